Context: an optimization exercise on an open-source flow, tuned for small area, a short achievable clock period and few clock cycles per item. The choices shown serve that exercise and are no tape-out recipe. Only simulation tests tie the RTL to the original design; equivalence was not proved. Order is by start time. A run may have started before the one above it ended, and the first run may already hold edits. The series may have gaps, and a smaller design here may also do less where the tests do not look.

## flow/run.sh

```bash
#!/bin/bash
# synth_recipe.tcl (not shown) runs the flow's synth.tcl, then flattens the netlist and writes it again
# the make line also repeats each setting of config.mk as NAME=value (left out here)
make -C /OpenROAD-flow-scripts/flow DESIGN_CONFIG=/design/flow/config.mk WORK_HOME=/design/flow/orfs CLKGATE_MAP_FILE= SYNTH_SCRIPT=/design/flow/synth_recipe.tcl finish
```

## flow/config.mk

```make
export PLATFORM = sky130hd
export DESIGN_NAME = tetrisGame
export DESIGN_NICKNAME = tetrisGame
export VERILOG_FILES = /design/flow/design.v
export SDC_FILE = /design/flow/constraint.sdc
export NUM_CORES = 8
export LEC_CHECK = 0
export CAP_MARGIN = 20
export CORE_MARGIN = 2
export CORE_UTILIZATION = 30
export SLEW_MARGIN = 20
```

## flow/constraint.sdc

```tcl
create_clock -name core_clock -period 10.0 [get_ports {count}]
set_input_delay 2.0000 -clock core_clock [delete_from_list [all_inputs] [get_ports {count}]]
set_output_delay 2.0000 -clock core_clock [all_outputs]
set_load 0.01 [all_outputs]
```

## flow/design.v

```verilog
`timescale 1ns/100ps
module shapeTable (
	input logic [4:0] anchorRow,
	input logic [4:0] anchorCol,
	input logic [3:0] shape,
	output logic [19:0] cellRow,
	output logic [19:0] cellCol,
	output logic inBounds
);
	function automatic logic [15:0] shapeOffsets(input logic [3:0] s);
		case (s)
			4'd2: shapeOffsets = 16'h0156;
			4'd3: shapeOffsets = 16'h4158;
			4'd4: shapeOffsets = 16'h0123;
			4'd5: shapeOffsets = 16'h048C;
			4'd6: shapeOffsets = 16'h0456;
			4'd7: shapeOffsets = 16'h0148;
			4'd8: shapeOffsets = 16'h0126;
			4'd9: shapeOffsets = 16'h8159;
			4'd10: shapeOffsets = 16'h0125;
			4'd11: shapeOffsets = 16'h4159;
			4'd12: shapeOffsets = 16'h4156;
			4'd13: shapeOffsets = 16'h0458;
			default: shapeOffsets = 16'h0145;
		endcase
	endfunction
	logic [15:0] offsets;
	assign offsets = shapeOffsets(shape);
	always_comb begin
		logic [5:0] rowSum;
		logic [5:0] colSum;
		logic [1:0] rowOffset;
		logic [1:0] colOffset;
		inBounds = 1'b1;
		cellRow = '0;
		cellCol = '0;
		for (int i = 0; i < 4; i++) begin
			rowOffset = offsets[15 - 4*i -: 2];
			colOffset = offsets[13 - 4*i -: 2];
			rowSum = {1'b0, anchorRow} + {4'd0, rowOffset};
			colSum = {1'b0, anchorCol} + {4'd0, colOffset};
			cellRow[5*i +: 5] = rowSum[4:0];
			cellCol[5*i +: 5] = colSum[4:0];
			if (rowSum >= 6'd20) begin
				inBounds = 1'b0;
			end
			if (colSum >= 6'd10) begin
				inBounds = 1'b0;
			end
		end
	end
endmodule
`timescale 1ns/100ps
module playfield (
	input logic count,
	input logic reset,
	input logic [19:0] probeRow,
	input logic [19:0] probeCol,
	output logic probeHit,
	input logic [19:0] activeRow,
	input logic [19:0] activeCol,
	input logic lockPiece,
	output logic clearDone,
	input logic [4:0] readRow,
	output logic [9:0] rowBits
);
	localparam int boardHeight = 20;
	logic [9:0] settled [0:boardHeight-1];
	logic scanning;
	logic [4:0] scanRow;
	logic rowFull;
	function automatic logic [9:0] settledRow(input logic [4:0] row);
		logic [9:0] bits;
		bits = '0;
		for (int r = 0; r < boardHeight; r++) begin
			if (row == 5'(r)) begin
				bits = settled[r];
			end
		end
		settledRow = bits;
	endfunction
	function automatic logic cellSet(input logic [4:0] row, input logic [4:0] col);
		logic [9:0] bits;
		bits = settledRow(row);
		cellSet = |(bits & (10'd1 << col));
	endfunction
	function automatic logic [9:0] pieceBits(input logic [4:0] row);
		logic [9:0] bits;
		bits = '0;
		for (int i = 0; i < 4; i++) begin
			if (activeRow[5*i +: 5] == row) begin
				bits = bits | (10'd1 << activeCol[5*i +: 5]);
			end
		end
		pieceBits = bits;
	endfunction
	always_comb begin
		probeHit = 1'b0;
		for (int i = 0; i < 4; i++) begin
			probeHit = probeHit | cellSet(probeRow[5*i +: 5], probeCol[5*i +: 5]);
		end
	end
	assign rowBits = settledRow(readRow) | pieceBits(readRow);
	assign rowFull = &settledRow(scanRow);
	always_ff @(posedge count) begin
		if (reset) begin
			for (int r = 0; r < boardHeight; r++) begin
				settled[r] <= '0;
			end
			scanning <= 1'b0;
			scanRow <= '0;
			clearDone <= 1'b0;
		end else begin
			clearDone <= 1'b0;
			if (lockPiece) begin
				for (int r = 0; r < boardHeight; r++) begin
					settled[r] <= settled[r] | pieceBits(5'(r));
				end
				scanning <= 1'b1;
				scanRow <= 5'(boardHeight - 1);
			end else if (scanning) begin
				if (rowFull) begin
					settled[0] <= '0;
					for (int r = 1; r < boardHeight; r++) begin
						if (5'(r) <= scanRow) begin
							settled[r] <= settled[r-1];
						end
					end
				end else if (scanRow == '0) begin
					scanning <= 1'b0;
					clearDone <= 1'b1;
				end else begin
					scanRow <= scanRow - 1'b1;
				end
			end
		end
	end
endmodule
`timescale 1ns/100ps
module gameController (
	input logic count,
	input logic reset,
	input logic cmdValid,
	output logic cmdReady,
	input logic [1:0] cmdCode,
	input logic [3:0] pieceKind,
	output logic [15:0] score,
	output logic gameOver,
	output logic [19:0] probeRow,
	output logic [19:0] probeCol,
	input logic probeHit,
	output logic [19:0] activeRow,
	output logic [19:0] activeCol,
	output logic lockPiece,
	input logic clearDone
);
	localparam logic [1:0] cmdNone = 2'd0;
	localparam logic [1:0] cmdLeft = 2'd1;
	localparam logic [1:0] cmdRight = 2'd2;
	localparam logic [1:0] cmdRotate = 2'd3;
	localparam logic [2:0] stSpawn = 3'd0;
	localparam logic [2:0] stIdle = 3'd1;
	localparam logic [2:0] stMoveCheck = 3'd2;
	localparam logic [2:0] stFallCheck = 3'd3;
	localparam logic [2:0] stLock = 3'd4;
	localparam logic [2:0] stClear = 3'd5;
	localparam logic [2:0] stGameOver = 3'd6;
	localparam logic [4:0] spawnCol = 5'd5;
	function automatic logic [3:0] rotateNext(input logic [3:0] s);
		case (s)
			4'd2: rotateNext = 4'd3;
			4'd3: rotateNext = 4'd2;
			4'd4: rotateNext = 4'd5;
			4'd5: rotateNext = 4'd4;
			4'd6: rotateNext = 4'd7;
			4'd7: rotateNext = 4'd8;
			4'd8: rotateNext = 4'd9;
			4'd9: rotateNext = 4'd6;
			4'd10: rotateNext = 4'd11;
			4'd11: rotateNext = 4'd12;
			4'd12: rotateNext = 4'd13;
			4'd13: rotateNext = 4'd10;
			default: rotateNext = 4'd1;
		endcase
	endfunction
	logic [2:0] state;
	logic [1:0] command;
	logic [4:0] anchorRow;
	logic [4:0] anchorCol;
	logic [3:0] shape;
	logic [4:0] candRow;
	logic [4:0] candCol;
	logic [3:0] candShape;
	logic candInBounds;
	logic candFits;
	logic takeCandidate;
	logic [3:0] spawnShape;
	always_comb begin
		case (pieceKind)
			4'd1, 4'd2, 4'd4, 4'd6, 4'd10: spawnShape = pieceKind;
			default: spawnShape = 4'd1;
		endcase
	end
	always_comb begin
		candRow = anchorRow;
		candCol = anchorCol;
		candShape = shape;
		case (state)
			stSpawn: begin
				candRow = '0;
				candCol = spawnCol;
				candShape = spawnShape;
			end
			stMoveCheck: begin
				case (command)
					cmdLeft: candCol = anchorCol - 1'b1;
					cmdRight: candCol = anchorCol + 1'b1;
					cmdRotate: candShape = rotateNext(shape);
					default: candShape = shape;
				endcase
			end
			stFallCheck: begin
				candRow = anchorRow + 1'b1;
			end
			default: begin
				candShape = shape;
			end
		endcase
	end
	shapeTable cells (
		.anchorRow(candRow),
		.anchorCol(candCol),
		.shape(candShape),
		.cellRow(probeRow),
		.cellCol(probeCol),
		.inBounds(candInBounds)
	);
	assign candFits = candInBounds && !probeHit;
	assign cmdReady = (state == stIdle);
	assign gameOver = (state == stGameOver);
	assign lockPiece = (state == stLock);
	always_ff @(posedge count) begin
		if (reset) begin
			state <= stSpawn;
			command <= cmdNone;
			score <= '0;
		end else begin
			case (state)
				stSpawn: begin
					state <= candFits ? stIdle : stGameOver;
				end
				stIdle: begin
					if (cmdValid) begin
						command <= cmdCode;
						state <= stMoveCheck;
					end
				end
				stMoveCheck: begin
					state <= stFallCheck;
				end
				stFallCheck: begin
					state <= candFits ? stIdle : stLock;
				end
				stLock: begin
					score <= score + 1'b1;
					state <= stClear;
				end
				stClear: begin
					if (clearDone) begin
						state <= stSpawn;
					end
				end
				stGameOver: begin
					state <= stGameOver;
				end
				default: begin
					state <= stSpawn;
				end
			endcase
		end
	end
	assign takeCandidate = (state == stSpawn) ||
		(candFits && (state == stMoveCheck || state == stFallCheck));
	always_ff @(posedge count) begin
		if (takeCandidate) begin
			anchorRow <= candRow;
			anchorCol <= candCol;
			shape <= candShape;
			activeRow <= probeRow;
			activeCol <= probeCol;
		end
	end
endmodule
`timescale 1ns/100ps
module tetrisGame (
	input logic count,
	input logic reset,
	input logic cmdValid,
	output logic cmdReady,
	input logic [1:0] cmdCode,
	input logic [3:0] pieceKind,
	input logic [4:0] readRow,
	output logic [9:0] rowBits,
	output logic [15:0] score,
	output logic gameOver
);
	logic [19:0] probeRow;
	logic [19:0] probeCol;
	logic probeHit;
	logic [19:0] activeRow;
	logic [19:0] activeCol;
	logic lockPiece;
	logic clearDone;
	gameController controller (
		.count(count),
		.reset(reset),
		.cmdValid(cmdValid),
		.cmdReady(cmdReady),
		.cmdCode(cmdCode),
		.pieceKind(pieceKind),
		.score(score),
		.gameOver(gameOver),
		.probeRow(probeRow),
		.probeCol(probeCol),
		.probeHit(probeHit),
		.activeRow(activeRow),
		.activeCol(activeCol),
		.lockPiece(lockPiece),
		.clearDone(clearDone)
	);
	playfield field (
		.count(count),
		.reset(reset),
		.probeRow(probeRow),
		.probeCol(probeCol),
		.probeHit(probeHit),
		.activeRow(activeRow),
		.activeCol(activeCol),
		.lockPiece(lockPiece),
		.clearDone(clearDone),
		.readRow(readRow),
		.rowBits(rowBits)
	);
endmodule
```

==> results by group, run 1 <==
Clocking
  • Post-CTS sizing: 0
  • CTS H-tree lvls: 2
  • CTS tree: done
  • Clk latency of the worst-skew pair: 0.64 ns
  • Clock Pin Slew Worst Setup and Hold Paths: 0.06 ns
  • Cts bufs inserted: 40
  • Post-CTS Hold Fix Bufs: 0
  • Clock Path Buffers: 3
  • CTS root buf: clkbuf_16
  • Post-CTS setup buffers: 0
  • Clock Sinks: 281

Die
  • Initial Utilization: 0.302
  • Ports: 42
  • Core area: 108000 sq um
  • Die area: 112000 sq um
  • Die height: 334 um
  • Die Width: 334 um
  • Rows: 121

Global routing
  • Total gr overflow: 0
  • Number of global-route vias before repair: 41600
  • Grt peak-use layer: met2
  • Initial antenna violation count: 43
  • GRT met2 Usage: 0.594
  • First-pass GRT wire length: 354000 um
  • GR met3 Demand/Resource: 0.250
  • Met1 Track Usage GR: 0.535
  • GRT Total Usage: 0.454
  • Largest net degree at the start of global routing: 143

Drt
  • Final wirelength: 264000 um
  • Vias: 46500
  • DRT antenna net count: 0
  • Wire length per cell: 43.2 um
  • DRC: 0
  • Via/cell ratio: 7.61
  • TritonRoute pass-1 iters: 11
  • Iter 0 DRT Violations: 9835

Synth
  • List of most frequent post-synthesis cells: nor2_1 (577), nand2_1 (503), clkbuf_1 (405), o22ai_1 (370), a21oi_1 (339)
  • Post-synth EDFFs: 49
  • Top post-synthesis cells by area: dfxtp_1 (14%), o22ai_1 (7.1%), nor2_1 (6.6%), nand2_1 (5.8%), a21oi_1 (5.2%)
  • Async SR Flop Fraction: 0
  • Synth warn: 4
  • Most frequent cell after synthesis: nor2_1
  • Synthesized cell area: 32700 sq um
  • Count of cell types in the netlist: 119
  • Average cell area after synthesis: 6.90 sq um
  • Main synth FF type: dfxtp_1
  • Sequential share of the synthesized area: 0.187
  • Cell count after synthesis: 4734
  • Post-Syn Nets: 4792
  • Synth Register Bits: 281
  • Post-synth top area share: 0.142
  • Synth area leader: dfxtp_1

Timing
  • Period utilization: 0.914
  • Post-route clock skew: 0.0571 ns
  • Slew headroom: 0.0857
  • Fmax: 109 MHz
  • RSZ-0062 raised after global routing: no
  • Minimum clock period: 9.14 ns
  • Count of pins over their slew limit: 0
  • Hold Vio Cnt, Final: 0
  • Sum of negative setup slack: 0 ns
  • Worst-margin pin slew: 1.37 ns
  • Final setup vio count: 0

Critical path
  • Crit-path slowest cell: nor4_1
  • CP endpoint kind: flop
  • Worst stage delay on the critical path: 0.60 ns
  • Worst setup SP type: input port
  • Critical Setup Path Class: input port to flop
  • Crit path DAT: 9.66 ns
  • WP data required: 10.52 ns
  • Maximum net fanout on the critical path: 15

Run status
  • Status: finished clean

Flow run
  • Max Cap Viol: 0

Hold path
  • Worst hold path class: flop to flop

Final layout
  • Filler cells: 11600
  • Share of cells above drive strength 1: 0.134
  • Synthesis-to-finish area growth: 13.3%
  • Layout Nets: 4668

Place
  • Placer congestion estimate: 1.15
  • Port bufs: 41
  • Hpwl dp: 181000 um
==> worst max-delay path: cells and delay by family <==
kind | cells | cell delay, ns
simple gates | 12 | 2.49
fa+ha+maj | 4 | 1.22
compound gates | 7 | 1.76
mux | 2 | 0.74
buf+inv | 7 | 1.44
==> area by class of cell <==
| type | count | area [sq um] | area share |
|---|---|---|---|
| Antenna cell | 56 | 140 | 0.00379 |
| Clock buffer | 46 | 1040 | 0.0282 |
| Clock inverter | 26 | 330 | 0.00892 |
| Inverter | 83 | 314 | 0.00848 |
| Multi-Input combinational cell | 3821 | 24300 | 0.655 |
| Sequential cell | 281 | 6120 | 0.165 |
| Tap cell | 1414 | 1770 | 0.0478 |
| Timing Repair Buffer | 383 | 3050 | 0.0825 |
==> registers in the layout (all words and copies together) (netlist names), 2 cells and up, named ones only <==
register	cells
controller.state	3
controller.command	2
controller.shape	4
controller.anchorCol	4
controller.activeCol	16
controller.anchorRow	5
controller.score	16
field.scanRow	5
controller.activeRow	20
field.settled	200
==> logic make-up (layout without fill, tap and decap cells) <==
kind of cell               Yosys count  in the layout  share of synthesized area
and+or+nand+nor                   1958           1958                      0.288
AOI/OAI and AO/OA                 1555           1555                      0.320
buffers and inverters              632            538                     0.0763
DFF                                281            281                      0.187
muxes                              208            208                     0.0939
xor gates and xnor gates            56             56                     0.0160
adders and majority gates           44             44                     0.0182
other                                0             56                          0
==> stage by stage <==
step / hold WS [ns] / setup slack, ns / util / cells / instance area [sq um]
final: 0.471 / 0.865 / 0.342 / 6110 / 37000
after global placement: 0.457 / 0.197 / 0.327 / 5981 / 35500
after detailed placement: 0.464 / 0.230 / 0.327 / 5981 / 35500
after floorplan: 0.454 / 0.950 / - / 4734 / 32700
after CTS: 0.471 / 0.842 / 0.340 / 6053 / 36900
after global routing: 0.497 / 0.257 / 0.340 / 6062 / 36900
==> cells in the final DEF, fill, tap and decap left out, drive strengths merged, types with 21 or more instances in the layout <==
master / count
nor4: 185
nand2: 504
a22oi: 62
o211ai: 50
mux4: 75
a221o: 22
edfxtp: 49
diode: 56
o21a: 24
a31oi: 46
dfxtp: 232
o2111ai: 25
nand2b: 22
o21ai: 200
o22ai: 375
ha: 38
mux2: 38
mux2i: 95
buf: 343
and2: 38
a211oi: 75
clkdlybuf4s50: 40
a221oi: 30
nor2b: 61
inv: 82
nor3: 146
nand3: 130
clkbuf: 46
or3: 120
xnor2: 29
a2111oi: 27
xor2: 27
o221ai: 60
a22o: 21
a21oi: 339
o31ai: 24
nor2: 585
and3: 51
nand4: 47
==> worst paths after layout <==
check | from | end | slack [ns] | depth (start not counted)
min | field.settled[3][4] | field.settled[3][4] | 0.47 | 2
max reg2reg | controller.state[1] | flop | 1.55 | 31
min reg2reg | field.settled[3][4] | field.settled[3][4] | 0.47 | 2
max | pieceKind[1] | flop | 0.86 | 32
==> metal layers <==
metal / part of all wire / wire length [um] / vias up
met3: 0.17 / 45200 / 1610
met5: 0.0024 / 636 / -
met1: 0.36 / 93900 / 22100
met2: 0.37 / 97100 / 4922
li1: - / - / 17800
met4: 0.10 / 27300 / 34
Testbench counts, summed over its fixed seeds: cycles 107,406, items 24,000.
Power of run 1 is not shown: the default activity estimate is doubtful for this run.
==> run 2, diff against run 1 <==
==> flow/design.v (replaced) <==
`timescale 1ns/100ps
module shapeTable (
	input logic [3:0] shape,
	input logic [2:0] rowMod,
	input logic [9:0] colHot,
	output logic [49:0] mask
);
	function automatic logic [3:0] shapeRow(input logic [3:0] s, input logic [2:0] dr);
		logic [15:0] rows;
		case (s)
			4'd2: rows = 16'h0063;
			4'd3: rows = 16'h0132;
			4'd4: rows = 16'h000F;
			4'd5: rows = 16'h1111;
			4'd6: rows = 16'h0071;
			4'd7: rows = 16'h0113;
			4'd8: rows = 16'h0047;
			4'd9: rows = 16'h0322;
			4'd10: rows = 16'h0027;
			4'd11: rows = 16'h0232;
			4'd12: rows = 16'h0072;
			4'd13: rows = 16'h0131;
			default: rows = 16'h0033;
		endcase
		case (dr)
			3'd0: shapeRow = rows[3:0];
			3'd1: shapeRow = rows[7:4];
			3'd2: shapeRow = rows[11:8];
			3'd3: shapeRow = rows[15:12];
			default: shapeRow = 4'd0;
		endcase
	endfunction
	function automatic logic [9:0] place(input logic [3:0] pat, input logic [9:0] hot);
		logic [9:0] bits;
		for (int x = 0; x < 10; x++) begin
			bits[x] = 1'b0;
			for (int d = 0; d < 4; d++) begin
				if (x - d >= 0) bits[x] = bits[x] | (hot[x - d] & pat[d]);
			end
		end
		place = bits;
	endfunction
	always_comb begin
		logic [2:0] dr;
		for (int m = 0; m < 5; m++) begin
			dr = (3'(m) >= rowMod) ? 3'(m) - rowMod : 3'(m) + 3'd5 - rowMod;
			mask[10*m +: 10] = place(shapeRow(shape, dr), colHot);
		end
	end
endmodule
`timescale 1ns/100ps
module playfield (
	input logic count,
	input logic reset,
	input logic [23:0] inWin,
	input logic [49:0] mask,
	input logic lockPiece,
	input logic [19:0] shiftRow,
	output logic [49:0] win,
	output logic [9:0] top0,
	output logic [9:0] top1,
	input logic [4:0] readRow,
	output logic [9:0] rowBits
);
	logic [9:0] board [0:19];
	always_comb begin
		for (int m = 0; m < 5; m++) begin
			win[10*m +: 10] = '0;
			for (int q = 0; q < 4; q++) begin
				if (inWin[m + 5*q]) win[10*m +: 10] = win[10*m +: 10] | board[m + 5*q];
			end
			if (m < 4 && inWin[20 + m]) win[10*m +: 10] = 10'h3FF;
		end
	end
	assign top0 = board[0];
	assign top1 = board[1];
	always_ff @(posedge count) begin
		for (int i = 0; i < 20; i++) begin
			logic hold, down, add;
			hold = !reset && !shiftRow[i];
			down = !reset && shiftRow[i];
			add = !reset && lockPiece && inWin[i];
			board[i] <= (hold ? board[i] : 10'd0)
				| ((down && i > 0) ? board[(i + 19) % 20] : 10'd0)
				| (add ? mask[10*(i % 5) +: 10] : 10'd0);
		end
	end
	logic [9:0] rowRead;
	logic [9:0] rowPiece;
	always_comb begin
		rowRead = '0;
		rowPiece = '0;
		for (int i = 0; i < 20; i++) begin
			if (readRow == 5'(i)) begin
				rowRead = board[i];
				if (inWin[i]) rowPiece = mask[10*(i % 5) +: 10];
			end
		end
	end
	assign rowBits = rowRead | rowPiece;
endmodule
`timescale 1ns/100ps
module gameController (
	input logic count,
	input logic reset,
	input logic cmdValid,
	output logic cmdReady,
	input logic [1:0] cmdCode,
	input logic [3:0] pieceKind,
	output logic [15:0] score,
	output logic gameOver,
	output logic [3:0] testShape,
	output logic [2:0] rowMod,
	output logic [9:0] testHot,
	input logic [49:0] mask,
	output logic [23:0] inWin,
	input logic [49:0] win,
	input logic [9:0] top0,
	input logic [9:0] top1,
	output logic lockPiece,
	output logic [19:0] shiftRow
);
	localparam logic [2:0] stReady = 3'd0;
	localparam logic [2:0] stExec = 3'd1;
	localparam logic [2:0] stLock = 3'd2;
	localparam logic [2:0] stClear = 3'd3;
	localparam logic [2:0] stOver = 3'd4;
	function automatic logic [1:0] shapeWidth(input logic [3:0] s);
		case (s)
			4'd4: shapeWidth = 2'd3;
			4'd5: shapeWidth = 2'd0;
			4'd2, 4'd6, 4'd8, 4'd10, 4'd12: shapeWidth = 2'd2;
			default: shapeWidth = 2'd1;
		endcase
	endfunction
	function automatic logic [3:0] rotateNext(input logic [3:0] s);
		case (s)
			4'd2: rotateNext = 4'd3;
			4'd3: rotateNext = 4'd2;
			4'd4: rotateNext = 4'd5;
			4'd5: rotateNext = 4'd4;
			4'd6: rotateNext = 4'd7;
			4'd7: rotateNext = 4'd8;
			4'd8: rotateNext = 4'd9;
			4'd9: rotateNext = 4'd6;
			4'd10: rotateNext = 4'd11;
			4'd11: rotateNext = 4'd12;
			4'd12: rotateNext = 4'd13;
			4'd13: rotateNext = 4'd10;
			default: rotateNext = 4'd1;
		endcase
	endfunction
	function automatic logic [3:0] spawnShape(input logic [3:0] k);
		case (k)
			4'd1, 4'd2, 4'd4, 4'd6, 4'd10: spawnShape = k;
			default: spawnShape = 4'd1;
		endcase
	endfunction
	logic [2:0] state;
	logic [4:0] pRow;
	logic [2:0] pRowMod;
	logic [3:0] pCol;
	logic [3:0] pShape;
	logic [15:0] pieces;
	logic [1:0] cmd;
	logic fallBlockedN;
	assign cmdReady = (state == stReady);
	assign gameOver = (state == stOver);
	assign score = pieces;
	assign rowMod = pRowMod;
	always_comb begin
		for (int i = 0; i < 24; i++) begin
			inWin[i] = (5'(i) >= pRow) && ({1'b0, 5'(i)} <= {1'b0, pRow} + 6'd4);
		end
		inWin[20] = (pRow >= 5'd16);
		inWin[21] = (pRow >= 5'd17);
		inWin[22] = (pRow >= 5'd18);
		inWin[23] = (pRow >= 5'd19);
	end
	logic [4:0] floorSlot;
	assign floorSlot = {1'b0, inWin[23:20]};
	logic [9:0] colHot;
	always_comb begin
		for (int x = 0; x < 10; x++) colHot[x] = (pCol == 4'(x));
	end
	logic [3:0] rotShape;
	assign rotShape = rotateNext(pShape);
	logic inBounds;
	always_comb begin
		testShape = pShape;
		testHot = colHot;
		inBounds = 1'b1;
		if (state == stExec) begin
			case (cmd)
				2'd1: begin
					testHot = colHot >> 1;
					inBounds = (pCol != 4'd0);
				end
				2'd2: begin
					testHot = colHot << 1;
					inBounds = ({1'b0, pCol} + {3'd0, shapeWidth(pShape)} < 5'd9);
				end
				2'd3: begin
					testShape = rotShape;
					inBounds = ({1'b0, pCol} + {3'd0, shapeWidth(rotShape)} <= 5'd9);
				end
				default: ;
			endcase
		end
	end
	logic hitHere, hitBelow;
	always_comb begin
		hitHere = 1'b0;
		hitBelow = 1'b0;
		for (int m = 0; m < 5; m++) begin
			hitHere = hitHere | (|(mask[10*m +: 10] & win[10*m +: 10]));
			hitBelow = hitBelow | (|(mask[10*m +: 10] & win[10*((m + 1) % 5) +: 10]));
		end
	end
	logic accept;
	assign accept = cmdValid && (state == stReady);
	logic moveOk;
	assign moveOk = inBounds && !hitHere;
	logic fallOk;
	assign fallOk = moveOk ? !hitBelow : !fallBlockedN;
	assign lockPiece = (state == stExec && moveOk && !fallOk) || (state == stLock);
	logic [4:0] fullAfterLock;
	logic [4:0] fullNow;
	always_comb begin
		for (int m = 0; m < 5; m++) begin
			fullAfterLock[m] = (&(win[10*m +: 10] | mask[10*m +: 10])) && !floorSlot[m];
			fullNow[m] = (&win[10*m +: 10]) && !floorSlot[m];
		end
	end
	logic [4:0] pick;
	always_comb begin
		pick = '0;
		for (int m = 4; m >= 0; m--) begin
			if (fullNow[m]) pick = 5'd1 << m;
		end
	end
	always_comb begin
		logic above;
		above = 1'b0;
		for (int i = 19; i >= 0; i--) begin
			above = above | (inWin[i] & pick[i % 5]);
			shiftRow[i] = above && (state == stClear);
		end
	end
	logic [9:0] new0, new1;
	always_comb begin
		if (state == stClear) begin
			new0 = top0;
			new1 = top1;
		end else begin
			new0 = top0 | (inWin[0] ? mask[9:0] : 10'd0);
			new1 = top1 | (inWin[1] ? mask[19:10] : 10'd0);
		end
	end
	logic spawnFits;
	always_comb begin
		case (spawnShape(pieceKind))
			4'd2: spawnFits = !(new0[5] | new0[6] | new1[6] | new1[7]);
			4'd4: spawnFits = !(new0[5] | new0[6] | new0[7] | new0[8]);
			4'd6: spawnFits = !(new0[5] | new1[5] | new1[6] | new1[7]);
			4'd10: spawnFits = !(new0[5] | new0[6] | new0[7] | new1[6]);
			default: spawnFits = !(new0[5] | new0[6] | new1[5] | new1[6]);
		endcase
	end
	logic spawnNow;
	assign spawnNow = (lockPiece && !(|fullAfterLock)) || (state == stClear && !(|fullNow));
	always_ff @(posedge count) begin
		if (reset) begin
			state <= stReady;
			pieces <= '0;
			pRow <= '0;
			pRowMod <= '0;
			pCol <= 4'd5;
			pShape <= spawnShape(pieceKind);
		end else begin
			if (lockPiece) pieces <= pieces + 16'd1;
			if (accept) begin
				cmd <= cmdCode;
				fallBlockedN <= hitBelow;
				state <= stExec;
			end else if (spawnNow) begin
				state <= spawnFits ? stReady : stOver;
				pRow <= '0;
				pRowMod <= '0;
				pCol <= 4'd5;
				pShape <= spawnShape(pieceKind);
			end else if (lockPiece) begin
				state <= stClear;
			end else if (state == stExec) begin
				if (moveOk) begin
					pShape <= testShape;
					if (cmd == 2'd1) pCol <= pCol - 4'd1;
					if (cmd == 2'd2) pCol <= pCol + 4'd1;
				end
				if (fallOk) begin
					pRow <= pRow + 5'd1;
					pRowMod <= (pRowMod == 3'd4) ? 3'd0 : pRowMod + 3'd1;
					state <= stReady;
				end else begin
					state <= stLock;
				end
			end
		end
	end
endmodule
`timescale 1ns/100ps
module tetrisGame (
	input logic count,
	input logic reset,
	input logic cmdValid,
	output logic cmdReady,
	input logic [1:0] cmdCode,
	input logic [3:0] pieceKind,
	input logic [4:0] readRow,
	output logic [9:0] rowBits,
	output logic [15:0] score,
	output logic gameOver
);
	logic [23:0] inWin;
	logic [49:0] mask;
	logic [49:0] win;
	logic [9:0] top0;
	logic [9:0] top1;
	logic lockPiece;
	logic [19:0] shiftRow;
	logic [3:0] testShape;
	logic [2:0] rowMod;
	logic [9:0] testHot;
	gameController controller (
		.count(count),
		.reset(reset),
		.cmdValid(cmdValid),
		.cmdReady(cmdReady),
		.cmdCode(cmdCode),
		.pieceKind(pieceKind),
		.score(score),
		.gameOver(gameOver),
		.testShape(testShape),
		.rowMod(rowMod),
		.testHot(testHot),
		.mask(mask),
		.inWin(inWin),
		.win(win),
		.top0(top0),
		.top1(top1),
		.lockPiece(lockPiece),
		.shiftRow(shiftRow)
	);
	shapeTable cells (
		.shape(testShape),
		.rowMod(rowMod),
		.colHot(testHot),
		.mask(mask)
	);
	playfield field (
		.count(count),
		.reset(reset),
		.inWin(inWin),
		.mask(mask),
		.lockPiece(lockPiece),
		.shiftRow(shiftRow),
		.win(win),
		.top0(top0),
		.top1(top1),
		.readRow(readRow),
		.rowBits(rowBits)
	);
endmodule
==> run 2 against run 1 <==
Against the previous run: worst setup slack gained 0.096 ns; critical path depth shrank 11; via count shrank 46%; maximum frequency grew 1.1%; sequential share of layout area grew 5.3 points; register-to-register slack gained 0.03 ns.
==> results by group, run 2 <==
Run status
  • Status: finished clean

Timing
  • RSZ-0062 raised after global routing: no
  • Period utilization: 0.904 (-0.00964)
  • Post-route clock skew: 0.0417 ns (-0.0154 ns)
  • Slew headroom: 0.0785 (-0.00715)
  • Final hold slack: 0.527 ns (+0.0559 ns)
  • Hold Vio Cnt, Final: 0 (unchanged)
  • Sum of negative setup slack: 0 ns (unchanged)
  • Fmax: 111 MHz (+1.1%)
  • Worst-margin pin slew: 1.38 ns (+0.00751 ns)
  • Minimum clock period: 9.04 ns (-0.0964 ns)
  • Count of pins over their slew limit: 0 (unchanged)
  • Final setup vio count: 0 (unchanged)

Hold path
  • Worst hold stages: 2 (unchanged)
  • HP Start: controller.pieces[15]
  • Worst hold endpoint: controller.pieces[15]
  • Worst hold path class: flop to flop

Critical path
  • Crit path DAT: 7.04 ns (-2.62 ns)
  • WP data required: 8.00 ns (-2.52 ns)
  • Worst setup SP type: flop
  • Reg2reg start: controller.cmd[0]
  • Critical Setup Path Class: flop to primary output
  • RR Endpoint: field.board[12][1]
  • CP endpoint kind: primary output
  • R2R Setup Slk: 1.58 ns (+0.03 ns)
  • Reg2reg path depth: 23 (-26%)
  • Maximum net fanout on the critical path: 12 (-3)

Synth
  • Post-synth top area share: 0.239 (+0.0973)
  • List of most frequent post-synthesis cells: dfxtp_1 (235), o21ai_0 (214), nand2_1 (194), nor2_1 (177), a22oi_1 (159)
  • Average cell area after synthesis: 7.71 sq um (+12%)
  • Complex-gate fraction of the synthesized area: 0.396 (+0.0763)
  • Cell count after synthesis: 2548 (-46%)
  • Synth warn: 5 (+1)
  • Synth Register Bits: 242 (-14%)
  • Post-Syn Nets: 2606 (-46%)
  • Post-synthesis xor/xnor area fraction: 0.0107 (-0.00534)
  • Synthesized cell area: 19700 sq um (-40%)
  • Adder-cell share of the synthesized area: 0.0288 (+0.0106)
  • Fraction of synthesized area in multiplexers: 0.0589 (-0.0350)
  • Most frequent cell after synthesis: dfxtp_1
  • Simple-Gate Fraction of Synth Area: 0.204 (-0.0842)
  • Sequential share of the synthesized area: 0.250 (+0.0630)
  • Count of cell types in the netlist: 96 (-19%)
  • Synth area leader: dfxtp_1
  • Async SR Flop Fraction: 0 (unchanged)
  • Post-synth EDFFs: 7 (-86%)
  • Largest family of logic cells by synthesized area: compound AO/OA/AOI/OAI gates
  • Main synth FF type: dfxtp_1
  • Top post-synthesis cells by area: dfxtp_1 (24%), a22oi_1 (6.1%), o21ai_0 (5.5%), a221o_1 (4.5%), mux2i_1 (4.5%)

Drt
  • Via/cell ratio: 7.22 (-5.1%)
  • Final wirelength: 134000 um (-49%)
  • DRT antenna net count: 0 (unchanged)
  • TritonRoute pass-1 iters: 10 (-1)
  • Wire length per cell: 38.7 um (-11%)
  • Vias: 25000 (-46%)
  • DRC: 0 (unchanged)
  • Iter 0 DRT Violations: 4697 (-52%)

Die
  • Core area: 64600 sq um (-40%)
  • Initial Utilization: 0.304 (+0.00275)
  • Rows: 93 (-23%)
  • Ports: 42 (unchanged)
  • Die Width: 260 um (-22%)
  • Die height: 260 um (-22%)
  • Die area: 67600 sq um (-39%)

Final layout
  • Share of cells above drive strength 1: 0.104 (-0.0308)
  • Commonest cells after routing, fill and taps aside: dfxtp_1 (234), o21ai_0 (214), nand2_1 (194)
  • Fin util: 0.349 (+0.00727)
  • Layout Nets: 2629 (-44%)
  • Synthesis-to-finish area growth: 14.6%
  • Top flop regs: field.board (200), controller.pieces (16), controller.pRow (5)
  • Largest register FFs: 200 (unchanged)
  • Cell Count, Final, Fillers Out: 3457 (-43%)
  • Largest Register: field.board
  • Filler cells: 6896 (-41%)
  • Most common cell after layout, fill and taps aside: dfxtp_1

Global routing
  • Grt peak-use layer: met2
  • Initial antenna violation count: 14 (-67%)
  • Largest net degree at the start of global routing: 61 (-57%)
  • Number of global-route vias before repair: 22700 (-45%)
  • Met1 Track Usage GR: 0.478 (-0.0573)
  • GRT met2 Usage: 0.517 (-0.0772)
  • GRT Total Usage: 0.382 (-0.0720)
  • GR met3 Demand/Resource: 0.142 (-0.108)
  • First-pass GRT wire length: 183000 um (-48%)
  • Total gr overflow: 0 (unchanged)

Clocking
  • CTS H-tree lvls: 1 (-1)
  • Clk latency of the worst-skew pair: 0.62 ns (-0.02 ns)
  • CTS tree: done
  • Clock Pin Slew Worst Setup and Hold Paths: 0.06 ns (about the same)
  • CTS root buf: clkbuf_16
  • Clock Sinks: 242 (-14%)
  • Post-CTS setup buffers: 0 (unchanged)
  • Post-CTS Hold Fix Bufs: 0 (unchanged)
  • Cts bufs inserted: 31 (-23%)
  • Clock Path Buffers: 3 (unchanged)
  • Post-CTS sizing: 0 (unchanged)

Place
  • Placer congestion estimate: 1.15 (+0.24%)
  • Port bufs: 41 (unchanged)
  • Hpwl dp: 100000 um (-45%)
  • DP Cell Count: 3392 (-43%)

Flow run
  • Max Cap Viol: 0 (unchanged)
[run 2: cell count changes in the layout (fill, tap and decap cells not counted), sizes merged, moves of 44 or more]
cell    change
nor4      -159
a22oi     +100
o22ai     -248
nand3      -73
nor2      -405
or3       -102
nand2     -308
buf       -223
diode      -48
a211oi     -44
a21oi     -189
a221o      +66
mux4       -71
[run 2: layer usage]
layer,share of wire,vias up
met5,0.0012,-
met4,0.10,10
met3,0.14,616
met2,0.38,2263
met1,0.37,11900
li1,-,10200
[run 2: cell type report]
class                   instances  area [sq um]  area share
clock buffers                  36           826      0.0367
flip-flops and latches        242          4920       0.218
inverters                      76           285      0.0127
diodes                          8          20.0    0.000889
repair buffers                161          1310      0.0581
well taps                     855          1070      0.0475
clock inverters                20           264      0.0117
multi-input cells            2059         13800       0.614
[run 2: critical path, stage by stage (launching register included)]
cell and delay, ns:
edfxtp_1 0.41, ha_1 0.25, nand4bb_1 0.50, nand2_1 0.09
and2_1 0.24, inv_1 0.16, ha_1 0.31, nand2_1 0.09
a21oi_1 0.28, o21ai_2 0.24, a21oi_1 0.75, o21bai_1 0.24
nor2_1 0.91, o22ai_1 0.21, o31ai_1 0.24, o211ai_1 0.14
and3_1 0.19, nor4_1 0.23, o21ai_0 0.14, nand4_1 0.12
nand3_1 0.13, clkdlybuf4s50_1 0.54
[run 2: cell families (layout without fill, tap and decap cells)]
| kind of cell | after synthesis | in the layout |
|---|---|---|
| xor gates and xnor gates | 24 | 24 |
| and+or+nand+nor | 793 | 793 |
| buffers and inverters | 247 | 293 |
| other | 0 | 8 |
| adders and majority gates | 44 | 44 |
| muxes | 108 | 108 |
| AOI/OAI and AO/OA | 1090 | 1090 |
| DFF | 242 | 242 |
[run 2: how the worst max path moves through the flow]
stage                            from         end  slack (ns)  cells after the start
floorplan           controller.cmd[0]  rowBits[4]        3.37                     21
global placement           readRow[4]  rowBits[4]        1.86                     14
detailed placement  controller.cmd[0]  rowBits[5]        1.91                     22
CTS                 controller.cmd[0]  rowBits[5]        1.23                     22
global route        controller.cmd[0]  rowBits[3]        0.72                     20
finish              controller.cmd[0]  rowBits[5]        0.96                     21
[run 2: metrics by stage]
| step | setup slack (ns) | area, sq um |
|---|---|---|
| after floorplan | 3.37 | 19700 |
| after global placement | 1.86 | 21400 |
| after detailed placement | 1.91 | 21400 |
| after CTS | 1.23 | 22500 |
| after global routing | 0.720 | 22500 |
| final | 0.961 | 22500 |
Testbench counts for the RTL of run 2, summed over its fixed seeds: cycles 49,009, items 24,000.
Power of run 2 is not shown: the default activity estimate is doubtful for this run.
==> run 3, diff against run 2 <==
--- a/flow/design.v
+++ b/flow/design.v
@@ -3,3 +3,4 @@
 	input logic [3:0] shape,
-	input logic [2:0] rowMod,
+	input logic rotated,
+	input logic [4:0] rowHot,
 	input logic [9:0] colHot,
@@ -7,42 +8,33 @@
 );
-	function automatic logic [3:0] shapeRow(input logic [3:0] s, input logic [2:0] dr);
-		logic [15:0] rows;
-		case (s)
-			4'd2: rows = 16'h0063;
-			4'd3: rows = 16'h0132;
-			4'd4: rows = 16'h000F;
-			4'd5: rows = 16'h1111;
-			4'd6: rows = 16'h0071;
-			4'd7: rows = 16'h0113;
-			4'd8: rows = 16'h0047;
-			4'd9: rows = 16'h0322;
-			4'd10: rows = 16'h0027;
-			4'd11: rows = 16'h0232;
-			4'd12: rows = 16'h0072;
-			4'd13: rows = 16'h0131;
-			default: rows = 16'h0033;
-		endcase
-		case (dr)
-			3'd0: shapeRow = rows[3:0];
-			3'd1: shapeRow = rows[7:4];
-			3'd2: shapeRow = rows[11:8];
-			3'd3: shapeRow = rows[15:12];
-			default: shapeRow = 4'd0;
-		endcase
-	endfunction
-	function automatic logic [9:0] place(input logic [3:0] pat, input logic [9:0] hot);
-		logic [9:0] bits;
-		for (int x = 0; x < 10; x++) begin
-			bits[x] = 1'b0;
-			for (int d = 0; d < 4; d++) begin
-				if (x - d >= 0) bits[x] = bits[x] | (hot[x - d] & pat[d]);
+	localparam logic [255:0] shapeRows = {
+		16'h0033, 16'h0033, 16'h0131, 16'h0072, 16'h0232, 16'h0027, 16'h0322, 16'h0047,
+		16'h0113, 16'h0071, 16'h1111, 16'h000F, 16'h0132, 16'h0063, 16'h0033, 16'h0033
+	};
+	localparam logic [255:0] rotatedRows = {
+		16'h0033, 16'h0033, 16'h0027, 16'h0131, 16'h0072, 16'h0232, 16'h0071, 16'h0322,
+		16'h0047, 16'h0113, 16'h000F, 16'h1111, 16'h0063, 16'h0132, 16'h0033, 16'h0033
+	};
+	logic [15:0] rowsNow;
+	logic [15:0] rowsRot;
+	logic [19:0] rows;
+	assign rowsNow = shapeRows[16*shape +: 16];
+	assign rowsRot = rotatedRows[16*shape +: 16];
+	assign rows = {4'd0, rotated ? rowsRot : rowsNow};
+	logic [3:0] slotRow [0:4];
+	always_comb begin
+		for (int m = 0; m < 5; m++) begin
+			slotRow[m] = '0;
+			for (int j = 0; j < 5; j++) begin
+				if (rowHot[j]) slotRow[m] = slotRow[m] | rows[4*((m - j + 5) % 5) +: 4];
 			end
 		end
-		place = bits;
-	endfunction
+	end
 	always_comb begin
-		logic [2:0] dr;
 		for (int m = 0; m < 5; m++) begin
-			dr = (3'(m) >= rowMod) ? 3'(m) - rowMod : 3'(m) + 3'd5 - rowMod;
-			mask[10*m +: 10] = place(shapeRow(shape, dr), colHot);
+			for (int x = 0; x < 10; x++) begin
+				mask[10*m + x] = 1'b0;
+				for (int d = 0; d < 4; d++) begin
+					if (x - d >= 0) mask[10*m + x] = mask[10*m + x] | (colHot[x - d] & slotRow[m][d]);
+				end
+			end
 		end
@@ -88,2 +80,3 @@
 	logic [9:0] rowRead;
+	logic [4:0] slotSel;
 	logic [9:0] rowPiece;
@@ -91,3 +84,3 @@
 		rowRead = '0;
-		rowPiece = '0;
+		slotSel = '0;
 		for (int i = 0; i < 20; i++) begin
@@ -95,5 +88,9 @@
 				rowRead = board[i];
-				if (inWin[i]) rowPiece = mask[10*(i % 5) +: 10];
+				slotSel[i % 5] = inWin[i];
 			end
 		end
+		rowPiece = '0;
+		for (int m = 0; m < 5; m++) begin
+			if (slotSel[m]) rowPiece = rowPiece | mask[10*m +: 10];
+		end
 	end
@@ -111,4 +108,5 @@
 	output logic gameOver,
-	output logic [3:0] testShape,
-	output logic [2:0] rowMod,
+	output logic [3:0] shape,
+	output logic rotated,
+	output logic [4:0] rowHot,
 	output logic [9:0] testHot,
@@ -127,31 +125,24 @@
 	localparam logic [2:0] stOver = 3'd4;
-	function automatic logic [1:0] shapeWidth(input logic [3:0] s);
-		case (s)
-			4'd4: shapeWidth = 2'd3;
-			4'd5: shapeWidth = 2'd0;
-			4'd2, 4'd6, 4'd8, 4'd10, 4'd12: shapeWidth = 2'd2;
-			default: shapeWidth = 2'd1;
-		endcase
-	endfunction
-	function automatic logic [3:0] rotateNext(input logic [3:0] s);
-		case (s)
-			4'd2: rotateNext = 4'd3;
-			4'd3: rotateNext = 4'd2;
-			4'd4: rotateNext = 4'd5;
-			4'd5: rotateNext = 4'd4;
-			4'd6: rotateNext = 4'd7;
-			4'd7: rotateNext = 4'd8;
-			4'd8: rotateNext = 4'd9;
-			4'd9: rotateNext = 4'd6;
-			4'd10: rotateNext = 4'd11;
-			4'd11: rotateNext = 4'd12;
-			4'd12: rotateNext = 4'd13;
-			4'd13: rotateNext = 4'd10;
-			default: rotateNext = 4'd1;
-		endcase
-	endfunction
-	function automatic logic [3:0] spawnShape(input logic [3:0] k);
-		case (k)
-			4'd1, 4'd2, 4'd4, 4'd6, 4'd10: spawnShape = k;
-			default: spawnShape = 4'd1;
+	localparam logic [31:0] shapeWidth = {
+		2'd1, 2'd1, 2'd1, 2'd2, 2'd1, 2'd2, 2'd1, 2'd2,
+		2'd1, 2'd2, 2'd0, 2'd3, 2'd1, 2'd2, 2'd1, 2'd1
+	};
+	localparam logic [31:0] rotatedWidth = {
+		2'd1, 2'd1, 2'd2, 2'd1, 2'd2, 2'd1, 2'd2, 2'd1,
+		2'd2, 2'd1, 2'd3, 2'd0, 2'd2, 2'd1, 2'd1, 2'd1
+	};
+	localparam logic [63:0] rotateNext = {
+		4'd1, 4'd1, 4'd10, 4'd13, 4'd12, 4'd11, 4'd6, 4'd9,
+		4'd8, 4'd7, 4'd4, 4'd5, 4'd2, 4'd3, 4'd1, 4'd1
+	};
+	localparam logic [63:0] spawnShape = {
+		4'd1, 4'd1, 4'd1, 4'd1, 4'd1, 4'd10, 4'd1, 4'd1,
+		4'd1, 4'd6, 4'd1, 4'd4, 4'd1, 4'd2, 4'd1, 4'd1
+	};
+	function automatic logic fitsRight(input logic [9:0] hot, input logic [1:0] w);
+		case (w)
+			2'd0: fitsRight = 1'b1;
+			2'd1: fitsRight = !hot[9];
+			2'd2: fitsRight = !(hot[9] | hot[8]);
+			default: fitsRight = !(hot[9] | hot[8] | hot[7]);
 		endcase
@@ -160,7 +151,7 @@
 	logic [4:0] pRow;
-	logic [2:0] pRowMod;
-	logic [3:0] pCol;
+	logic [4:0] pRowHot;
+	logic [9:0] pColHot;
 	logic [3:0] pShape;
 	logic [15:0] pieces;
-	logic [1:0] cmd;
+	logic goLeft, goRight, goRotate;
 	logic fallBlockedN;
@@ -169,11 +160,14 @@
 	assign score = pieces;
-	assign rowMod = pRowMod;
+	assign shape = pShape;
+	assign rotated = goRotate;
+	assign rowHot = pRowHot;
+	logic [23:0] rowIs;
 	always_comb begin
+		for (int i = 0; i < 24; i++) rowIs[i] = (i < 20) && (pRow == 5'(i));
 		for (int i = 0; i < 24; i++) begin
-			inWin[i] = (5'(i) >= pRow) && ({1'b0, 5'(i)} <= {1'b0, pRow} + 6'd4);
+			inWin[i] = 1'b0;
+			for (int k = 0; k < 5; k++) begin
+				if (i - k >= 0) inWin[i] = inWin[i] | rowIs[i - k];
+			end
 		end
-		inWin[20] = (pRow >= 5'd16);
-		inWin[21] = (pRow >= 5'd17);
-		inWin[22] = (pRow >= 5'd18);
-		inWin[23] = (pRow >= 5'd19);
 	end
@@ -181,30 +175,9 @@
 	assign floorSlot = {1'b0, inWin[23:20]};
-	logic [9:0] colHot;
-	always_comb begin
-		for (int x = 0; x < 10; x++) colHot[x] = (pCol == 4'(x));
-	end
-	logic [3:0] rotShape;
-	assign rotShape = rotateNext(pShape);
+	assign testHot = goLeft ? (pColHot >> 1) : goRight ? (pColHot << 1) : pColHot;
 	logic inBounds;
 	always_comb begin
-		testShape = pShape;
-		testHot = colHot;
 		inBounds = 1'b1;
-		if (state == stExec) begin
-			case (cmd)
-				2'd1: begin
-					testHot = colHot >> 1;
-					inBounds = (pCol != 4'd0);
-				end
-				2'd2: begin
-					testHot = colHot << 1;
-					inBounds = ({1'b0, pCol} + {3'd0, shapeWidth(pShape)} < 5'd9);
-				end
-				2'd3: begin
-					testShape = rotShape;
-					inBounds = ({1'b0, pCol} + {3'd0, shapeWidth(rotShape)} <= 5'd9);
-				end
-				default: ;
-			endcase
-		end
+		if (goLeft) inBounds = !pColHot[0];
+		if (goRight) inBounds = !pColHot[9] && fitsRight(pColHot << 1, shapeWidth[2*pShape +: 2]);
+		if (goRotate) inBounds = fitsRight(pColHot, rotatedWidth[2*pShape +: 2]);
 	end
@@ -235,2 +208,3 @@
 	logic [4:0] pick;
+	logic lastFull;
 	always_comb begin
@@ -240,2 +214,3 @@
 		end
+		lastFull = (fullNow == pick);
 	end
@@ -252,4 +227,4 @@
 		if (state == stClear) begin
-			new0 = top0;
-			new1 = top1;
+			new0 = shiftRow[0] ? 10'd0 : top0;
+			new1 = shiftRow[1] ? top0 : top1;
 		end else begin
@@ -261,3 +236,3 @@
 	always_comb begin
-		case (spawnShape(pieceKind))
+		case (spawnShape[4*pieceKind +: 4])
 			4'd2: spawnFits = !(new0[5] | new0[6] | new1[6] | new1[7]);
@@ -270,3 +245,14 @@
 	logic spawnNow;
-	assign spawnNow = (lockPiece && !(|fullAfterLock)) || (state == stClear && !(|fullNow));
+	assign spawnNow = (lockPiece && !(|fullAfterLock)) || (state == stClear && lastFull);
+	always_ff @(posedge count) begin
+		if (reset) begin
+			goLeft <= 1'b0;
+			goRight <= 1'b0;
+			goRotate <= 1'b0;
+		end else begin
+			goLeft <= accept && cmdCode == 2'd1;
+			goRight <= accept && cmdCode == 2'd2;
+			goRotate <= accept && cmdCode == 2'd3;
+		end
+	end
 	always_ff @(posedge count) begin
@@ -276,5 +262,5 @@
 			pRow <= '0;
-			pRowMod <= '0;
-			pCol <= 4'd5;
-			pShape <= spawnShape(pieceKind);
+			pRowHot <= 5'd1;
+			pColHot <= 10'd1 << 5;
+			pShape <= spawnShape[4*pieceKind +: 4];
 		end else begin
@@ -282,3 +268,2 @@
 			if (accept) begin
-				cmd <= cmdCode;
 				fallBlockedN <= hitBelow;
@@ -288,5 +273,5 @@
 				pRow <= '0;
-				pRowMod <= '0;
-				pCol <= 4'd5;
-				pShape <= spawnShape(pieceKind);
+				pRowHot <= 5'd1;
+				pColHot <= 10'd1 << 5;
+				pShape <= spawnShape[4*pieceKind +: 4];
 			end else if (lockPiece) begin
@@ -295,5 +280,4 @@
 				if (moveOk) begin
-					pShape <= testShape;
-					if (cmd == 2'd1) pCol <= pCol - 4'd1;
-					if (cmd == 2'd2) pCol <= pCol + 4'd1;
+					if (goRotate) pShape <= rotateNext[4*pShape +: 4];
+					pColHot <= testHot;
 				end
@@ -301,3 +285,3 @@
 					pRow <= pRow + 5'd1;
-					pRowMod <= (pRowMod == 3'd4) ? 3'd0 : pRowMod + 3'd1;
+					pRowHot <= {pRowHot[3:0], pRowHot[4]};
 					state <= stReady;
@@ -330,4 +314,5 @@
 	logic [19:0] shiftRow;
-	logic [3:0] testShape;
-	logic [2:0] rowMod;
+	logic [3:0] shape;
+	logic rotated;
+	logic [4:0] rowHot;
 	logic [9:0] testHot;
@@ -342,4 +327,5 @@
 		.gameOver(gameOver),
-		.testShape(testShape),
-		.rowMod(rowMod),
+		.shape(shape),
+		.rotated(rotated),
+		.rowHot(rowHot),
 		.testHot(testHot),
@@ -354,4 +340,5 @@
 	shapeTable cells (
-		.shape(testShape),
-		.rowMod(rowMod),
+		.shape(shape),
+		.rotated(rotated),
+		.rowHot(rowHot),
 		.colHot(testHot),
--- a/flow/config.mk
+++ b/flow/config.mk
@@ -9,3 +9,4 @@
 export CORE_MARGIN = 2
-export CORE_UTILIZATION = 30
+export CORE_UTILIZATION = 60
+export SETUP_SLACK_MARGIN = 4
 export SLEW_MARGIN = 20
==> run 3 against run 2 <==
Against the previous run: the run now fails in global routing; synthesized area down 14%; synthesized cell count fell by 19%.
==> results by group, run 3 <==
Synth
  • Synth area leader: dfxtp_1
  • Async SR Flop Fraction: 0 (unchanged)
  • Synth warn: 6 (+1)
  • Synthesized cell area: 17000 sq um (-14%)
  • Post-synth EDFFs: 5 (-2)
  • Main synth FF type: dfxtp_1
  • Sequential share of the synthesized area: 0.294 (+0.0443)
  • List of most frequent post-synthesis cells: o22ai_1 (258), dfxtp_1 (242), mux2i_1 (208), nor2_1 (159), nand2_1 (132)
  • Synth Register Bits: 247 (+2.1%)
  • Post-synth top area share: 0.286 (+0.0461)
  • Post-Syn Nets: 2090 (-20%)
  • Average cell area after synthesis: 8.23 sq um (+6.7%)
  • Cell count after synthesis: 2061 (-19%)
  • Top post-synthesis cells by area: dfxtp_1 (29%), mux2i_1 (12%), o22ai_1 (9.5%), a221oi_1 (4.2%), nor2_1 (3.5%)
  • Most frequent cell after synthesis: o22ai_1
  • Count of cell types in the netlist: 98 (+2.1%)

Clocking
  • CTS root buf: clkbuf_16
  • Cts bufs inserted: 28 (-9.7%)
  • Post-CTS Hold Fix Bufs: 0 (unchanged)
  • Clock Sinks: 247 (+2.1%)
  • CTS H-tree lvls: 1 (unchanged)
  • Clock Path Buffers: 3 (unchanged)

Place
  • Post-Place Cell Area: 17900 sq um (-16%)
  • Port bufs: 41 (unchanged)
  • Placer congestion estimate: 1.25 (+8.4%)
  • Hpwl dp: 68900 um (-31%)

Global routing
  • Largest net degree at the start of global routing: 92
  • First-pass GRT wire length: 155000 um
  • GRT Total Usage: 0.723
  • Total gr overflow: 1
  • Number of global-route vias before repair: 22100

Run status
  • Stop stage: global routing
  • Run-stopping error: [ERROR GRT-0116] Global routing finished with congestion. Check the congestion regions in the DRC Viewer.
  • Status: aborted with a tool error

Die
  • Initial Utilization: 0.611 (+0.306)
  • Rows: 61 (-34%)
  • Die height: 172 um (-34%)
  • Die Width: 172 um (-34%)
  • Ports: 42 (unchanged)
[run 3: kinds of logic after synthesis]
group,after synthesis,synth area share
AO/OA/AOI/OAI,831,0.346
AND/OR/NAND/NOR,544,0.162
flip-flops,247,0.294
multiplexers,218,0.133
buffers and inverters,189,0.0456
XOR/XNOR,16,0.00826
adder cells (fa/ha/maj),16,0.0117
[run 3: through the flow]
stage	setup slack, ns	instances
after CTS	3.94	2544
after global placement	2.40	2413
after detailed placement	2.44	2413
after floorplan	4.02	2061
[run 3: repair_timing]
action                                  in CTS
endpoints found under the setup margin     246
gates resized for setup                    240
gates cloned                                 4
pin swaps                                   53
setup buffers                               75
[run 3: routing by layer]
| metal | global-route usage | GRT overflow |
|---|---|---|
| met1 | 0.756 | 0 |
| met2 | 0.865 | 1 |
| met3 | 0.585 | 0 |
| met5 | 0.388 | 0 |
| met4 | 0.631 | 0 |
[run 3: how the worst max path moves through the flow]
stage | startpoint | end | slack (ns) | depth (start not counted)
after floorplan | readRow[0] | rowBits[5] | 4.02 | 10
after global placement | readRow[2] | rowBits[4] | 2.40 | 11
after detailed placement | readRow[3] | rowBits[2] | 2.44 | 9
after CTS | readRow[0] | rowBits[4] | 3.94 | 13
Testbench counts for the RTL of run 3, summed over its fixed seeds: cycles 48,558, items 24,000.
==> run 4, diff against run 3 <==
--- a/flow/config.mk
+++ b/flow/config.mk
@@ -9,3 +9,5 @@
 export CORE_MARGIN = 2
-export CORE_UTILIZATION = 60
+export CORE_UTILIZATION = 38
+export CTS_CLUSTER_DIAMETER = 100
+export CTS_CLUSTER_SIZE = 20
 export SETUP_SLACK_MARGIN = 4
==> run 4 against run 3 <==
Against the previous run: now clean on timing, DRC and antenna; synthesized cell count is the same; synthesized area is the same.
==> results by group, run 4 <==
Run status
  • Status: finished clean

Global routing
  • GRT Total Usage: 0.493
  • Number of global-route vias before repair: 19200
  • Total gr overflow: 0
  • First-pass GRT wire length: 159000 um
  • Initial antenna violation count: 18
  • Largest net degree at the start of global routing: 73

Synth
  • Main synth FF type: dfxtp_1
  • Sequential share of the synthesized area: 0.294 (unchanged)
  • Cell count after synthesis: 2061 (unchanged)
  • Post-synth EDFFs: 5 (unchanged)
  • Async SR Flop Fraction: 0 (unchanged)
  • Synth warn: 6 (unchanged)
  • List of most frequent post-synthesis cells: o22ai_1 (258), dfxtp_1 (242), mux2i_1 (208), nor2_1 (159), nand2_1 (132)
  • Average cell area after synthesis: 8.23 sq um (unchanged)
  • Post-Syn Nets: 2090 (unchanged)
  • Synth Register Bits: 247 (unchanged)
  • Top post-synthesis cells by area: dfxtp_1 (29%), mux2i_1 (12%), o22ai_1 (9.5%), a221oi_1 (4.2%), nor2_1 (3.5%)
  • Post-synth top area share: 0.286 (unchanged)
  • Count of cell types in the netlist: 98 (unchanged)
  • Most frequent cell after synthesis: o22ai_1
  • Synthesized cell area: 17000 sq um (unchanged)
  • Synth area leader: dfxtp_1

Drt
  • Wire length per cell: 42.9 um
  • DRT antenna net count: 0
  • Iter 0 DRT Violations: 3827
  • Final wirelength: 120000 um
  • Vias: 21500
  • TritonRoute pass-1 iters: 13
  • Via/cell ratio: 7.69
  • DRC: 0

Critical path
  • CP endpoint kind: primary output
  • Maximum net fanout on the critical path: 17
  • Crit path DAT: 4.18 ns
  • Most common cell type on the critical path: nor2_1
  • WP buf/inv: 3
  • Critical Setup Path Class: input port to primary output
  • Crit path cell chain: buf_6, nor2_1, nand2_2, nor2_1, a222oi_1, buf_4, o22ai_1, a2111oi_4, o221ai_2, buf_2
  • Worst setup SP type: input port
  • WP data required: 8.00 ns
  • CP top delay family: compound AO/OA/AOI/OAI gates
  • CP Depth: 10
  • Reg2reg path depth: 20
  • Crit-path slowest cell: a2111oi_4
  • Worst stage delay on the critical path: 0.41 ns

Clocking
  • Clock Sinks: 247 (unchanged)
  • Cts bufs inserted: 17 (-39%)
  • Clk latency of the worst-skew pair: 0.55 ns
  • CTS root buf: clkbuf_16
  • Clock Path Buffers: 3 (unchanged)
  • CTS H-tree lvls: 1 (unchanged)
  • CTS tree: done
  • Clock Pin Slew Worst Setup and Hold Paths: 0.08 ns

Timing
  • Period utilization: 0.618
  • RSZ-0062 raised after global routing: yes
  • Hold Vio Cnt, Final: 0
  • Minimum clock period: 6.18 ns
  • Post-route clock skew: 0.0264 ns
  • Count of pins over their slew limit: 0
  • Final setup vio count: 0
  • Fmax: 162 MHz
  • Worst-margin pin slew: 1.18 ns
  • Slew headroom: 0.205
  • Sum of negative setup slack: 0 ns

Die
  • Core area: 44100 sq um
  • Initial Utilization: 0.385 (-0.226)
  • Rows: 77 (+26%)
  • Die height: 215 um (+25%)
  • Die Width: 215 um (+25%)
  • Die area: 46400 sq um
  • Ports: 42 (unchanged)

Final layout
  • Post-route cell area: 21000 sq um
  • Most common cell after layout, fill and taps aside: o22ai_1
  • Top flop regs: field.board (200), controller.pieces (16), controller.pColHot (10)
  • Largest Register: field.board
  • Share of cells above drive strength 1: 0.219
  • Synthesis-to-finish area growth: 23.9%
  • Largest register FFs: 200
  • Layout Nets: 2227
  • Commonest cells after routing, fill and taps aside: o22ai_1 (253), dfxtp_1 (238), mux2i_1 (203)

Hold path
  • Worst hold stages: 2
  • Worst hold path class: flop to flop

Flow run
  • Max Cap Viol: 0

Place
  • Placer congestion estimate: 1.13 (-9.2%)
  • Post-Place Cell Area: 18400 sq um (+2.3%)
  • Port bufs: 41 (unchanged)
  • Hpwl dp: 83500 um (+21%)
run 4: what timing repair did:
| item | in CTS | in global routing |
|---|---|---|
| setup buffers | 84 | 33 |
| cloned | 5 | 2 |
| setup endpoints to repair | 246 | 182 |
| resized for setup | 239 | 72 |
| pin swaps | 38 | 35 |
| hold buffers | 0 | 0 |
run 4: worst register-to-register path, cell delays in order, from the launching register on:
cell       delay [ns]
edfxtp_1         0.43
inv_2            0.11
ha_4             0.22
or2_1            0.23
a21boi_0         0.13
mux4_2           0.53
buf_6            0.17
a221o_4          0.42
a2111oi_2        0.42
buf_4            0.25
buf_4            0.21
o22ai_1          0.10
or4_1            0.55
nor2_2           0.28
o2111ai_1        0.19
a21oi_2          0.15
buf_4            0.29
and2_4           0.38
buf_4            0.32
nand2_2          0.27
o22ai_1          0.25
run 4: path summary, 6_finish.rpt:
path                          from                    end  slack [ns]
max                     readRow[3]             rowBits[5]        3.82
max reg2reg   controller.pShape[0]      field.board[5][6]        4.02
min reg2reg  controller.pieces[14]  controller.pieces[14]        0.55
min          controller.pieces[14]  controller.pieces[14]        0.55
run 4: logic make-up (layout without fill, tap and decap cells):
kind of cell / after synthesis / in the layout / share of synthesized area
flops: 247 / 247 / 0.294
compound gates: 831 / 833 / 0.346
buf+inv: 189 / 327 / 0.0456
simple gates: 544 / 544 / 0.162
mux: 218 / 218 / 0.133
fa+ha+maj: 16 / 16 / 0.0117
other cells: 0 / 8 / 0
xor+xnor: 16 / 16 / 0.00826
run 4: routing by layer:
metal	share of wire	up-vias	global-route usage	wire, um
met5	0.0019	-	0	232
li1	-	8495	-	-
met3	0.16	641	0.264	19700
met4	0.096	18	0.348	11500
met1	0.36	10400	0.584	42700
met2	0.38	2009	0.675	45800
run 4: per-stage QoR:
stage	utilization	cells	hold slack (ns)	setup WS [ns]
6_report	0.476	2801	0.550	3.82
5_1_grt	0.476	2795	0.557	3.75
4_1_cts	0.461	2758	0.529	3.79
3_5_place_dp	0.416	2647	0.517	2.39
3_3_place_gp	0.416	2646	0.498	2.33
2_1_floorplan	-	2061	0.467	4.02
run 4: area by class of cell:
type                       instances  area [sq um]
tap                              592           741
fill                            4330         23100
clock inverter                     5          47.5
sequential                       247          5000
clock buffer                      17           425
inverter                          39           151
multi-input combinational       1627         12300
timing repair buffer             266          2330
antenna                            8          20.0
Power of run 4 is not shown: the default activity estimate is doubtful for this run.
==> run 5, diff against run 4 <==
--- a/flow/design.v
+++ b/flow/design.v
@@ -216,8 +216,13 @@
 	end
+	logic [19:0] pickRow;
 	always_comb begin
-		logic above;
-		above = 1'b0;
-		for (int i = 19; i >= 0; i--) begin
-			above = above | (inWin[i] & pick[i % 5]);
-			shiftRow[i] = above && (state == stClear);
+		for (int i = 0; i < 20; i++) pickRow[i] = inWin[i] & pick[i % 5];
+		for (int i = 0; i < 20; i++) begin
+			logic pickedAbove;
+			pickedAbove = 1'b0;
+			for (int d = 1; d < 5; d++) begin
+				if (i - d >= 0) pickedAbove = pickedAbove | pickRow[i - d];
+			end
+			shiftRow[i] = (state == stClear) && (|pick)
+				&& ((5'(i) < pRow) || (inWin[i] && !pickedAbove));
 		end
@@ -227,4 +232,4 @@
 		if (state == stClear) begin
-			new0 = shiftRow[0] ? 10'd0 : top0;
-			new1 = shiftRow[1] ? top0 : top1;
+			new0 = (|pick) ? 10'd0 : top0;
+			new1 = ((|pick) && !(pick[0] && inWin[0])) ? top0 : top1;
 		end else begin
==> flow/flow/run.sh (new file) <==
#!/bin/bash
# Layout flow: the standard flow (standard.sh), except that synthesis maps
# the logic with this flow's ABC script (flow/abc.script, run by
# flow/synth.tcl). The registers are the standard synthesis's: the standard
# synthesis is run first, in refsyn/, and flow/names.py gives every register
# of this flow's netlist the name the standard synthesis gives the register
# driving the same net (Yosys leaves a few unnamed, and numbers those). If
# that pairing fails, the standard synthesis is used as it is.
# Each tool's full output goes to a log file of its own in the work folder.
set -euo pipefail
work=$(pwd)
results="$work/orfs/results/$FLOW_PLATFORM/tetrisGame/base"
export FLOW_ABC_SCRIPT="$work/flow/abc.script"

# the standard synthesis, as reference for the register names
sed -E "s#WORK_HOME=('[^']*'|[^ ]*)#WORK_HOME=$work/refsyn#" standard.sh > refsyn.sh
bash refsyn.sh synth > "$work/log_refsyn.txt" 2>&1
ref="$work/refsyn/results/$FLOW_PLATFORM/tetrisGame/base/1_2_yosys.v"

# this flow's synthesis, then the register names
if bash standard.sh "SYNTH_SCRIPT=$work/flow/synth.tcl" "$results/1_2_yosys.v" > "$work/log_synth.txt" 2>&1 \
    && python3 "$work/flow/names.py" "$ref" "$results/1_2_yosys.v" > "$work/log_names.txt" 2>&1; then
  echo "own synthesis used"
else
  echo "own synthesis failed or unpaired; using the standard synthesis"
  rm -rf "$work/orfs"
  bash standard.sh synth > "$work/log_synth_standard.txt" 2>&1
fi

# floorplan to the final layout, as the standard flow makes it
bash standard.sh > "$work/log_layout.txt" 2>&1
test -s "$work/out/final.def"
==> flow/flow/abc.script (new file) <==
strash
&get -n
&fraig -x
&put
scorr
dc2
strash
&get -n
&dch -f
&nf
&put
==> flow/flow/names.py (new file) <==
#!/usr/bin/env python3
"""Give the registers of this flow's netlist the instance names the standard
synthesis gives them, pairing registers by the net their Q output drives.
Only registers whose names differ (ones Yosys left unnamed) are renamed.
Exits non-zero, changing nothing, if the registers cannot all be paired."""
import re
import sys

FLOP = re.compile(r"^\s*(sky130_fd_sc_hd__\w*df\w*)\s+(\S+)\s*\((.*?)\);", re.S | re.M)
QPIN = re.compile(r"\.Q\(\s*(.*?)\s*\)\s*(,|$)", re.S)


def flops(text):
    out = {}
    for m in FLOP.finditer(text):
        cell, name, pins = m.group(1), m.group(2), m.group(3)
        q = QPIN.search(pins)
        if not q:
            sys.exit(f"no Q pin on {name}")
        net = q.group(1).strip()
        if net in out:
            sys.exit(f"two registers drive {net}")
        out[net] = (name, cell)
    return out


ref_path, own_path = sys.argv[1], sys.argv[2]
ref = flops(open(ref_path).read())
text = open(own_path).read()
own = flops(text)
if set(ref) != set(own):
    sys.exit("register outputs differ from the standard synthesis")
renames = {}
for net, (name, cell) in own.items():
    rname, rcell = ref[net]
    base = lambda c: re.sub(r"_\d+$", "", c)
    if base(rcell) != base(cell):
        sys.exit(f"register on {net} is {cell}, standard synthesis gives {rcell}")
    if rname != name:
        renames[name] = rname
tokens = set(re.findall(r"\\\S+|[A-Za-z_][A-Za-z0-9_$]*", text))
for old, new in renames.items():
    if new in tokens:
        sys.exit(f"name {new} already used in the netlist")
    n = len(re.findall(r"(?<=\s)" + re.escape(old) + r"(?=\s*\()", text))
    if n != 1:
        sys.exit(f"instance {old} found {n} times")
    text = re.sub(r"(?<=\s)" + re.escape(old) + r"(?=\s*\()", lambda _: new, text)
    print(f"renamed {old} -> {new}")
open(own_path, "w").write(text)
print(f"{len(own)} registers paired, {len(renames)} renamed")
==> flow/flow/synth.tcl (new file) <==
# synth_recipe.tcl with one change: Yosys's abc maps the logic with this
# flow's script (FLOW_ABC_SCRIPT) instead of the one ORFS names. Registers
# are mapped before abc, so they come out as in the standard synthesis.
proc synth {args} { yosys synth -nofsm -noshare {*}$args }
proc abc {args} {
  set i [lsearch -exact $args -script]
  if { $i >= 0 } {
    set args [lreplace $args [expr {$i + 1}] [expr {$i + 1}] $::env(FLOW_ABC_SCRIPT)]
  }
  yosys abc {*}$args
}
source $::env(SCRIPTS_DIR)/synth.tcl
# left out here: clear keep_hierarchy, flatten, clean up, hide names made inside functions, write 1_2_yosys.v
==> flow/standard.sh (new file) <==
#!/bin/bash
# synth_recipe.tcl (not shown) runs the flow's synth.tcl, then flattens the netlist and writes it again
# the make line also repeats each setting of config.mk as NAME=value (left out here)
make -C /OpenROAD-flow-scripts/flow DESIGN_CONFIG=/design/flow/config.mk WORK_HOME=/design/flow/orfs CLKGATE_MAP_FILE= SYNTH_SCRIPT=/design/flow/synth_recipe.tcl "${@:-finish}"
removed: flow/run.sh
==> run 5 against run 4 <==
Against the previous run: synthesized cell count shrank 10%; maximum frequency shrank 3.1%; cell area shrank 7.3%; die area shrank 11%; synthesized area shrank 11%; final cell count shrank 5.1%; global-route usage shrank 0.40 points; critical path depth grew 1; still clean; utilization grew 1.8 points; sequential share of layout area grew 1.9 points; count of clock-buffer cells in the layout grew 2; worst hold slack lost 0.054 ns.
==> results by group, run 5 <==
Hold path
  • Worst hold path class: flop to flop
  • HP Start: controller.pColHot[5]
  • Worst hold stages: 2 (unchanged)

Final layout
  • Share of cells above drive strength 1: 0.192 (-0.0268)
  • Largest Register: field.board
  • Most common cell after layout, fill and taps aside: dfxtp_1
  • Layout Nets: 2149 (-3.5%)
  • Top flop regs: field.board (200), controller.pieces (16), controller.pColHot (10)
  • Filler cells: 3886 (-10%)
  • Synthesis-to-finish area growth: 29.0%
  • Commonest cells after routing, fill and taps aside: dfxtp_1 (237), o21ai_0 (209), buf_4 (186)
  • Largest register FFs: 200 (unchanged)

Critical path
  • Critical Setup Path Class: input port to primary output
  • WP buf/inv: 4 (+1)
  • CP endpoint kind: primary output
  • CP Launch Point: readRow[4]
  • Worst setup SP type: input port
  • CP top delay family: compound AO/OA/AOI/OAI gates
  • Crit-path slowest cell: a222oi_1
  • Worst stage delay on the critical path: 0.72 ns (+0.31 ns)
  • Crit path DAT: 4.38 ns (+0.20 ns)
  • Reg2reg start: controller.pRow[0]
  • Reg2reg path depth: 15 (-25%)
  • WP data required: 8.00 ns (about the same)
  • Maximum net fanout on the critical path: 7 (-10)
  • CP Depth: 11 (+1)
  • Crit path cell chain: buf_12, nand3b_1, nor3_2, buf_6, a222oi_1, buf_4, nand4_1, a21oi_1, o221ai_1, or3_1, buf_2

Drt
  • Iter 0 DRT Violations: 3948 (+3.2%)
  • TritonRoute pass-1 iters: 8 (-5)
  • Via/cell ratio: 7.78 (+1.1%)
  • Wire length per cell: 39.7 um (-7.4%)
  • Final wirelength: 105000 um (-12%)
  • DRC: 0 (unchanged)
  • Vias: 20700 (-4.0%)
  • DRT antenna net count: 0 (unchanged)

Synth
  • Main synth FF type: dfxtp_1
  • Synth warn: 6 (unchanged)
  • Async SR Flop Fraction: 0 (unchanged)
  • Top post-synthesis cells by area: dfxtp_1 (32%), a22oi_1 (9.0%), o21ai_0 (7.2%), a221o_1 (4.8%), a222oi_1 (4.3%)
  • Post-synth EDFFs: 5 (unchanged)
  • Post-synth top area share: 0.321 (+0.0351)
  • Count of cell types in the netlist: 67 (-32%)
  • Synth Register Bits: 247 (unchanged)
  • Synth area leader: dfxtp_1
  • Cell count after synthesis: 1846 (-10%)
  • List of most frequent post-synthesis cells: dfxtp_1 (242), o21ai_0 (216), a22oi_1 (182), nor2_1 (173), nand2_1 (134)
  • Synthesized cell area: 15100 sq um (-11%)
  • Sequential share of the synthesized area: 0.331 (+0.0362)
  • Most frequent cell after synthesis: dfxtp_1
  • Post-Syn Nets: 1873 (-10%)
  • Average cell area after synthesis: 8.18 sq um (-0.59%)

Die
  • Die height: 203 um (-5.5%)
  • Die area: 41400 sq um (-11%)
  • Die Width: 203 um (-5.5%)
  • Rows: 73 (-5.2%)
  • Core area: 39500 sq um (-11%)
  • Ports: 42 (unchanged)
  • Initial Utilization: 0.383 (-0.00164)

Clocking
  • Clock Pin Slew Worst Setup and Hold Paths: 0.08 ns (about the same)
  • Clk latency of the worst-skew pair: 0.56 ns (about the same)
  • Clock Path Buffers: 3 (unchanged)
  • Clock Sinks: 247 (unchanged)
  • CTS tree: done
  • CTS H-tree lvls: 1 (unchanged)
  • Post-CTS Hold Fix Bufs: 0 (unchanged)
  • CTS root buf: clkbuf_16
  • Cts bufs inserted: 18 (+1)

Global routing
  • First-pass GRT wire length: 144000 um (-9.7%)
  • Number of global-route vias before repair: 18500 (-3.4%)
  • GRT Total Usage: 0.489 (-0.00403)
  • Largest net degree at the start of global routing: 67 (-8.2%)
  • Total gr overflow: 0 (unchanged)
  • Initial antenna violation count: 9 (-9)

Timing
  • Final setup vio count: 0 (unchanged)
  • Sum of negative setup slack: 0 ns (unchanged)
  • Worst-margin pin slew: 1.19 ns (+0.00690 ns)
  • RSZ-0062 raised after global routing: yes
  • Count of pins over their slew limit: 0 (unchanged)
  • Slew headroom: 0.197 (-0.00770)
  • Minimum clock period: 6.38 ns (+0.201 ns)
  • Hold Vio Cnt, Final: 0 (unchanged)
  • Period utilization: 0.638 (+0.0201)
  • Fmax: 157 MHz (-3.1%)
  • Post-route clock skew: 0.0215 ns (-0.00488 ns)

Run status
  • Status: finished clean

Place
  • Hpwl dp: 77000 um (-7.7%)
  • Port bufs: 41 (unchanged)
  • Placer congestion estimate: 1.16 (+2.4%)

Flow run
  • Max Cap Viol: 0 (unchanged)
-- run 5: changes by cell type in the layout (fill, tap and decap cells not counted), sizes merged, moves of 46 or more --
cell / change
a222oi: +52
mux2i: -198
a221o: +46
a221oi: -47
a22oi: +130
o22ai: -170
o21ai: +105
-- run 5: per-layer routing --
layer	share of wire	track usage	up-vias
met3	0.14	0.191	608
li1	-	-	8333
met5	0.00039	0	-
met4	0.11	0.405	6
met1	0.35	0.570	9903
met2	0.40	0.707	1825
-- run 5: area by class of cell --
class                      instances  area (sq um)  area share
inverter                          27           109     0.00558
clock inverter                     7          65.1     0.00334
antenna                            5          12.5    0.000642
timing repair buffer             256          2160       0.111
multi-input combinational       1572         11000       0.565
sequential                       247          5010       0.257
tap                              525           657      0.0337
clock buffer                      19           475      0.0244
-- run 5: worst paths after layout --
check / end / slack (ns)
setup reg to reg: field.board[8][1] / 3.97
hold / removal: controller.pColHot[5] / 0.50
hold reg to reg: controller.pColHot[5] / 0.50
setup / recovery: rowBits[4] / 3.62
-- run 5: tightest hold or removal path, delay by kind of cell (launching register included) --
kind            cells  cell delay [ns]
buf+inv             1             0.07
compound gates      1             0.05
flops               1             0.34
-- run 5: timing repair --
item / in CTS / in global routing
pin swaps: 44 / 34
cloned: 0 / 2
setup buffers: 72 / 39
resized for setup: 204 / 100
setup endpoints to repair: 252 / 229
-- run 5: metrics by stage --
stage / cell area, sq um / setup WS (ns) / util / hold slack (ns) / instances
global placement: 17000 / 2.12 / 0.431 / 0.474 / 2511
CTS: 18700 / 3.86 / 0.474 / 0.490 / 2610
floorplan: 15100 / 3.98 / - / 0.445 / 1846
global route: 19500 / 3.60 / 0.494 / 0.509 / 2653
detailed placement: 17000 / 1.99 / 0.432 / 0.477 / 2512
finish: 19500 / 3.62 / 0.494 / 0.495 / 2658
-- run 5: kinds of logic after synthesis --
family                   share of synthesized area
AO/OA/AOI/OAI                                0.452
flip-flops                                   0.331
adder cells (fa/ha/maj)                     0.0108
XOR/XNOR                                   0.00116
buffers and inverters                      0.00671
multiplexers                               0.00812
AND/OR/NAND/NOR                              0.190
Testbench counts for the RTL of run 5, summed over its fixed seeds: cycles 48,558, items 24,000.
Power of run 5 is not shown: the default activity estimate is doubtful for this run.
==> run 6, diff against run 5 <==
--- a/flow/design.v
+++ b/flow/design.v
@@ -63,3 +63,2 @@
 			end
-			if (m < 4 && inWin[20 + m]) win[10*m +: 10] = 10'h3FF;
 		end
@@ -188,4 +187,6 @@
 		for (int m = 0; m < 5; m++) begin
-			hitHere = hitHere | (|(mask[10*m +: 10] & win[10*m +: 10]));
-			hitBelow = hitBelow | (|(mask[10*m +: 10] & win[10*((m + 1) % 5) +: 10]));
+			hitHere = hitHere | (|(mask[10*m +: 10] & win[10*m +: 10]))
+				| ((|mask[10*m +: 10]) & floorSlot[m]);
+			hitBelow = hitBelow | (|(mask[10*m +: 10] & win[10*((m + 1) % 5) +: 10]))
+				| ((|mask[10*m +: 10]) & floorSlot[(m + 1) % 5]);
 		end
@@ -203,4 +204,4 @@
 		for (int m = 0; m < 5; m++) begin
-			fullAfterLock[m] = (&(win[10*m +: 10] | mask[10*m +: 10])) && !floorSlot[m];
-			fullNow[m] = (&win[10*m +: 10]) && !floorSlot[m];
+			fullAfterLock[m] = &(win[10*m +: 10] | mask[10*m +: 10]);
+			fullNow[m] = &win[10*m +: 10];
 		end
==> run 6 against run 5 <==
Against the previous run: die area is 3.7% higher; critical path type unchanged; count of clock-buffer cells in the layout stayed put; non-clock buffer count is 34 lower; synthesized cell count is 6.2% higher; worst setup slack better by 0.038 ns; synthesized area is 3.8% higher.
==> results by group, run 6 <==
Run status
  • Status: finished clean

Final layout
  • Filler cells: 4053 (+4.3%)
  • Synthesis-to-finish area growth: 26.1%
  • Register area: 5010 sq um (unchanged)
  • Largest Register: field.board
  • Share of cells above drive strength 1: 0.176 (-0.0164)
  • Layout Nets: 2229 (+3.7%)
  • Fin util: 0.485 (-0.00878)
  • Commonest cells after routing, fill and taps aside: dfxtp_1 (237), o21ai_0 (215), a22oi_1 (179)
  • Most common cell after layout, fill and taps aside: dfxtp_1
  • Largest register FFs: 200 (unchanged)
  • Multi-input combinational cell area: 11400 sq um (+3.7%)
  • Top flop regs: field.board (200), controller.pieces (16), controller.pColHot (10)

Critical path
  • Critical Setup Path Class: input port to primary output
  • WP data required: 8.00 ns (about the same)
  • CP top delay family: compound AO/OA/AOI/OAI gates
  • Most common cell type on the critical path: buf_6
  • Crit path DAT: 4.34 ns (-0.04 ns)
  • CP endpoint kind: primary output
  • Worst setup SP type: input port
  • Crit path cell chain: buf_8, nand3b_1, buf_6, nor2_4, buf_6, a222oi_1, nand4_1, a221oi_4, o221a_1, nand2_1, buf_2
  • Crit-path slowest cell: a222oi_1
  • Worst stage delay on the critical path: 0.68 ns (-0.04 ns)
  • Maximum net fanout on the critical path: 7 (unchanged)
  • WP buf/inv: 4 (unchanged)

Global routing
  • Total gr overflow: 0 (unchanged)
  • Largest net degree at the start of global routing: 39 (-42%)
  • Number of global-route vias before repair: 19800 (+6.9%)
  • First-pass GRT wire length: 159000 um (+11%)
  • Initial antenna violation count: 14 (+5)
  • GRT Total Usage: 0.519 (+0.0298)

Synth
  • Post-Syn Nets: 1987 (+6.1%)
  • Top post-synthesis cells by area: dfxtp_1 (31%), a22oi_1 (8.6%), o21ai_0 (7.4%), a222oi_1 (6.6%), nor2_1 (3.6%)
  • Synthesized cell area: 15700 sq um (+3.8%)
  • Sequential share of the synthesized area: 0.319 (-0.0120)
  • Count of cell types in the netlist: 64 (-4.5%)
  • Synth Register Bits: 247 (unchanged)
  • Post-synth top area share: 0.309 (-0.0116)
  • Average cell area after synthesis: 8.00 sq um (-2.3%)
  • Most frequent cell after synthesis: dfxtp_1
  • List of most frequent post-synthesis cells: dfxtp_1 (242), o21ai_0 (233), a22oi_1 (180), nor2_1 (152), nand2_1 (151)
  • Main synth FF type: dfxtp_1
  • Cell count after synthesis: 1960 (+6.2%)
  • Post-synth EDFFs: 5 (unchanged)
  • Synth warn: 5 (-1)
  • Synth area leader: dfxtp_1
  • Async SR Flop Fraction: 0 (unchanged)

Drt
  • TritonRoute pass-1 iters: 12 (+4)
  • Iter 0 DRT Violations: 4735 (+20%)
  • Vias: 22100 (+7.1%)
  • Wire length per cell: 42.8 um (+8.0%)
  • Via/cell ratio: 8.06 (+3.6%)
  • DRC: 0 (unchanged)
  • DRT antenna net count: 0 (unchanged)
  • Final wirelength: 118000 um (+12%)

Place
  • Hpwl dp: 84800 um (+10%)
  • Port bufs: 41 (unchanged)
  • Placer congestion estimate: 1.18 (+1.6%)

Timing
  • Minimum clock period: 6.34 ns (-0.0380 ns)
  • Slew headroom: 0.234 (+0.0372)
  • Hold Vio Cnt, Final: 0 (unchanged)
  • Period utilization: 0.634 (-0.00380)
  • Final hold slack: 0.536 ns (+0.0407 ns)
  • Worst-margin pin slew: 1.13 ns (-0.0586 ns)
  • Post-route clock skew: 0.0522 ns (+0.0307 ns)
  • Count of pins over their slew limit: 0 (unchanged)
  • Sum of negative setup slack: 0 ns (unchanged)
  • Fmax: 158 MHz (+0.60%)
  • Final setup vio count: 0 (unchanged)
  • RSZ-0062 raised after global routing: yes

Clocking
  • Clock Sinks: 247 (unchanged)
  • Clock Path Buffers: 3 (unchanged)
  • CTS root buf: clkbuf_16
  • CTS H-tree lvls: 1 (unchanged)
  • Cts bufs inserted: 17 (-1)
  • CTS tree: done
  • Clock Pin Slew Worst Setup and Hold Paths: 0.09 ns (about the same)
  • Post-CTS Hold Fix Bufs: 0 (unchanged)
  • Clk latency of the worst-skew pair: 0.57 ns (about the same)

Die
  • Die Width: 207 um (+1.8%)
  • Core area: 40700 sq um (+3.2%)
  • Rows: 74 (+1.4%)
  • Die height: 207 um (+1.8%)
  • Initial Utilization: 0.385 (+0.00193)
  • Ports: 42 (unchanged)
  • Die area: 42900 sq um (+3.7%)

Hold path
  • Worst hold path class: flop to flop

Flow run
  • Max Cap Viol: 0 (unchanged)
[run 6: cell count changes in the layout (fill, tap and decap cells not counted), sizes merged, moves of 17 or more]
cell	previous run	this run
clkinv	30	75
nor2	173	152
o21ai	216	233
nand3	23	45
o31ai	18	41
buf	227	195
a222oi	65	104
nand2	134	151
a221o	72	3
o2111ai	11	30
[run 6: worst min-delay path, cell delays in order, from the launching register on]
cell     delay (ns)
dfxtp_1        0.35
nand3_1        0.08
a21oi_1        0.06
[run 6: what timing repair did]
action	in CTS	in global routing
gates resized for setup	243	79
pin swaps	53	42
setup buffers	66	22
endpoints found under the setup margin	257	206
cloned	0	2
[run 6: worst paths after layout]
path                  startpoint                   to  slack [ns]  cells after the start
max                   readRow[4]           rowBits[9]        3.66                     11
min          controller.state[0]  controller.state[0]        0.54                      2
max reg2reg   controller.goRight   field.board[17][6]        4.01                     13
min reg2reg  controller.state[0]  controller.state[0]        0.54                      2
[run 6: cell type report]
class | instances | share of cell area
Sequential cell | 247 | 0.253
Clock buffer | 19 | 0.0219
Inverter | 76 | 0.0150
Clock inverter | 5 | 0.00380
Tap cell | 532 | 0.0337
Timing Repair Buffer | 222 | 0.0937
Multi-Input combinational cell | 1638 | 0.578
Antenna cell | 9 | 0.00114
[run 6: through the flow]
step | setup slack (ns) | instances | cell area (sq um)
after floorplan | 4.05 | 1960 | 15700
after global placement | 1.53 | 2625 | 17500
after detailed placement | 1.77 | 2625 | 17600
after CTS | 3.91 | 2715 | 19300
after global routing | 3.70 | 2740 | 19700
final | 3.66 | 2748 | 19800
[run 6: logic make-up (layout without fill, tap and decap cells)]
group / Yosys count / count (layout) / share of synthesized area
multiplexers: 11 / 11 / 0.00718
adder cells (fa/ha/maj): 13 / 13 / 0.0104
AND/OR/NAND/NOR: 591 / 592 / 0.190
XOR/XNOR: 3 / 3 / 0.00168
other: 0 / 9 / 0
flip-flops: 247 / 247 / 0.319
AO/OA/AOI/OAI: 1019 / 1019 / 0.454
buffers and inverters: 76 / 322 / 0.0182
[run 6: layer usage]
| metal | global-route usage | vias to the layer above | routed length [um] |
|---|---|---|---|
| li1 | - | 8692 | - |
| met1 | 0.612 | 10500 | 39700 |
| met2 | 0.721 | 2228 | 45700 |
| met3 | 0.229 | 715 | 19200 |
| met4 | 0.426 | 8 | 13000 |
| met5 | 0.0167 | - | 124 |
Testbench counts for the RTL of run 6, summed over its fixed seeds: cycles 48,558, items 24,000.
Power of run 6 is not shown: the default activity estimate is doubtful for this run.
==> run 7, diff against run 6 <==
--- a/flow/flow/run.sh
+++ b/flow/flow/run.sh
@@ -13,2 +13,3 @@
 export FLOW_ABC_SCRIPT="$work/flow/abc.script"
+FLOW_ROUTE_MARGIN=4.3
 
@@ -29,4 +30,7 @@
 
-# floorplan to the final layout, as the standard flow makes it
-bash standard.sh > "$work/log_layout.txt" 2>&1
+# floorplan to clock tree synthesis, as the standard flow makes it
+bash standard.sh cts > "$work/log_layout.txt" 2>&1
+# routing to the final layout; the timing repair after global routing aims
+# a little higher, for what detailed routing loses
+bash standard.sh "SETUP_SLACK_MARGIN=$FLOW_ROUTE_MARGIN" > "$work/log_route.txt" 2>&1
 test -s "$work/out/final.def"
==> run 7 against run 6 <==
Against the previous run: still clean; global-route usage did not move; worst setup slack got worse by 0.013 ns; clock skew grew 0.00052 ns; die area is the same; highest routed layer unchanged.
==> results by group, run 7 <==
Timing
  • Sum of negative setup slack: 0 ns (unchanged)
  • RSZ-0062 raised after global routing: yes
  • Post-route clock skew: 0.0528 ns (+0.000524 ns)
  • Minimum clock period: 6.36 ns (+0.0125 ns)
  • Hold Vio Cnt, Final: 0 (unchanged)
  • Worst-margin pin slew: 1.17 ns (+0.0421 ns)
  • Period utilization: 0.636 (+0.00125)
  • Fmax: 157 MHz (-0.20%)
  • Slew headroom: 0.211 (-0.0238)
  • Count of pins over their slew limit: 0 (unchanged)
  • Final WS setup: 3.64 ns (-0.0125 ns)
  • Final setup vio count: 0 (unchanged)

Drt
  • Via/cell ratio: 8.06 (about the same)
  • Vias: 22500 (+1.5%)
  • Wire length per cell: 42.4 um (-0.93%)
  • DRC: 0 (unchanged)
  • Iter 0 DRT Violations: 4924 (+4.0%)
  • TritonRoute pass-1 iters: 12 (unchanged)
  • DRT antenna net count: 0 (unchanged)
  • Final wirelength: 118000 um (+0.59%)

Run status
  • Status: finished clean

Critical path
  • CP Launch Point: readRow[4]
  • R2R Setup Slk: 4.31 ns (+0.30 ns)
  • WP data required: 8.00 ns (about the same)
  • Worst setup SP type: input port
  • Reg2reg path depth: 18 (+5)
  • Reg2reg start: controller.pRow[2]
  • Crit path to: rowBits[9]
  • Critical Setup Path Class: input port to primary output
  • Crit path DAT: 4.36 ns (+0.02 ns)
  • RR Endpoint: field.board[11][3]
  • Maximum net fanout on the critical path: 7 (unchanged)
  • CP endpoint kind: primary output

Place
  • Post-Place Cell Area: 17600 sq um (unchanged)
  • DP Worst Slack: 1.77 ns (unchanged)
  • Port bufs: 41 (unchanged)
  • Hpwl dp: 84800 um (unchanged)
  • Placer congestion estimate: 1.18 (unchanged)

Final layout
  • Filler cells: 3997 (-1.4%)
  • Multi-input combinational cell area: 11600 sq um (+1.8%)
  • Share of cells above drive strength 1: 0.203 (+0.0272)
  • Commonest cells after routing, fill and taps aside: dfxtp_1 (236), o21ai_0 (214), buf_4 (178)
  • Largest register FFs: 200 (unchanged)
  • Layout Nets: 2268 (+1.7%)
  • Most common cell after layout, fill and taps aside: dfxtp_1
  • Post-route cell area: 20300 sq um (+2.9%)
  • Register area: 5010 sq um (+0.13%)
  • Largest Register: field.board
  • Synthesis-to-finish area growth: 29.7%
  • Top flop regs: field.board (200), controller.pieces (16), controller.pColHot (10)

Synth
  • Most frequent cell after synthesis: dfxtp_1
  • List of most frequent post-synthesis cells: dfxtp_1 (242), o21ai_0 (233), a22oi_1 (180), nor2_1 (152), nand2_1 (151)
  • Average cell area after synthesis: 8.00 sq um (unchanged)
  • Synth warn: 5 (unchanged)
  • Top post-synthesis cells by area: dfxtp_1 (31%), a22oi_1 (8.6%), o21ai_0 (7.4%), a222oi_1 (6.6%), nor2_1 (3.6%)
  • Sequential share of the synthesized area: 0.319 (unchanged)
  • Synth area leader: dfxtp_1
  • Count of cell types in the netlist: 64 (unchanged)
  • Post-Syn Nets: 1987 (unchanged)
  • Post-synth EDFFs: 5 (unchanged)
  • Post-synth top area share: 0.309 (unchanged)
  • Cell count after synthesis: 1960 (unchanged)
  • Synthesized cell area: 15700 sq um (unchanged)
  • Synth Register Bits: 247 (unchanged)
  • Main synth FF type: dfxtp_1
  • Async SR Flop Fraction: 0 (unchanged)

Die
  • Die Width: 207 um (unchanged)
  • Ports: 42 (unchanged)
  • Initial Utilization: 0.385 (unchanged)
  • Die height: 207 um (unchanged)
  • Core area: 40700 sq um (unchanged)
  • Rows: 74 (unchanged)
  • Die area: 42900 sq um (unchanged)

Global routing
  • First-pass GRT wire length: 159000 um (unchanged)
  • Largest net degree at the start of global routing: 39 (unchanged)
  • Number of global-route vias before repair: 19800 (unchanged)
  • Initial antenna violation count: 17 (+3)
  • GRT Total Usage: 0.519 (unchanged)
  • Total gr overflow: 0 (unchanged)

Clocking
  • Clk latency of the worst-skew pair: 0.57 ns (about the same)
  • Clock Path Buffers: 3 (unchanged)
  • CTS tree: done
  • Cts bufs inserted: 17 (unchanged)
  • CTS root buf: clkbuf_16
  • CTS H-tree lvls: 1 (unchanged)
  • Clock Pin Slew Worst Setup and Hold Paths: 0.09 ns (about the same)
  • Clock Sinks: 247 (unchanged)

Flow run
  • Max Cap Viol: 0 (unchanged)

Hold path
  • Worst hold path class: flop to flop
==> run 7: cell counts after synthesis <==
No cell type changed its count.
==> run 7: kinds of logic after synthesis <==
family | Yosys count | share of synthesized area
DFF | 247 | 0.319
xor gates and xnor gates | 3 | 0.00168
muxes | 11 | 0.00718
AOI/OAI and AO/OA | 1019 | 0.454
buffers and inverters | 76 | 0.0182
and+or+nand+nor | 591 | 0.190
adders and majority gates | 13 | 0.0104
==> run 7: how the worst min path moves through the flow <==
stage / to / depth (start not counted) / from / slack (ns)
after floorplan: controller.pColHot[5] / 2 / controller.pColHot[5] / 0.46
after global placement: controller.pieces[15] / 2 / controller.pieces[15] / 0.49
after detailed placement: controller.state[0] / 2 / controller.state[0] / 0.52
after CTS: controller.state[0] / 2 / controller.state[0] / 0.53
after global routing: controller.pieces[5] / 2 / controller.pieces[5] / 0.57
final: controller.state[0] / 2 / controller.state[0] / 0.53
==> run 7: routing by layer <==
metal / vias to the layer above / wire [um] / GRT usage
met5: - / 146 / 0.0167
met2: 2292 / 46000 / 0.721
met4: 12 / 13100 / 0.426
li1: 8772 / - / -
met1: 10600 / 40400 / 0.612
met3: 764 / 18800 / 0.229
==> run 7: per-stage QoR <==
| stage | hold slack [ns] | utilization | instances |
|---|---|---|---|
| 3_5_place_dp | 0.515 | 0.431 | 2625 |
| 4_1_cts | 0.529 | 0.473 | 2715 |
| 3_3_place_gp | 0.491 | 0.431 | 2625 |
| 2_1_floorplan | 0.455 | - | 1960 |
| 5_1_grt | 0.565 | 0.499 | 2779 |
| 6_report | 0.533 | 0.499 | 2790 |
==> run 7: cell type report <==
cell class / instances / share of cell area
multi-input cells: 1640 / 0.571
flip-flops and latches: 247 / 0.246
repair buffers: 259 / 0.108
well taps: 532 / 0.0327
clock buffers: 19 / 0.0213
inverters: 76 / 0.0147
clock inverters: 5 / 0.00369
diodes: 12 / 0.00148
==> run 7: critical path, cell delays in order <==
cell and delay, ns:
buf_8 0.08, nand3b_1 0.16, buf_6 0.14, nor2_4 0.03
buf_6 0.14, a222oi_1 0.69, nand4_1 0.28, a221oi_4 0.34
o221a_1 0.23, nand2_1 0.08, buf_2 0.16
==> run 7: timing repair <==
item,in CTS,in global routing
cloned,0,4
hold endpoints to repair,0,0
hold buffers,0,0
endpoints found under the setup margin,257,247
resized for setup,243,139
pin swaps,53,54
setup buffers,66,59
Power of run 7 is not shown: the default activity estimate is doubtful for this run.
==> run 8, diff against run 7 <==
--- a/flow/flow/run.sh
+++ b/flow/flow/run.sh
@@ -13,3 +13,4 @@
 export FLOW_ABC_SCRIPT="$work/flow/abc.script"
-FLOW_ROUTE_MARGIN=4.3
+# a222oi comes in one weak size only, too slow on the long read-out wires
+export FLOW_DONT_USE="sky130_fd_sc_hd__a222oi_1"
 
@@ -30,7 +31,4 @@
 
-# floorplan to clock tree synthesis, as the standard flow makes it
-bash standard.sh cts > "$work/log_layout.txt" 2>&1
-# routing to the final layout; the timing repair after global routing aims
-# a little higher, for what detailed routing loses
-bash standard.sh "SETUP_SLACK_MARGIN=$FLOW_ROUTE_MARGIN" > "$work/log_route.txt" 2>&1
+# floorplan to the final layout, as the standard flow makes it
+bash standard.sh > "$work/log_layout.txt" 2>&1
 test -s "$work/out/final.def"
--- a/flow/flow/synth.tcl
+++ b/flow/flow/synth.tcl
@@ -1,4 +1,5 @@
 # synth_recipe.tcl with one change: Yosys's abc maps the logic with this
-# flow's script (FLOW_ABC_SCRIPT) instead of the one ORFS names. Registers
-# are mapped before abc, so they come out as in the standard synthesis.
+# flow's script (FLOW_ABC_SCRIPT) instead of the one ORFS names, and without
+# the cells listed in FLOW_DONT_USE. Registers are mapped before abc, so they
+# come out as in the standard synthesis.
 proc synth {args} { yosys synth -nofsm -noshare {*}$args }
@@ -9,2 +10,3 @@
   }
+  foreach c $::env(FLOW_DONT_USE) { lappend args -dont_use $c }
   yosys abc {*}$args
==> run 8 against run 7 <==
Against the previous run: utilization is 1.2 points lower; critical path depth stayed put; cell area decreased by 2.0%; count of clock-buffer cells in the layout fell by 1.
==> results by group, run 8 <==
Clocking
  • Clock Pin Slew Worst Setup and Hold Paths: 0.08 ns (about the same)
  • CTS tree: done
  • CTS H-tree lvls: 1 (unchanged)
  • Clock Path Buffers: 3 (unchanged)
  • Cts bufs inserted: 17 (unchanged)
  • Clock Sinks: 247 (unchanged)
  • CTS root buf: clkbuf_16
  • Clk latency of the worst-skew pair: 0.56 ns (about the same)

Drt
  • DRT antenna net count: 0 (unchanged)
  • Vias: 21900 (-2.7%)
  • DRC: 0 (unchanged)
  • Final wirelength: 113000 um (-4.7%)
  • Iter 0 DRT Violations: 3744 (-24%)
  • Via/cell ratio: 7.87 (-2.3%)
  • TritonRoute pass-1 iters: 10 (-2)
  • Wire length per cell: 40.6 um (-4.4%)

Die
  • Die area: 43200 sq um (+0.76%)
  • Ports: 42 (unchanged)
  • Die height: 208 um (+0.38%)
  • Rows: 74 (unchanged)
  • Die Width: 208 um (+0.38%)
  • Initial Utilization: 0.386 (+0.00126)
  • Core area: 40900 sq um (+0.45%)

Timing
  • Worst-margin pin slew: 1.06 ns (-0.118 ns)
  • RSZ-0062 raised after global routing: yes
  • Period utilization: 0.629 (-0.00691)
  • Count of pins over their slew limit: 0 (unchanged)
  • Minimum clock period: 6.29 ns (-0.0691 ns)
  • Post-route clock skew: 0.0281 ns (-0.0247 ns)
  • Final WS setup: 3.71 ns (+0.0692 ns)
  • Sum of negative setup slack: 0 ns (unchanged)
  • Fmax: 159 MHz (+1.1%)
  • Slew headroom: 0.295 (+0.0845)
  • Final setup vio count: 0 (unchanged)
  • Hold Vio Cnt, Final: 0 (unchanged)

Global routing
  • Number of global-route vias before repair: 19800 (+0.11%)
  • Initial antenna violation count: 7 (-10)
  • GRT Total Usage: 0.499 (-0.0197)
  • First-pass GRT wire length: 155000 um (-2.4%)
  • Total gr overflow: 0 (unchanged)
  • Largest net degree at the start of global routing: 50 (+28%)

Critical path
  • CP top delay family: simple AND/OR/NAND/NOR gates
  • Critical Setup Path Class: input port to primary output
  • Worst setup SP type: input port
  • Worst stage delay on the critical path: 0.38 ns (-0.31 ns)
  • WP buf/inv: 3 (-1)
  • CP Launch Point: readRow[3]
  • Crit path DAT: 4.29 ns (-0.07 ns)
  • WP data required: 8.00 ns (about the same)
  • Maximum net fanout on the critical path: 6 (-1)
  • Crit path cell chain: buf_8, or3b_4, buf_6, nor2_4, a22o_1, a221oi_2, nand4_1, nor3_2, o221ai_1, a211o_1, buf_2
  • CP endpoint kind: primary output
  • Crit-path slowest cell: nand4_1
  • Reg2reg start: controller.pRow[4]

Final layout
  • Synthesis-to-finish area growth: 26.2%
  • Share of cells above drive strength 1: 0.180 (-0.0232)
  • Most common cell after layout, fill and taps aside: a22oi_1
  • Largest register FFs: 200 (unchanged)
  • Layout Nets: 2264 (-0.18%)
  • Commonest cells after routing, fill and taps aside: a22oi_1 (265), o21ai_0 (259), dfxtp_1 (236)
  • Fin util: 0.487 (-0.0120)
  • Largest Register: field.board
  • Top flop regs: field.board (200), controller.pieces (16), controller.pColHot (10)

Place
  • DP Worst Slack: 2.03 ns (+0.257 ns)
  • Hpwl dp: 82800 um (-2.3%)
  • Port bufs: 41 (unchanged)
  • Placer congestion estimate: 1.14 (-3.6%)

Hold path
  • HP Start: controller.pieces[15]
  • Worst hold path class: flop to flop

Synth
  • Top post-synthesis cells by area: dfxtp_1 (31%), a22oi_1 (13%), o21ai_0 (8.9%), nor2_1 (3.6%), a21oi_1 (3.5%)
  • Post-synth EDFFs: 5 (unchanged)
  • Cell count after synthesis: 1997 (+1.9%)
  • Synthesized cell area: 15800 sq um (+0.78%)
  • Average cell area after synthesis: 7.91 sq um (-1.1%)
  • Async SR Flop Fraction: 0 (unchanged)
  • Sequential share of the synthesized area: 0.316 (-0.00247)
  • Synth area leader: dfxtp_1
  • List of most frequent post-synthesis cells: o21ai_0 (280), a22oi_1 (272), dfxtp_1 (242), nor2_1 (152), nand2_1 (132)
  • Synth warn: 5 (unchanged)
  • Count of cell types in the netlist: 65 (+1.6%)
  • Post-synth top area share: 0.307 (-0.00240)
  • Main synth FF type: dfxtp_1
  • Post-Syn Nets: 2024 (+1.9%)
  • Most frequent cell after synthesis: o21ai_0
  • Synth Register Bits: 247 (unchanged)

Run status
  • Status: finished clean

Flow run
  • Max Cap Viol: 0 (unchanged)
[run 8: cell count changes after synthesis, moves of 5 or more]
| cell | previous run | this run |
|---|---|---|
| a222oi_1 | 104 | 0 |
| o21ai_0 | 233 | 280 |
| o221a_1 | 5 | 0 |
| nor2b_1 | 20 | 26 |
| a22o_1 | 20 | 54 |
| o2111ai_1 | 30 | 20 |
| a21boi_0 | 16 | 1 |
| clkinv_1 | 76 | 47 |
| a22oi_1 | 180 | 272 |
| a221oi_1 | 23 | 37 |
| nand2_1 | 151 | 132 |
| nor3_1 | 36 | 52 |
[run 8: final cells by class]
cell class	count	area (sq um)
multi-input cells	1705	11700
clock inverters	5	51.3
fillers	4091	21000
diodes	8	20.0
well taps	532	666
flip-flops and latches	247	5010
inverters	47	190
repair buffers	219	1840
clock buffers	18	429
[run 8: path summary, 6_finish.rpt]
| kind | slack [ns] | cells past startpoint | endpoint |
|---|---|---|---|
| min | 0.53 | 2 | controller.pieces[15] |
| max reg2reg | 3.97 | 15 | field.board[9][4] |
| min reg2reg | 0.53 | 2 | controller.pieces[15] |
| max | 3.71 | 11 | rowBits[4] |
[run 8: per-layer routing]
layer / global-route usage / share of wire
met1: 0.578 / 0.35
met2: 0.706 / 0.40
met3: 0.210 / 0.14
met4: 0.428 / 0.11
met5: 0.0289 / 0.0013
[run 8: repair_timing]
action / CTS / global route
pin swaps: 45 / 31
resized for setup: 242 / 85
setup buffers: 64 / 10
gates cloned: 2 / 1
hold buffers: 0 / 0
setup endpoints to repair: 257 / 247
[run 8: worst min-delay path, stage by stage, from the launching register on]
cell     delay [ns]
dfxtp_1        0.35
a31oi_1        0.05
nor2_1         0.10
[run 8: cells by family (layout without fill, tap and decap cells)]
family,Yosys count,after routing,share of synthesized area
compound gates,1082,1083,0.461
xor+xnor,3,3,0.00166
fa+ha+maj,13,13,0.0103
buf+inv,47,289,0.0112
flops,247,247,0.316
mux,11,11,0.00713
other cells,0,8,0
simple gates,594,595,0.193
[run 8: per-stage QoR]
stage                     instances  area [sq um]  hold slack (ns)
after global routing           2776         19900            0.575
after global placement         2668         17700            0.495
final                          2781         19900            0.533
after floorplan                1997         15800            0.469
after CTS                      2758         19400            0.535
after detailed placement       2669         17700            0.514
Power of run 8 is not shown: the default activity estimate is doubtful for this run.
==> run 9, diff against run 8 <==
--- a/flow/design.v
+++ b/flow/design.v
@@ -78,2 +78,5 @@
 	end
+	logic [3:0] rowInGroup;
+	logic [4:0] group;
+	logic [9:0] groupRow [0:4];
 	logic [9:0] rowRead;
@@ -82,9 +85,17 @@
 	always_comb begin
+		for (int j = 0; j < 4; j++) rowInGroup[j] = (readRow[1:0] == 2'(j));
+		for (int g = 0; g < 5; g++) group[g] = (readRow[4:2] == 3'(g));
+		for (int g = 0; g < 5; g++) begin
+			groupRow[g] = '0;
+			for (int j = 0; j < 4; j++) begin
+				if (rowInGroup[j]) groupRow[g] = groupRow[g] | board[4*g + j];
+			end
+		end
 		rowRead = '0;
+		for (int g = 0; g < 5; g++) begin
+			if (group[g]) rowRead = rowRead | groupRow[g];
+		end
 		slotSel = '0;
 		for (int i = 0; i < 20; i++) begin
-			if (readRow == 5'(i)) begin
-				rowRead = board[i];
-				slotSel[i % 5] = inWin[i];
-			end
+			if (rowInGroup[i % 4] && group[i / 4]) slotSel[i % 5] = slotSel[i % 5] | inWin[i];
 		end
==> flow/flow/run.sh (replaced) <==
#!/bin/bash
# Layout flow: the standard flow (standard.sh), except for synthesis: it
# maps each module on its own (ORFS's SYNTH_HIERARCHICAL), with this flow's
# ABC script (flow/abc.script, run by flow/synth.tcl), and then flattens the
# design as the standard synthesis does. The registers are the standard
# synthesis's: the standard synthesis is run first, in refsyn/, and
# flow/names.py gives the few registers Yosys leaves unnamed (and numbers)
# the numbers the standard synthesis gives them. If that pairing fails, the
# standard synthesis is used as it is.
# Each tool's full output goes to a log file of its own in the work folder.
set -euo pipefail
work=$(pwd)
results="$work/orfs/results/$FLOW_PLATFORM/tetrisGame/base"
export FLOW_ABC_SCRIPT="$work/flow/abc.script"

# the standard synthesis, as reference for the register names
sed -E "s#WORK_HOME=('[^']*'|[^ ]*)#WORK_HOME=$work/refsyn#" standard.sh > refsyn.sh
bash refsyn.sh synth > "$work/log_refsyn.txt" 2>&1
ref="$work/refsyn/results/$FLOW_PLATFORM/tetrisGame/base/1_2_yosys.v"

# this flow's synthesis, then the register names
if bash standard.sh "SYNTH_SCRIPT=$work/flow/synth.tcl" SYNTH_HIERARCHICAL=1 SYNTH_MINIMUM_KEEP_SIZE=0 "$results/1_2_yosys.v" > "$work/log_synth.txt" 2>&1 \
    && python3 "$work/flow/names.py" "$ref" "$results/1_2_yosys.v" > "$work/log_names.txt" 2>&1; then
  echo "own synthesis used"
else
  echo "own synthesis failed or unpaired; using the standard synthesis"
  rm -rf "$work/orfs"
  bash standard.sh synth > "$work/log_synth_standard.txt" 2>&1
fi

# floorplan to the final layout, as the standard flow makes it
bash standard.sh > "$work/log_layout.txt" 2>&1
test -s "$work/out/final.def"
==> flow/flow/names.py (replaced) <==
#!/usr/bin/env python3
"""Give the registers of this flow's netlist the instance names the standard
synthesis gives them. Registers are paired by name where the names agree;
the rest (ones Yosys left unnamed and numbered) by the net their Q output
drives, or, when a single one is left on each side, with each other.
Exits non-zero, changing nothing, if the registers cannot all be paired."""
import re
import sys

FLOP = re.compile(r"^\s*(sky130_fd_sc_hd__\w*df\w*)\s+(\S+)\s*\((.*?)\);", re.S | re.M)
QPIN = re.compile(r"\.Q\(\s*(.*?)\s*\)\s*(,|$)", re.S)


def flops(text):
    out = {}
    for m in FLOP.finditer(text):
        cell, name, pins = m.group(1), m.group(2), m.group(3)
        q = QPIN.search(pins)
        if not q:
            sys.exit(f"no Q pin on {name}")
        if name in out:
            sys.exit(f"two registers named {name}")
        out[name] = (cell, q.group(1).strip())
    return out


def base(cell):
    return re.sub(r"_\d+$", "", cell)


ref_path, own_path = sys.argv[1], sys.argv[2]
ref = flops(open(ref_path).read())
text = open(own_path).read()
own = flops(text)
if len(ref) != len(own):
    sys.exit(f"{len(own)} registers, the standard synthesis has {len(ref)}")
for name in set(ref) & set(own):
    if base(ref[name][0]) != base(own[name][0]):
        sys.exit(f"register {name} is {own[name][0]}, standard synthesis gives {ref[name][0]}")
left_ref = {n: v for n, v in ref.items() if n not in own}
left_own = {n: v for n, v in own.items() if n not in ref}
renames = {}
by_q = {q: n for n, (c, q) in left_ref.items()}
for name, (cell, q) in list(left_own.items()):
    if q in by_q:
        rname = by_q.pop(q)
        if base(ref[rname][0]) != base(cell):
            sys.exit(f"register on {q} is {cell}, standard synthesis gives {ref[rname][0]}")
        renames[name] = rname
        del left_own[name]
        del left_ref[rname]
if len(left_own) == 1 and len(left_ref) == 1:
    (name, (cell, q)), = left_own.items()
    (rname, (rcell, rq)), = left_ref.items()
    if base(rcell) != base(cell):
        sys.exit(f"last register {name} is {cell}, standard synthesis's {rname} is {rcell}")
    renames[name] = rname
elif left_own or left_ref:
    sys.exit(f"cannot pair {sorted(left_own)} with {sorted(left_ref)}")
tokens = set(re.findall(r"\\\S+|[A-Za-z_][A-Za-z0-9_$]*", text))
for old, new in renames.items():
    if new in tokens:
        sys.exit(f"name {new} already used in the netlist")
    pat = r"(?<=\s)" + re.escape(old) + r"(?=\s*\()"
    if len(re.findall(pat, text)) != 1:
        sys.exit(f"instance {old} not found once")
    text = re.sub(pat, lambda _: new, text)
    print(f"renamed {old} -> {new}")
open(own_path, "w").write(text)
print(f"{len(own)} registers paired, {len(renames)} renamed")
==> flow/flow/synth.tcl (replaced) <==
# synth_recipe.tcl with one change: Yosys's abc maps the logic with this
# flow's script (FLOW_ABC_SCRIPT) instead of the one ORFS names. Registers
# are mapped before abc, so they come out as in the standard synthesis.
proc synth {args} { yosys synth -nofsm -noshare {*}$args }
proc abc {args} {
  set i [lsearch -exact $args -script]
  if { $i >= 0 } {
    set args [lreplace $args [expr {$i + 1}] [expr {$i + 1}] $::env(FLOW_ABC_SCRIPT)]
  }
  yosys abc {*}$args
}
source $::env(SCRIPTS_DIR)/synth.tcl
# left out here: clear keep_hierarchy, flatten, clean up, hide names made inside functions, write 1_2_yosys.v
==> run 9 against run 8 <==
Against the previous run: sequential share of layout area increased by 0.78 points; first-iteration DRC count up 17%; via count fell by 4.3%; critical path depth up 6; final cell count rose by 0.97%; maximum frequency is 5.0% higher; synthesized cell count up 2.8%; global-route usage fell by 2.0 points; critical endpoint is now field.board[9][9]; highest routed layer unchanged.
==> results by group, run 9 <==
Hold path
  • Worst hold stages: 1 (-1)
  • Worst hold endpoint: controller.pieces[3]
  • HP Start: controller.pieces[3]
  • Worst hold path class: flop to flop

Drt
  • Iter 0 DRT Violations: 4391 (+17%)
  • DRC: 0 (unchanged)
  • DRT antenna net count: 0 (unchanged)
  • Wire length per cell: 38.4 um (-5.4%)
  • TritonRoute pass-1 iters: 13 (+3)
  • Vias: 20900 (-4.3%)
  • Final wirelength: 108000 um (-4.5%)
  • Via/cell ratio: 7.46 (-5.2%)

Critical path
  • Reg2reg start: controller.pRow[2]
  • Reg2reg path depth: 17 (+2)
  • Crit-path slowest cell: nor2b_1
  • Crit path cell chain: nor2_1, nand3_2, nand2_4, a21oi_4, o21ai_0, buf_6, nand2_1, nand2_1, nand2_1, nor4_1, or4_1, or2_0, nand2_1, nor2_1, nor2b_1, a22oi_1, nand2_1
  • Worst setup SP type: flop
  • CP Launch Point: controller.pRow[2]
  • Critical Setup Path Class: flop to flop
  • CP endpoint kind: flop
  • R2R Setup Slk: 4.01 ns (+0.04 ns)
  • Worst stage delay on the critical path: 0.87 ns (+0.49 ns)
  • Most common cell type on the critical path: nand2_1
  • RR Endpoint: field.board[9][9]
  • Crit path DAT: 6.46 ns (+2.17 ns)
  • Maximum net fanout on the critical path: 18 (+12)
  • WP data required: 10.47 ns (+2.47 ns)

Timing
  • Final setup vio count: 0 (unchanged)
  • Sum of negative setup slack: 0 ns (unchanged)
  • Fmax: 167 MHz (+5.0%)
  • Minimum clock period: 5.99 ns (-0.301 ns)
  • Post-route clock skew: 0.0196 ns (-0.00844 ns)
  • Worst-margin pin slew: 1.12 ns (+0.0596 ns)
  • Hold Vio Cnt, Final: 0 (unchanged)
  • Slew headroom: 0.255 (-0.0397)
  • Period utilization: 0.599 (-0.0301)
  • RSZ-0062 raised after global routing: yes
  • Count of pins over their slew limit: 0 (unchanged)
  • Final WS setup: 4.01 ns (+0.301 ns)

Synth
  • List of most frequent post-synthesis cells: nand2_1 (617), a22oi_1 (274), dfxtp_1 (242), a222oi_1 (89), a21oi_1 (87)
  • Post-Syn Nets: 2080 (+2.8%)
  • Count of cell types in the netlist: 61 (-6.2%)
  • Most frequent cell after synthesis: nand2_1
  • Post-synth top area share: 0.308 (+0.00154)
  • Synthesized cell area: 15700 sq um (-0.50%)
  • Async SR Flop Fraction: 0 (unchanged)
  • Sequential share of the synthesized area: 0.318 (+0.00159)
  • Main synth FF type: dfxtp_1
  • Cell count after synthesis: 2053 (+2.8%)
  • Synth Register Bits: 247 (unchanged)
  • Top post-synthesis cells by area: dfxtp_1 (31%), nand2_1 (15%), a22oi_1 (13%), a222oi_1 (5.7%), mux4_2 (3.0%)
  • Synth warn: 12 (+7)
  • Synth area leader: dfxtp_1
  • Average cell area after synthesis: 7.66 sq um (-3.2%)
  • Post-synth EDFFs: 5 (unchanged)

Clocking
  • Clock Sinks: 247 (unchanged)
  • Clk latency of the worst-skew pair: 0.55 ns (about the same)
  • CTS H-tree lvls: 1 (unchanged)
  • Clock Path Buffers: 3 (unchanged)
  • CTS tree: done
  • CTS root buf: clkbuf_16
  • Cts bufs inserted: 17 (unchanged)
  • Clock Pin Slew Worst Setup and Hold Paths: 0.09 ns (about the same)

Final layout
  • Largest register FFs: 200 (unchanged)
  • Share of cells above drive strength 1: 0.144 (-0.0363)
  • Register area: 5020 sq um (+0.15%)
  • Cell Count, Final, Fillers Out: 2808 (+0.97%)
  • Most common cell after layout, fill and taps aside: nand2_1
  • Commonest cells after routing, fill and taps aside: nand2_1 (610), a22oi_1 (270), dfxtp_1 (236)
  • Layout Nets: 2294 (+1.3%)
  • Filler cells: 4066 (-0.61%)
  • Fin util: 0.474 (-0.0130)
  • Largest Register: field.board
  • Top flop regs: field.board (200), controller.pieces (16), controller.pColHot (10)
  • Synthesis-to-finish area growth: 23.2%
  • Multi-input combinational cell area: 11200 sq um (-4.5%)

Die
  • Rows: 74 (unchanged)
  • Core area: 40800 sq um (-0.23%)
  • Initial Utilization: 0.385 (-0.00106)
  • Die height: 207 um (-0.25%)
  • Ports: 42 (unchanged)
  • Die area: 43000 sq um (-0.49%)
  • Die Width: 207 um (-0.25%)

Global routing
  • Largest net degree at the start of global routing: 49 (-2.0%)
  • Total gr overflow: 0 (unchanged)
  • Initial antenna violation count: 5 (-2)
  • GRT Total Usage: 0.480 (-0.0197)
  • First-pass GRT wire length: 147000 um (-4.9%)
  • Number of global-route vias before repair: 18800 (-5.1%)

Place
  • Placer congestion estimate: 1.11 (-2.6%)
  • Hpwl dp: 73900 um (-11%)
  • DP Worst Slack: 2.42 ns (+0.397 ns)
  • DP Cell Count: 2699 (+1.1%)
  • Port bufs: 41 (unchanged)

Flow run
  • Max Cap Viol: 0 (unchanged)

Run status
  • Status: finished clean
-- run 9: cell types whose count changed after synthesis, moves of 21 or more --
cell,delta
o21ai_0,-209
a211oi_1,-42
mux4_2,+21
o31ai_1,-33
nor2_1,-75
a21oi_1,-22
o22ai_1,-53
nand2_1,+485
a222oi_1,+89
a221oi_1,-31
a21boi_0,+21
-- run 9: cells by family after synthesis --
family / after synthesis / share of synthesized area
mux: 33 / 0.0377
xor+xnor: 2 / 0.00111
simple gates: 996 / 0.283
flops: 247 / 0.318
compound gates: 724 / 0.341
fa+ha+maj: 13 / 0.0103
buf+inv: 38 / 0.00907
-- run 9: how the worst max path moves through the flow --
stage | to | slack [ns] | cells after the start
6_report | field.board[9][9] | 4.01 | 17
5_1_grt | rowBits[2] | 3.95 | 11
4_1_cts | rowBits[2] | 3.97 | 10
3_5_place_dp | controller.pieces[15] | 2.42 | 21
3_3_place_gp | controller.pieces[15] | 2.45 | 21
2_1_floorplan | rowBits[4] | 4.08 | 5
-- run 9: per-stage QoR --
stage	area [sq um]	hold WS, ns
3_5_place_dp	17400	0.474
5_1_grt	19400	0.539
6_report	19400	0.492
3_3_place_gp	17400	0.468
4_1_cts	18600	0.497
2_1_floorplan	15700	0.482
-- run 9: area by class of cell --
cell class                      count  share of cell area
Multi-Input combinational cell   1770               0.579
Sequential cell                   247               0.259
Timing Repair Buffer              193              0.0934
Tap cell                          532              0.0344
Clock buffer                       20              0.0242
Inverter                           38             0.00788
Clock inverter                      3             0.00187
Antenna cell                        5            0.000646
-- run 9: modules after synthesis, one instance, submodules excluded, excerpt --
module | cells | times used | cell area [sq um] | flops+latches
gameController | 612 | 1 | 4350 | 47
playfield | 1193 | 1 | 9820 | 200
shapeTable | 248 | 1 | 1550 | 0
-- run 9: worst max-delay path: cells and delay by family, from the launching register on --
kind	cells	cell delay, ns
flip-flops	1	0.41
AO/OA/AOI/OAI	3	0.32
buffers and inverters	1	0.29
AND/OR/NAND/NOR	13	4.88
-- run 9: layer usage --
metal	GRT usage	vias up	wire [um]
li1	-	8489	-
met4	0.368	2	10800
met5	0	-	13
met2	0.690	1892	43800
met1	0.571	10000	37500
met3	0.190	541	15700
-- run 9: what timing repair did --
item                       4_1_cts  5_1_grt
setup buffers                   34       41
gates resized for setup        144      112
setup endpoints to repair      257      248
gates cloned                     4        2
pin swaps                       31       40
hold buffers                     0        0
Testbench counts for the RTL of run 9, summed over its fixed seeds: cycles 48,558, items 24,000.
Power of run 9 is not shown: the default activity estimate is doubtful for this run.
==> run 10, diff against run 9 <==
==> flow/flow/abc.script (replaced) <==
strash
&get -n
&fraig -x
&put
scorr
dc2
strash
&get -n
&dch -f
&nf
&put
topo
stime -c
upsize -c
dnsize -c
==> run 10 against run 9 <==
Against the previous run: count of clock-buffer cells in the layout decreased by 1; first-iteration DRC count shrank 11%; critical endpoint is now field.board[7][1]; largest cell class unchanged; register-to-register slack worse by 0.11 ns; critical path depth unchanged; critical path type unchanged; synthesized cell count is the same; cell area increased by 1.6%.
==> results by group, run 10 <==
Critical path
  • Worst stage delay on the critical path: 0.81 ns (-0.06 ns)
  • CP top delay family: simple AND/OR/NAND/NOR gates
  • CP endpoint kind: flop
  • RR Endpoint: field.board[7][1]
  • Crit-path slowest cell: a21oi_1
  • Reg2reg start: controller.pRow[3]
  • Reg2reg path depth: 17 (unchanged)
  • Worst setup SP type: flop
  • R2R Setup Slk: 3.90 ns (-0.11 ns)
  • Most common cell type on the critical path: nand2_1
  • Maximum net fanout on the critical path: 18 (unchanged)
  • WP buf/inv: 1 (unchanged)
  • Crit path cell chain: nor3_2, nand2_1, nand2_1, a21oi_4, o21ai_0, buf_4, nand2_1, nand2_1, nand2_1, nor4_1, or4_1, or2_0, nand2_1, a21oi_1, nor2b_2, a22oi_1, nand2_1
  • Critical Setup Path Class: flop to flop
  • WP data required: 10.50 ns (+0.03 ns)
  • Crit path DAT: 6.60 ns (+0.14 ns)

Synth
  • Post-Syn Nets: 2080 (unchanged)
  • Sequential share of the synthesized area: 0.313 (-0.00500)
  • Post-synth EDFFs: 5 (unchanged)
  • Async SR Flop Fraction: 0 (unchanged)
  • Synth Register Bits: 247 (unchanged)
  • Synth warn: 12 (unchanged)
  • List of most frequent post-synthesis cells: nand2_1 (617), a22oi_1 (273), dfxtp_1 (242), a222oi_1 (89), a21oi_1 (86)
  • Top post-synthesis cells by area: dfxtp_1 (30%), nand2_1 (15%), a22oi_1 (13%), a222oi_1 (5.6%), a21oi_1 (2.7%)
  • Post-synth top area share: 0.303 (-0.00485)
  • Synth area leader: dfxtp_1
  • Most frequent cell after synthesis: nand2_1
  • Average cell area after synthesis: 7.78 sq um (+1.6%)
  • Count of cell types in the netlist: 88 (+44%)
  • Main synth FF type: dfxtp_1
  • Synthesized cell area: 16000 sq um (+1.6%)
  • Cell count after synthesis: 2053 (unchanged)

Hold path
  • Worst hold stages: 1 (unchanged)
  • Worst hold path class: flop to flop
  • Worst hold endpoint: controller.pieces[3]
  • HP Start: controller.pieces[3]

Die
  • Initial Utilization: 0.382 (-0.00253)
  • Core area: 41800 sq um (+2.3%)
  • Die area: 43700 sq um (+1.6%)
  • Die height: 209 um (+0.78%)
  • Ports: 42 (unchanged)
  • Die Width: 209 um (+0.78%)
  • Rows: 75 (+1.4%)

Clocking
  • Cts bufs inserted: 17 (unchanged)
  • Clk latency of the worst-skew pair: 0.56 ns (about the same)
  • Clock Pin Slew Worst Setup and Hold Paths: 0.08 ns (about the same)
  • CTS root buf: clkbuf_16
  • Clock Sinks: 247 (unchanged)
  • Post-CTS Hold Fix Bufs: 0 (unchanged)
  • CTS tree: done
  • CTS H-tree lvls: 1 (unchanged)
  • Clock Path Buffers: 3 (unchanged)

Final layout
  • Share of cells above drive strength 1: 0.156 (+0.0129)
  • Layout Nets: 2322 (+1.2%)
  • Largest Register: field.board
  • Synthesis-to-finish area growth: 23.2% (about the same)
  • Most common cell after layout, fill and taps aside: nand2_1
  • Commonest cells after routing, fill and taps aside: nand2_1 (611), a22oi_1 (268), dfxtp_1 (236)
  • Top flop regs: field.board (200), controller.pieces (16), controller.pColHot (10)
  • Largest register FFs: 200 (unchanged)
  • Fin util: 0.471 (-0.00304)

Place
  • Placer congestion estimate: 1.08 (-2.4%)
  • Port bufs: 41 (unchanged)
  • Hpwl dp: 76600 um (+3.7%)

Drt
  • TritonRoute pass-1 iters: 14 (+1)
  • Vias: 21300 (+1.6%)
  • Iter 0 DRT Violations: 3924 (-11%)
  • DRC: 0 (unchanged)
  • Wire length per cell: 38.8 um (+1.1%)
  • DRT antenna net count: 0 (unchanged)
  • Final wirelength: 110000 um (+2.5%)
  • Via/cell ratio: 7.47 (+0.19%)

Timing
  • Hold Vio Cnt, Final: 0 (unchanged)
  • Slew headroom: 0.230 (-0.0251)
  • Final setup vio count: 0 (unchanged)
  • Sum of negative setup slack: 0 ns (unchanged)
  • Count of pins over their slew limit: 0 (unchanged)
  • Worst-margin pin slew: 1.14 ns (+0.0279 ns)
  • Period utilization: 0.610 (+0.0109)
  • Post-route clock skew: 0.0342 ns (+0.0146 ns)
  • Fmax: 164 MHz (-1.8%)
  • Minimum clock period: 6.10 ns (+0.109 ns)
  • RSZ-0062 raised after global routing: yes

Global routing
  • Number of global-route vias before repair: 19300 (+2.4%)
  • First-pass GRT wire length: 150000 um (+1.5%)
  • Largest net degree at the start of global routing: 51 (+4.1%)
  • GRT Total Usage: 0.487 (+0.00689)
  • Initial antenna violation count: 9 (+4)
  • Total gr overflow: 0 (unchanged)

Run status
  • Status: finished clean

Flow run
  • Max Cap Viol: 0 (unchanged)
-- run 10: cell count changes in the layout (fill, tap and decap cells not counted), sizes merged, moves of 2 or more --
cell	delta
nor2b	-5
buf	+19
inv	-2
clkbuf	-3
dlygate4sd2	+3
clkinv	+5
and2b	+9
diode	+2
-- run 10: per-module statistics from Yosys (local to each module, per instance), excerpt --
module          flip-flops and latches  cells  times used  area, sq um
playfield                          200   1193           1         9890
gameController                      47    612           1         4450
shapeTable                           0    248           1         1620
-- run 10: how the worst max path moves through the flow --
stage,start,endpoint,depth (start not counted)
2_1_floorplan,readRow[2],rowBits[0],5
3_3_place_gp,readRow[0],rowBits[2],7
3_5_place_dp,readRow[0],rowBits[2],7
4_1_cts,readRow[1],rowBits[1],8
5_1_grt,controller.pRow[3],field.board[6][2],17
6_report,controller.pRow[3],field.board[7][1],17
-- run 10: cell families after synthesis --
family	Yosys count	share of synthesized area
AND/OR/NAND/NOR	996	0.282
AO/OA/AOI/OAI	724	0.344
flip-flops	247	0.313
buffers and inverters	38	0.00893
multiplexers	33	0.0402
adder cells (fa/ha/maj)	13	0.0102
XOR/XNOR	2	0.00110
-- run 10: metrics by stage --
step	cells	setup WS, ns	hold WS (ns)	instance area, sq um
finish	2847	3.90	0.519	19700
global route	2841	3.87	0.540	19700
CTS	2789	3.86	0.526	18900
detailed placement	2705	2.42	0.504	17600
global placement	2704	2.36	0.473	17600
floorplan	2053	4.45	0.479	16000
-- run 10: cell type report --
type,instances,area [sq um]
fill,4179,22100
multi-input combinational,1778,11500
sequential,247,5010
timing repair buffer,213,1830
tap,539,674
clock buffer,19,433
inverter,38,158
clock inverter,6,55.1
antenna,7,17.5
-- run 10: per-layer routing --
layer,part of all wire,track usage
met5,0.0011,0.0100
met3,0.15,0.215
met4,0.10,0.396
met2,0.41,0.712
met1,0.34,0.547
-- run 10: what timing repair did --
action,in CTS,in global routing
setup endpoints to repair,256,248
cloned,7,4
setup buffers,52,47
pin swaps,40,49
resized for setup,121,90
Power of run 10 is not shown: the default activity estimate is doubtful for this run.

-- what the ideal ports hide --
No port has a modelled driver above. Below, the same layouts with a new extraction and two added sets of constraints.
Step 1 sets driving cells, clkbuf_16 on the clock port and buf_2 on the other inputs (assumed; they add their load-dependent delay and slew).
Step 2 moves the port delays by t, midway between the first and last clock arrival at a register: inputs arrive t later, outputs are due t later. That takes back most of the time a late clock gives input paths.
a / b / c = no drivers / after step 1 / after step 2; a / b = the first two.
run	t, ns	slack for setup (ns)	hold slack, ns	worst setup path at the end	worst slew at a driven data input, ns
run 1	0.669	0.865 / 0.901 / 0.232	0.471 / 0.471 / 0.471	input to register	0.07
run 2	0.656	0.961 / 0.901 / 1.557	0.527 / 0.527 / 0.527	register to output	0.04
run 4	0.591	3.818 / 3.700 / 3.700	0.550 / 0.550 / 0.550	input to output	0.20
run 5	0.611	3.618 / 3.546 / 3.546	0.495 / 0.495 / 0.495	input to output	0.07
run 6	0.602	3.656 / 3.601 / 3.601	0.536 / 0.536 / 0.536	input to output	0.06
run 7	0.601	3.643 / 3.589 / 3.589	0.533 / 0.533 / 0.533	input to output	0.06
run 8	0.601	3.712 / 3.673 / 3.673	0.533 / 0.533 / 0.533	input to output	0.05
run 9	0.601	4.013 / 3.987 / 3.987	0.492 / 0.492 / 0.492	input to output	0.04
run 10	0.608	3.904 / 3.867 / 3.867	0.519 / 0.519 / 0.519	input to output	0.09
After both steps every run listed still meets setup and hold. The setup slack of run 1, which loses most, moves by +0.036 ns with the drivers and by -0.633 ns with both steps.
